Background: an optimization exercise with open tools, aiming at small area, a short achievable clock period and few clock cycles per item. Do not read the settings as production practice. At most, simulation tests tie the RTL to the original design; equivalence was not proved. Runs are listed by start time; runs that overlapped did not see each other's results, and the first one shown may already differ from the original design. Not every run is shown, and edits may drop behaviour that the tests do not exercise. The RTL of runs 3 to 5 was laid out without a check of its function. Power figures rest on the tool's default switching activity, not on a simulated workload.

**design/flow/design.v**
```verilog
module npl_cell #(
	parameter bit IS_LAST = 1'b0
) (
	input  logic        clk,
	input  logic        arst_n,
	input  logic [1:0]  mode,
	input  logic        cmp_en,
	input  logic [62:0] wave_in,
	input  logic [14:0] nb_ent,
	input  logic        prev_valid,
	output logic [62:0] wave_out,
	output logic [14:0] ent
);
	localparam logic OP_ON = 1'b0;
	logic        valid_q;
	logic [6:0]  pitch_q;
	logic [6:0]  vel_q;
	logic [62:0] wave_q;
	logic        in_act, in_op, in_placed, in_sounded, in_lim_hit, in_old_pend, in_old_valid;
	logic [6:0]  in_pitch, in_vel, in_old_pitch;
	logic [4:0]  in_left;
	logic [14:0] in_car, in_cap;
	logic        d_placed, d_sounded, d_lim_hit, d_old_pend, d_old_valid;
	logic [6:0]  d_old_pitch;
	logic [4:0]  d_left;
	logic [14:0] d_car, d_cap;
	logic [14:0] fin;
	logic [14:0] wdat;
	logic        take_new;
	logic        take_car;
	logic        match;
	logic        beats;
	assign {in_act, in_op, in_pitch, in_vel, in_left, in_placed, in_car, in_sounded,
		in_lim_hit, in_old_pend, in_old_valid, in_old_pitch, in_cap} = wave_in;
	assign ent = {valid_q, pitch_q, vel_q};
	always_comb begin
		case (mode)
			2'd0:    beats = 1'b1;
			2'd1:    beats = (in_pitch > pitch_q);
			2'd2:    beats = (in_pitch < pitch_q);
			default: beats = 1'b0;
		endcase
	end
	always_comb begin
		d_placed    = in_placed;
		d_car       = in_car;
		d_sounded   = in_sounded;
		d_lim_hit   = in_lim_hit;
		d_old_pend  = in_old_pend;
		d_old_valid = in_old_valid;
		d_old_pitch = in_old_pitch;
		d_left      = in_left;
		d_cap       = in_cap;
		fin         = ent;
		take_new    = !in_placed && (!valid_q || IS_LAST || beats);
		take_car    = in_placed && in_car[14];
		wdat        = take_new ? {1'b1, in_pitch, in_vel} : in_car;
		match       = valid_q && (pitch_q == in_pitch);
		if (in_act) begin
			if (in_op == OP_ON) begin
				if (take_new || take_car) begin
					fin   = wdat;
					d_car = ent;
				end
				d_placed  = in_placed | take_new;
				d_sounded = in_sounded | ((in_left != 5'd0) && fin[14] &&
					(fin[13:7] == in_pitch));
				d_lim_hit = in_lim_hit | ((in_left == 5'd1) && fin[14]);
				if (in_old_pend) begin
					d_old_valid = fin[14];
					d_old_pitch = fin[14] ? fin[13:7] : 7'd0;
				end
				d_old_pend = (in_left == 5'd1);
				if (in_left != 5'd0)
					d_left = in_left - 5'd1;
			end else begin
				if (match) begin
					fin[14] = 1'b0;
				end else if (valid_q) begin
					if (in_left == 5'd1)
						d_cap = ent;
					if (in_left != 5'd0)
						d_left = in_left - 5'd1;
				end
			end
		end else if (cmp_en) begin
			if (!valid_q)
				fin = nb_ent;
			else if (!prev_valid)
				fin[14] = 1'b0;
		end
	end
	always_ff @(posedge clk or negedge arst_n) begin
		if (!arst_n)
			valid_q <= 1'b0;
		else
			valid_q <= fin[14];
	end
	always_ff @(posedge clk) begin
		pitch_q <= fin[13:7];
		vel_q   <= fin[6:0];
	end
	always_ff @(posedge clk or negedge arst_n) begin
		if (!arst_n)
			wave_q <= '0;
		else
			wave_q <= {in_act, in_op, in_pitch, in_vel, d_left, d_placed, d_car, d_sounded,
				d_lim_hit, d_old_pend, d_old_valid, d_old_pitch, d_cap};
	end
	assign wave_out = wave_q;
endmodule
module npl_ctrl #(
	parameter int LIST_DEPTH = 16
) (
	input  logic        clk,
	input  logic        arst_n,
	input  logic        in_valid,
	output logic        in_ready,
	input  logic        in_op,
	input  logic [6:0]  in_pitch,
	input  logic [6:0]  in_velocity,
	output logic        out_valid,
	input  logic        out_ready,
	output logic        out_new_valid,
	output logic [6:0]  out_new_pitch,
	output logic [6:0]  out_new_velocity,
	output logic        out_old_valid,
	output logic [6:0]  out_old_pitch,
	output logic        out_dropped,
	input  logic        cfg_valid,
	output logic        cfg_ready,
	input  logic        cfg_index,
	input  logic [4:0]  cfg_data,
	output logic [1:0]  mode,
	output logic        cmp_en,
	output logic [62:0] wave_first,
	input  logic [62:0] wave_last
);
	localparam int CW = (LIST_DEPTH > 2) ? $clog2(LIST_DEPTH) : 1;
	localparam logic OP_ON  = 1'b0;
	localparam logic OP_OFF = 1'b1;
	localparam logic [1:0] ST_IDLE = 2'd0;
	localparam logic [1:0] ST_WAVE = 2'd1;
	localparam logic [1:0] ST_CMP  = 2'd2;
	localparam logic [1:0] ST_HOLD = 2'd3;
	logic [1:0]    state_q;
	logic [CW-1:0] cnt_q;
	logic [1:0]    mode_q;
	logic [4:0]    mv_q;
	logic [62:0]   wave0_q;
	logic [62:0]   seed;
	logic [23:0]   res_d;
	logic [23:0]   res_q;
	logic [23:0]   out_q;
	logic          out_valid_q;
	logic          in_acc;
	logic          out_acc;
	logic          out_load;
	logic        l_act, l_op, l_placed, l_sounded, l_lim_hit, l_old_pend, l_old_valid;
	logic [6:0]  l_pitch, l_vel, l_old_pitch;
	logic [4:0]  l_left;
	logic [14:0] l_car, l_cap;
	assign {l_act, l_op, l_pitch, l_vel, l_left, l_placed, l_car, l_sounded,
		l_lim_hit, l_old_pend, l_old_valid, l_old_pitch, l_cap} = wave_last;
	assign in_acc     = in_valid && in_ready;
	assign out_acc    = out_valid && out_ready;
	assign out_load   = (state_q == ST_HOLD) && (!out_valid_q || out_ready);
	assign in_ready   = (state_q == ST_IDLE);
	assign cfg_ready  = 1'b1;
	assign cmp_en     = (state_q == ST_CMP);
	assign mode       = mode_q;
	assign wave_first = wave0_q;
	always_ff @(posedge clk or negedge arst_n) begin
		if (!arst_n) begin
			mode_q <= '0;
			mv_q   <= '0;
		end else if (cfg_valid && cfg_ready) begin
			if (cfg_index == 1'b0)
				mode_q <= cfg_data[1:0];
			else
				mv_q   <= cfg_data[4:0];
		end
	end
	assign seed = {1'b1, in_op, in_pitch, in_velocity, mv_q, 42'd0};
	always_comb begin
		res_d = '0;
		if (l_op == OP_ON) begin
			res_d[0] = l_car[14];
			if (!(l_lim_hit && !l_sounded)) begin
				res_d[23]    = 1'b1;
				res_d[22:16] = l_pitch;
				res_d[15:9]  = l_vel;
				res_d[8]     = l_lim_hit && l_old_valid;
				res_d[7:1]   = (l_lim_hit && l_old_valid) ? l_old_pitch : 7'd0;
			end
		end else begin
			res_d[23]    = l_cap[14];
			res_d[22:16] = l_cap[13:7];
			res_d[15:9]  = l_cap[6:0];
		end
	end
	always_ff @(posedge clk or negedge arst_n) begin
		if (!arst_n)
			wave0_q <= '0;
		else
			wave0_q <= in_acc ? seed : '0;
	end
	always_ff @(posedge clk or negedge arst_n) begin
		if (!arst_n) begin
			state_q <= ST_IDLE;
			cnt_q   <= '0;
		end else begin
			case (state_q)
				ST_IDLE: begin
					if (in_acc)
						state_q <= ST_WAVE;
				end
				ST_WAVE: begin
					if (l_act) begin
						cnt_q   <= CW'(LIST_DEPTH - 1);
						state_q <= (l_op == OP_OFF) ? ST_CMP : ST_HOLD;
					end
				end
				ST_CMP: begin
					cnt_q <= cnt_q - CW'(1);
					if (cnt_q == '0)
						state_q <= ST_HOLD;
				end
				default: begin
					if (out_load)
						state_q <= ST_IDLE;
				end
			endcase
		end
	end
	always_ff @(posedge clk) begin
		if (state_q == ST_WAVE && l_act)
			res_q <= res_d;
		if (out_load)
			out_q <= res_q;
	end
	always_ff @(posedge clk or negedge arst_n) begin
		if (!arst_n)
			out_valid_q <= 1'b0;
		else if (out_load)
			out_valid_q <= 1'b1;
		else if (out_acc)
			out_valid_q <= 1'b0;
	end
	assign out_valid        = out_valid_q;
	assign {out_new_valid, out_new_pitch, out_new_velocity, out_old_valid, out_old_pitch,
		out_dropped} = out_q;
endmodule
module note_priority_list #(
	parameter int LIST_DEPTH = 16
) (
	input  logic       clk,
	input  logic       arst_n,
	input  logic       in_valid,
	output logic       in_ready,
	input  logic       in_op,
	input  logic [6:0] in_pitch,
	input  logic [6:0] in_velocity,
	output logic       out_valid,
	input  logic       out_ready,
	output logic       out_new_valid,
	output logic [6:0] out_new_pitch,
	output logic [6:0] out_new_velocity,
	output logic       out_old_valid,
	output logic [6:0] out_old_pitch,
	output logic       out_dropped,
	input  logic       cfg_valid,
	output logic       cfg_ready,
	input  logic       cfg_index,
	input  logic [4:0] cfg_data
);
	logic [1:0]  mode;
	logic        cmp_en;
	logic [62:0] wv  [0:LIST_DEPTH];
	logic [14:0] ent [0:LIST_DEPTH-1];
	npl_ctrl #(
		.LIST_DEPTH (LIST_DEPTH)
	) u_ctrl (
		.clk              (clk),
		.arst_n           (arst_n),
		.in_valid         (in_valid),
		.in_ready         (in_ready),
		.in_op            (in_op),
		.in_pitch         (in_pitch),
		.in_velocity      (in_velocity),
		.out_valid        (out_valid),
		.out_ready        (out_ready),
		.out_new_valid    (out_new_valid),
		.out_new_pitch    (out_new_pitch),
		.out_new_velocity (out_new_velocity),
		.out_old_valid    (out_old_valid),
		.out_old_pitch    (out_old_pitch),
		.out_dropped      (out_dropped),
		.cfg_valid        (cfg_valid),
		.cfg_ready        (cfg_ready),
		.cfg_index        (cfg_index),
		.cfg_data         (cfg_data),
		.mode             (mode),
		.cmp_en           (cmp_en),
		.wave_first       (wv[0]),
		.wave_last        (wv[LIST_DEPTH])
	);
	for (genvar gi = 0; gi < LIST_DEPTH; gi++) begin : g_cell
		logic [14:0] nb_ent;
		logic        prev_valid;
		if (gi < LIST_DEPTH - 1) begin : g_nb
			assign nb_ent = ent[gi+1];
		end else begin : g_nb_end
			assign nb_ent = '0;
		end
		if (gi > 0) begin : g_pv
			assign prev_valid = ent[gi-1][14];
		end else begin : g_pv_head
			assign prev_valid = 1'b1;
		end
		npl_cell #(
			.IS_LAST (gi == LIST_DEPTH - 1)
		) u_cell (
			.clk        (clk),
			.arst_n     (arst_n),
			.mode       (mode),
			.cmp_en     (cmp_en),
			.wave_in    (wv[gi]),
			.nb_ent     (nb_ent),
			.prev_valid (prev_valid),
			.wave_out   (wv[gi+1]),
			.ent        (ent[gi])
		);
	end
endmodule
```
**design/flow/run.sh**
```bash
#!/bin/bash
# synth_recipe.tcl (not shown) runs the flow's synth.tcl, then flattens the netlist and writes it again
# the make line also repeats each setting of config.mk as NAME=value (left out here)
make -C /OpenROAD-flow-scripts/flow DESIGN_CONFIG=/design/flow/config.mk WORK_HOME=/design/flow/orfs CLKGATE_MAP_FILE= SYNTH_SCRIPT=/design/flow/synth_recipe.tcl finish
```
**design/flow/config.mk**
```make
export PLATFORM = sky130hd
export DESIGN_NAME = note_priority_list
export DESIGN_NICKNAME = note_priority_list
export VERILOG_FILES = /design/flow/design.v
export SDC_FILE = /design/flow/constraint.sdc
export NUM_CORES = 4
export LEC_CHECK = 0
export CAP_MARGIN = 20
export CORE_MARGIN = 2
export CORE_UTILIZATION = 40
export PLACE_DENSITY = 0.6
export SLEW_MARGIN = 20
```
**design/flow/constraint.sdc**
```tcl
create_clock -name core_clock -period 5.0 [get_ports {clk}]
set_input_delay 1.0000 -clock core_clock [delete_from_list [all_inputs] [get_ports {clk}]]
set_output_delay 1.0000 -clock core_clock [all_outputs]
set_load 0.01 [all_outputs]
```
==> flow_summary.ini, run 1 <==
[status]
status = timing/DRC/antenna clean

[grt]
grtUsageTotal_pct = 23.39
gr-total-overflow = 0
grt_pass1_wl_mm = 262.2
grt_pass1_vias = 41380
grt_max_degree = 109
antenna_found_initial = 2

[cts]
cts_hold_buffers = 0
clockRootBuffer = clkbuf_16
ctsHtreeMaxLevel = 4
ctsResizeCount = 0
clk_latency_ns = 0.80
cts_tree = built
cts.path.max_buffers = 3
clk_pin_slew_ns = 0.06
cts_made_buffers = 142
post_cts_buffers = 0
clkSinkCount = 1302

[critical_path]
worstSetupEndpointType = flip-flop
critPathKind = reg2reg
worst-path-max-fanout = 15
r2r-start = g_cell[9].u_cell.pitch_q[4]$_DFFE_PP_
r2r-end = g_cell[9].u_cell.vel_q[3]$_DFFE_PP_
reg2reg_depth = 8
crit_arrival_ns = 4.12
crit_path_start_kind = flip-flop
cp_slowest_cell = o21ai_2
cpPeakStageDelay_ns = 0.87
worstPathCellList = inv_1 > ha_1 > a211o_1 > a21oi_1 > a221o_1 > a31oi_2 > o21ai_2 > nand2_1
crit_start = g_cell[9].u_cell.pitch_q[4]$_DFFE_PP_
cp_data_required_time_ns = 5.38
r2r_slack_ns = 1.26

[sta]
holdWs_ns = 0.2043
clock_skew_ns = 0.05791
tns_ns = 0
worstMarginPinSlew_ns = 1.211
setup-violations-final = 0
slew_headroom_pct = 18.23
maxSlewViolCount = 0
timing.final.crit_share_pct = 74.78
fmax_mhz = 267.4
rsz0062_at_grt = false
period_needed_ns = 3.739
finalHoldViolations = 0

[route]
drt_iter0_drc = 4464
antenna_left = 0
vias = 41070
viasPerCell = 5.818
drt-wirelength-per-cell_um = 24.29
drc_errors = 0
routed_wl_mm = 171.4
first_pass_iters = 7

[logic_synthesis]
synthArstFlopShare_pct = 79.11
yosys.area.top_type = dfrtp_1
netlist_instances = 5012
ys_warn_count = 6
synth-edff-count = 272
yosysUniqueCellTypes = 91
ys_seq_area_share_pct = 59.15
syn_area_sq_mm = 0.05739
synth-seq-cells = 1302
avgSynthCellArea_sq_um = 11.45
synth_ff_type = dfrtp_1
synth_area_leaders = dfrtp_1 45%, edfxtp_1 14%, mux2_2 6.3%
syn_nets = 5178
synth_top_area_share_pct = 44.92

[cells_and_area]
layout_commonest_cell = dfrtp_1
post-route-util_pct = 45.70
mostFrequentLayoutCells = 1030 x dfrtp_1, 511 x nand2_1, 348 x nor2_1
final_net_count = 5212
drive_gt1_share_pct = 12.93
syn_to_final_growth_pct = 13.03
final_area_sq_mm = 0.06486

[pwr]
totalPowerFinal_w = 0.03934
power_density_mw_per_mm2 = 606.5
ir_drop_v = 0.0003187
leakagePower_nw = 28.45

[floorplanning]
start_util_pct = 40.43
die_h_um = 382.8
core_region_area_sq_mm = 0.1419
rows = 138
die_area_sq_mm = 0.1465
die_w_um = 382.8
pin_count = 53

[placed_design]
dpl-instance-area_sq_mm = 0.05999
place.gp.congestion = 0.9297
dp_hpwl_mm = 126.2
io_buffers = 51

[run]
maxCapViolCount = 0

[worst_hold_path]
hold_class = in2async
## worst max path at each step
stage	to	slack, ns	cells past startpoint
after floorplan	g_cell[7].u_cell.pitch_q[0]$_DFFE_PP_	2.24	9
after global placement	g_cell[12].u_cell.vel_q[0]$_DFFE_PP_	1.28	8
after detailed placement	g_cell[10].u_cell.vel_q[0]$_DFFE_PP_	1.33	8
after CTS	in_ready	1.24	3
after global routing	g_cell[1].u_cell.vel_q[4]$_DFFE_PP_	0.97	8
final	g_cell[9].u_cell.vel_q[3]$_DFFE_PP_	1.26	8
## logic make-up after synthesis
group	share of synthesized area [%]
and+or+nand+nor	10.52
DFF	59.15
AOI/OAI and AO/OA	15.50
buffers and inverters	3.497
muxes	7.496
adders and majority gates	3.053
xor gates and xnor gates	0.7784
other	0.006535
## synth_stat cells, drive strengths merged, types with 10 or more instances
master and number:
nand2b 55, nor2b 30, or3 17, o21a 15, a22oi 107, o221ai 43
o31a 23, a21o 44, a32oi 12, nor3 64, nand3b 21, nor2 349
mux2i 60, and2 57, dfrtp 1030, ha 140, a221oi 53, mux2 327
o21bai 20, a31o 15, a31oi 79, nand2 512, a21oi 261, inv 284
and3 42, a21boi 10, a22o 25, nand4 43, xnor2 31, edfxtp 272
a221o 79, buf 47, o22ai 53, xor2 20, nor4 18, o21ai 286
o211ai 43, o31ai 24, nand3 73, a41oi 16, clkbuf 179
## stage by stage
step / instances / setup slack, ns
2_1_floorplan: 5012 / 2.242
3_3_place_gp: 6790 / 1.276
3_5_place_dp: 6792 / 1.332
4_1_cts: 7057 / 1.243
5_1_grt: 7057 / 0.9737
6_report: 7058 / 1.261
## registers in the layout (all words and copies together), names as in the netlist
name / cells
g_cell.u_cell.pitch_q: 112
g_cell.u_cell.valid_q: 16
g_cell.u_cell.vel_q: 112
g_cell.u_cell.wave_q: 979
u_ctrl.cnt_q: 4
u_ctrl.mode_q: 2
u_ctrl.mv_q: 5
u_ctrl.out_q: 24
u_ctrl.out_valid_q: 1
u_ctrl.res_q: 24
u_ctrl.state_q: 2
u_ctrl.wave0_q: 21
## cell type report
| type | count | area [sq um] |
|---|---|---|
| clock buffers | 220 | 4179 |
| diodes | 1 | 2.502 |
| clock inverters | 45 | 696.9 |
| multi-input cells | 3195 | 21470 |
| inverters | 289 | 1085 |
| well taps | 1890 | 2365 |
| repair buffers | 116 | 1129 |
| fillers | 13110 | 77070 |
| flip-flops and latches | 1302 | 33940 |
## layer usage
layer  track usage [%]  wire length [um]
met1             31.60             72330
met2             38.86             83610
met3             3.660             10830
met4             6.948              4615
met5                 0                13
## power by group
| part | leakage (nW) | internal (W) | total (W) | switching, W |
|---|---|---|---|---|
| Clock | 2.35 | 0.00614 | 0.0107 | 0.00454 |
| Combinational | 9.71 | 0.00429 | 0.0114 | 0.00711 |
| Sequential | 16.4 | 0.0141 | 0.0173 | 0.00311 |
| Total | 28.4 | 0.0246 | 0.0393 | 0.0148 |
## critical path, delay by kind of cell (launching register included)
kind | cells | cell delay [ns]
AO/OA/AOI/OAI | 5 | 2.01
flip-flops | 1 | 0.45
AND/OR/NAND/NOR | 1 | 0.44
adder cells (fa/ha/maj) | 1 | 0.32
buffers and inverters | 1 | 0.10
Testbench counts, summed over its fixed seeds: cycles 203,888, events 8,192.
==> inputs of run 2 (changes only) <==
==> design/flow/design.v (replaced) <==
module note_priority_list (
	input  logic       clk,
	input  logic       arst_n,
	input  logic       in_valid,
	output logic       in_ready,
	input  logic       in_op,
	input  logic [6:0] in_pitch,
	input  logic [6:0] in_velocity,
	output logic       out_valid,
	input  logic       out_ready,
	output logic       out_new_valid,
	output logic [6:0] out_new_pitch,
	output logic [6:0] out_new_velocity,
	output logic       out_old_valid,
	output logic [6:0] out_old_pitch,
	output logic       out_dropped,
	input  logic       cfg_valid,
	output logic       cfg_ready,
	input  logic       cfg_index,
	input  logic [4:0] cfg_data
);
	localparam int N = 16;
	logic [1:0] mode_q;
	logic [4:0] mv_q;
	always_ff @(posedge clk or negedge arst_n) begin
		if (!arst_n) begin
			mode_q <= 2'd0;
			mv_q   <= 5'd0;
		end else if (cfg_valid) begin
			if (cfg_index == 1'b0)
				mode_q <= cfg_data[1:0];
			else
				mv_q   <= cfg_data;
		end
	end
	assign cfg_ready = 1'b1;
	logic [N-1:0] valid_q;
	logic [6:0]   pitch_q [0:N-1];
	logic [6:0]   vel_q   [0:N-1];
	logic       a_valid, a_op, s_valid, s_op;
	logic [6:0] a_p, a_v, s_p, s_v;
	logic [1:0]  cnt_q;
	logic [23:0] f0_q, f1_q;
	logic go, complete, multi, a_free, acc, push, pop;
	logic [N-1:0] eq, cand, pre_c, ins, pre_e;
	logic [N-1:0] valid_d;
	logic [6:0]   pitch_d [0:N-1];
	logic [6:0]   vel_d   [0:N-1];
	assign go = a_valid && (cnt_q != 2'd2);
	always_comb begin
		for (int i = 0; i < N; i++) begin
			logic o;
			eq[i] = valid_q[i] && (pitch_q[i] == a_p);
			case (mode_q)
				2'd0:    o = 1'b1;
				2'd1:    o = a_p > pitch_q[i];
				2'd2:    o = a_p < pitch_q[i];
				default: o = 1'b0;
			endcase
			cand[i] = (i == N - 1) ? 1'b1 : (!valid_q[i] || o);
		end
		pre_c[0] = 1'b0;
		for (int i = 1; i < N; i++)
			pre_c[i] = pre_c[i-1] | cand[i-1];
		for (int i = 0; i < N; i++)
			ins[i] = cand[i] && !pre_c[i];
		pre_e[0] = eq[0];
		for (int i = 1; i < N; i++)
			pre_e[i] = pre_e[i-1] | eq[i];
		multi = 1'b0;
		for (int i = 1; i < N; i++)
			multi = multi | (eq[i] & pre_e[i-1]);
	end
	always_comb begin
		for (int i = 0; i < N; i++) begin
			valid_d[i] = valid_q[i];
			pitch_d[i] = pitch_q[i];
			vel_d[i]   = vel_q[i];
			if (go) begin
				if (a_op == 1'b0) begin
					if (i > 0 && pre_c[i]) begin
						valid_d[i] = valid_q[i-1];
						pitch_d[i] = pitch_q[i-1];
						vel_d[i]   = vel_q[i-1];
					end else if (ins[i]) begin
						valid_d[i] = 1'b1;
						pitch_d[i] = a_p;
						vel_d[i]   = a_v;
					end
				end else if (pre_e[i]) begin
					if (i < N - 1) begin
						valid_d[i] = valid_q[i+1];
						pitch_d[i] = pitch_q[i+1];
						vel_d[i]   = vel_q[i+1];
					end else begin
						valid_d[i] = 1'b0;
					end
				end
			end
		end
	end
	always_ff @(posedge clk or negedge arst_n) begin
		if (!arst_n)
			valid_q <= '0;
		else
			valid_q <= valid_d;
	end
	always_ff @(posedge clk) begin
		for (int i = 0; i < N; i++) begin
			pitch_q[i] <= pitch_d[i];
			vel_q[i]   <= vel_d[i];
		end
	end
	logic [23:0] res;
	logic [N-1:0] m_lt;            
	logic [N-1:0] sel_x, sel_y;    
	logic        lim_on, early, rem_lt, sounded, v_ok;
	logic        x_valid, y_valid, cand_y;
	logic [6:0]  x_p, x_v, y_p, y_v;
	always_comb begin
		v_ok = (mv_q != 5'd0) && (mv_q <= 5'd16);
		for (int i = 0; i < N; i++) begin
			m_lt[i]  = (5'(i) < mv_q);
			sel_x[i] = (5'(i + 1) == mv_q);
			sel_y[i] = (5'(i) == mv_q);
		end
		x_valid = 1'b0; x_p = '0; x_v = '0;
		y_valid = 1'b0; y_p = '0; y_v = '0;
		cand_y  = 1'b0;
		lim_on  = (mv_q == 5'd1);
		for (int i = 0; i < N; i++) begin
			x_valid = x_valid | (sel_x[i] & valid_q[i]);
			x_p     = x_p | ({7{sel_x[i]}} & pitch_q[i]);
			x_v     = x_v | ({7{sel_x[i]}} & vel_q[i]);
			y_valid = y_valid | (sel_y[i] & valid_q[i]);
			y_p     = y_p | ({7{sel_y[i]}} & pitch_q[i]);
			y_v     = y_v | ({7{sel_y[i]}} & vel_q[i]);
			cand_y  = cand_y | (sel_y[i] & cand[i]);
			if (i < N - 1)
				lim_on = lim_on | (sel_x[i+1] & valid_q[i]);
		end
		early   = |(m_lt & cand);
		rem_lt  = |(m_lt & eq);
		sounded = early | rem_lt;
		res = '0;
		if (a_op == 1'b0) begin
			res[0] = valid_q[N-1];
			if (!(lim_on && !sounded)) begin
				res[23]    = 1'b1;
				res[22:16] = a_p;
				res[15:9]  = a_v;
				if (lim_on && x_valid && (mv_q != 5'd16)) begin
					res[8]   = 1'b1;
					res[7:1] = early ? x_p : (cand_y ? a_p : y_p);
				end
			end
		end else if (v_ok) begin
			if (rem_lt) begin
				res[23]    = y_valid;
				res[22:16] = y_valid ? y_p : 7'd0;
				res[15:9]  = y_valid ? y_v : 7'd0;
			end else begin
				res[23]    = x_valid;
				res[22:16] = x_valid ? x_p : 7'd0;
				res[15:9]  = x_valid ? x_v : 7'd0;
			end
		end
	end
	assign complete = go && !(a_op && multi);
	assign a_free   = !a_valid || complete;
	assign in_ready = !s_valid;
	assign acc      = in_valid && !s_valid;
	always_ff @(posedge clk or negedge arst_n) begin
		if (!arst_n) begin
			a_valid <= 1'b0;
			s_valid <= 1'b0;
		end else begin
			if (a_free)
				a_valid <= s_valid || acc;
			if (a_free)
				s_valid <= 1'b0;
			else if (acc)
				s_valid <= 1'b1;
		end
	end
	always_ff @(posedge clk) begin
		if (a_free) begin
			if (s_valid) begin
				a_op <= s_op;
				a_p  <= s_p;
				a_v  <= s_v;
			end else begin
				a_op <= in_op;
				a_p  <= in_pitch;
				a_v  <= in_velocity;
			end
		end
		if (!s_valid) begin
			s_op <= in_op;
			s_p  <= in_pitch;
			s_v  <= in_velocity;
		end
	end
	assign push      = complete;
	assign out_valid = (cnt_q != 2'd0);
	assign pop       = out_valid && out_ready;
	always_ff @(posedge clk or negedge arst_n) begin
		if (!arst_n)
			cnt_q <= 2'd0;
		else
			cnt_q <= cnt_q + {1'b0, push} - {1'b0, pop};
	end
	always_ff @(posedge clk) begin
		if (push && (cnt_q == 2'd0 || (cnt_q == 2'd1 && pop)))
			f0_q <= res;
		else if (pop)
			f0_q <= f1_q;
		if (push && cnt_q == 2'd1 && !pop)
			f1_q <= res;
	end
	assign {out_new_valid, out_new_pitch, out_new_velocity, out_old_valid, out_old_pitch,
		out_dropped} = f0_q;
endmodule
==> run 2 against run 1 <==
Net effect: register-to-register slack got worse by 1.0 ns; die area fell by 60%; non-clock buffer count rose by 55; highest routed layer is now met4; cell count fell by 55%; critical endpoint is now f0_q[13]$_DFFE_PP_; utilization rose by 0.21 points; clock skew fell by 0.041 ns; fmax fell by 22%; synthesized cell count fell by 52%.
==> flow_summary.ini, run 2 <==
[status]
status = timing/DRC/antenna clean

[floorplanning]
pin_count = 53
die_h_um = 241.7
core_region_area_sq_mm = 0.05617
die_area_sq_mm = 0.05842
start_util_pct = 40.24
die_w_um = 241.7
rows = 87

[logic_synthesis]
ys_warn_count = 6
synthXorXnorAreaFrac_pct = 0.3487
yosysUniqueCellTypes = 85
synth-edff-count = 287
syn_nets = 2525
yosys.area.top_type = edfxtp_1
synth_ff_type = edfxtp_1
synth_compound_area_share_pct = 21.01
avgSynthCellArea_sq_um = 9.449
synth_top_area_share_pct = 38.13
synthSimpleGateAreaFrac_pct = 14.50
synth_comb_area_leader = compound AO/OA/AOI/OAI gates
synth-seq-cells = 329
syn_area_sq_mm = 0.02260
synth_common_cells = 287 x edfxtp_1, 277 x nand2_1, 234 x o21ai_0
synth_fa_ha_area_share_pct = 6.012
netlist_instances = 2392
synthArstFlopShare_pct = 8.207
yosysMostFrequentCell = edfxtp_1
synth_area_leaders = edfxtp_1 38%, mux2i_1 7.5%, ha_1 5.9%
ys_seq_area_share_pct = 42.45
synth.area.mux_share_pct = 10.17

[cells_and_area]
mostFrequentLayoutCells = 287 x edfxtp_1, 277 x nand2_1, 234 x o21ai_0
reg.largest.list = pitch_q: 112 flops, vel_q: 112 flops
multiInputGateArea_sq_mm = 0.01191
num-fill-cells = 5408
drive_gt1_share_pct = 11.27
syn_to_final_growth_pct = 14.09
layout_commonest_cell = edfxtp_1
regArea_sq_mm = 0.009594
final_net_count = 2548
antennaDiodeCount = 0

[sta]
worstMarginPinSlew_ns = 1.048
finalHoldViolations = 0
setup-violations-final = 0
fmax_mhz = 209.5
clock_skew_ns = 0.01659
tns_ns = 0
timing.final.crit_share_pct = 95.46
period_needed_ns = 4.773
slew_headroom_pct = 30.15
rsz0062_at_grt = false
maxSlewViolCount = 0

[grt]
grt_pass1_wl_mm = 148.2
grtUsageTotal_pct = 34.86
antenna_found_initial = 3
grt_pass1_vias = 20100
gr-total-overflow = 0
grt_max_degree = 124

[cts]
cts_tree = built
cts_hold_buffers = 0
cts_made_buffers = 41
cts.path.max_buffers = 3
ctsResizeCount = 0
post_cts_buffers = 0
clockRootBuffer = clkbuf_16
clkSinkCount = 329
clk_pin_slew_ns = 0.06
clk_latency_ns = 0.60
ctsHtreeMaxLevel = 2

[route]
routed_wl_mm = 104.3
drt-wirelength-per-cell_um = 32.55
viasPerCell = 6.729
drt_iter0_drc = 3476
vias = 21560
drc_errors = 0
antenna_left = 0
first_pass_iters = 6

[placed_design]
place.gp.congestion = 0.9813
io_buffers = 51
dp_hpwl_mm = 70.98

[critical_path]
cp_common_cell = buf_4
crit_path_start_kind = flip-flop
critPathKind = reg2reg
cp_slowest_cell = or4b_2
worst-path-max-fanout = 24
cp_data_required_time_ns = 5.26
cpPeakStageDelay_ns = 0.73
worstSetupEndpointType = flip-flop
worstPathCellList = buf_4 > ha_1 > and4_1 > and3_1 > or4b_2 > nor3b_1 > nor2_1 > nor4_1 > o2bb2ai_1 > or2_2 > nand2b_1 > buf_4
crit_arrival_ns = 5.03

[worst_hold_path]
hold_class = reg2reg

[run]
maxCapViolCount = 0
run 2: cell types whose count changed after synthesis, sizes merged, moves of 49 or more:
cell,before,now
dfrtp,1030,27
mux2,327,54
nand2,512,278
nor2,349,147
a21oi,261,85
inv,284,121
mux2i,60,169
a221o,79,5
a31oi,79,20
a22oi,107,163
o21ai,286,237
run 2: layout make-up:
class                   instances  share of cell area, %
repair buffers                171                  5.861
clock buffers                  52                  4.337
well taps                     756                  3.668
multi-input cells            1749                  46.19
flip-flops and latches        329                  37.20
inverters                     123                  1.790
clock inverters                24                 0.9461
run 2: path summary, 6_finish.rpt:
check	start	to	slack, ns	cells past startpoint
max reg2reg	a_p[4]$_DFFE_PN_	f0_q[13]$_DFFE_PP_	0.23	12
min in group asynchronous	arst_n	mv_q[0]$_DFFE_PN0P_	0.81	2
min	s_p[1]$_DFF_P_	s_p[1]$_DFF_P_	0.47	1
max	a_p[4]$_DFFE_PN_	f0_q[13]$_DFFE_PP_	0.23	12
min reg2reg	s_p[1]$_DFF_P_	s_p[1]$_DFF_P_	0.47	1
max in group asynchronous	arst_n	cnt_q[0]$_DFF_PN0_	3.91	2
run 2: metal layers:
layer / GRT usage, % / wire length [um]
met1: 48.11 / 41690
met2: 50.68 / 43280
met3: 9.212 / 13420
met4: 16.63 / 5895
met5: 0 / 0
run 2: logic make-up (layout without fill, tap and decap cells):
| group | Yosys count | count (layout) |
|---|---|---|
| adders and majority gates | 109 | 109 |
| xor gates and xnor gates | 9 | 9 |
| and+or+nand+nor | 689 | 689 |
| other | 1 | 1 |
| DFF | 329 | 329 |
| muxes | 223 | 223 |
| buffers and inverters | 314 | 370 |
| AOI/OAI and AO/OA | 718 | 718 |
run 2: critical path, delay by kind of cell (launching register included):
kind | cells | cell delay (ns)
and+or+nand+nor | 8 | 2.56
AOI/OAI and AO/OA | 1 | 0.38
buffers and inverters | 2 | 0.58
DFF | 1 | 0.61
adders and majority gates | 1 | 0.31
run 2: metrics by stage:
| step | util (%) | hold WS (ns) | area, sq um | setup WS (ns) | instances |
|---|---|---|---|---|---|
| 3_3_place_gp | 43.49 | 0.4515 | 24430 | 0.4556 | 3128 |
| 3_5_place_dp | 43.49 | 0.4626 | 24430 | 0.3367 | 3128 |
| 6_report | 45.91 | 0.4690 | 25790 | 0.2268 | 3204 |
| 2_1_floorplan | - | 0.4461 | 22610 | 0.2161 | 2392 |
| 5_1_grt | 45.91 | 0.4934 | 25790 | 0.1167 | 3204 |
| 4_1_cts | 45.91 | 0.4756 | 25790 | 0.3336 | 3204 |
Testbench counts for the RTL of run 2, summed over its fixed seeds: cycles 9,815, events 8,192.
Power of run 2 is not shown: the default activity estimate is doubtful for this run.
==> inputs of run 3 (changes only) <==
--- a/design/flow/design.v
+++ b/design/flow/design.v
@@ -39,24 +39,33 @@
 	logic [6:0]   vel_q   [0:N-1];
-	logic       a_valid, a_op, s_valid, s_op;
-	logic [6:0] a_p, a_v, s_p, s_v;
+	logic       s_valid, s_op, p_valid, p_op, a_valid, a_op;
+	logic [6:0] s_p, s_v, p_p, p_v, a_p, a_v;
+	logic [N-1:0] c_q, e_q;
 	logic [1:0]  cnt_q;
 	logic [23:0] f0_q, f1_q;
-	logic go, complete, multi, a_free, acc, push, pop;
-	logic [N-1:0] eq, cand, pre_c, ins, pre_e;
-	logic [N-1:0] valid_d;
+	logic go, complete, multi, a_free, ld_a, p_free, acc, push, pop;
+	logic [N-1:0] pc, pe, cand, pre_c, ins, pre_e;
+	logic         xc, xe;
+	logic [N-1:0] valid_d, c_d, e_d, c_src, e_src;
+	logic         c_new, e_new;
 	logic [6:0]   pitch_d [0:N-1];
 	logic [6:0]   vel_d   [0:N-1];
-	assign go = a_valid && (cnt_q != 2'd2);
-	always_comb begin
-		for (int i = 0; i < N; i++) begin
-			logic o;
-			eq[i] = valid_q[i] && (pitch_q[i] == a_p);
-			case (mode_q)
-				2'd0:    o = 1'b1;
-				2'd1:    o = a_p > pitch_q[i];
-				2'd2:    o = a_p < pitch_q[i];
-				default: o = 1'b0;
-			endcase
-			cand[i] = (i == N - 1) ? 1'b1 : (!valid_q[i] || o);
-		end
+	function automatic logic outranks(input logic [1:0] m, input logic [6:0] np,
+		input logic [6:0] op);
+		case (m)
+			2'd0:    outranks = 1'b1;
+			2'd1:    outranks = np > op;
+			2'd2:    outranks = np < op;
+			default: outranks = 1'b0;
+		endcase
+	endfunction
+	always_comb begin
+		for (int i = 0; i < N; i++) begin
+			pc[i] = !valid_q[i] || outranks(mode_q, p_p, pitch_q[i]);
+			pe[i] = valid_q[i] && (pitch_q[i] == p_p);
+		end
+		xc = outranks(mode_q, p_p, a_p);
+		xe = (p_p == a_p);
+	end
+	always_comb begin
+		cand = {1'b1, c_q[N-2:0]};
 		pre_c[0] = 1'b0;
@@ -66,10 +75,21 @@
 			ins[i] = cand[i] && !pre_c[i];
-		pre_e[0] = eq[0];
+		pre_e[0] = e_q[0];
 		for (int i = 1; i < N; i++)
-			pre_e[i] = pre_e[i-1] | eq[i];
+			pre_e[i] = pre_e[i-1] | e_q[i];
 		multi = 1'b0;
 		for (int i = 1; i < N; i++)
-			multi = multi | (eq[i] & pre_e[i-1]);
-	end
-	always_comb begin
+			multi = multi | (e_q[i] & pre_e[i-1]);
+	end
+	assign go       = a_valid && (cnt_q != 2'd2);
+	assign complete = go && !(a_op && multi);
+	assign a_free   = !a_valid || complete;
+	assign ld_a     = a_free && p_valid;
+	assign p_free   = !p_valid || a_free;
+	assign in_ready = !s_valid;
+	assign acc      = in_valid && !s_valid;
+	always_comb begin
+		c_src = a_free ? pc : c_q;
+		e_src = a_free ? pe : e_q;
+		c_new = xc;
+		e_new = xe;
 		for (int i = 0; i < N; i++) begin
@@ -78,2 +98,4 @@
 			vel_d[i]   = vel_q[i];
+			c_d[i]     = c_src[i];
+			e_d[i]     = e_src[i];
 			if (go) begin
@@ -84,2 +106,4 @@
 						vel_d[i]   = vel_q[i-1];
+						c_d[i]     = c_src[i-1];
+						e_d[i]     = e_src[i-1];
 					end else if (ins[i]) begin
@@ -88,2 +112,4 @@
 						vel_d[i]   = a_v;
+						c_d[i]     = c_new;
+						e_d[i]     = e_new;
 					end
@@ -94,4 +120,8 @@
 						vel_d[i]   = vel_q[i+1];
+						c_d[i]     = c_src[i+1];
+						e_d[i]     = e_src[i+1];
 					end else begin
 						valid_d[i] = 1'b0;
+						c_d[i]     = 1'b1;
+						e_d[i]     = 1'b0;
 					end
@@ -111,2 +141,6 @@
 			vel_q[i]   <= vel_d[i];
+		end
+		if (ld_a || (go && !complete)) begin
+			c_q <= c_d;
+			e_q <= e_d;
 		end
@@ -142,3 +176,3 @@
 		early   = |(m_lt & cand);
-		rem_lt  = |(m_lt & eq);
+		rem_lt  = |(m_lt & e_q);
 		sounded = early | rem_lt;
@@ -168,14 +202,13 @@
 	end
-	assign complete = go && !(a_op && multi);
-	assign a_free   = !a_valid || complete;
-	assign in_ready = !s_valid;
-	assign acc      = in_valid && !s_valid;
 	always_ff @(posedge clk or negedge arst_n) begin
 		if (!arst_n) begin
+			s_valid <= 1'b0;
+			p_valid <= 1'b0;
 			a_valid <= 1'b0;
-			s_valid <= 1'b0;
 		end else begin
 			if (a_free)
-				a_valid <= s_valid || acc;
-			if (a_free)
+				a_valid <= p_valid;
+			if (p_free)
+				p_valid <= s_valid || acc;
+			if (p_free)
 				s_valid <= 1'b0;
@@ -186,11 +219,16 @@
 	always_ff @(posedge clk) begin
-		if (a_free) begin
+		if (ld_a) begin
+			a_op <= p_op;
+			a_p  <= p_p;
+			a_v  <= p_v;
+		end
+		if (p_free) begin
 			if (s_valid) begin
-				a_op <= s_op;
-				a_p  <= s_p;
-				a_v  <= s_v;
+				p_op <= s_op;
+				p_p  <= s_p;
+				p_v  <= s_v;
 			end else begin
-				a_op <= in_op;
-				a_p  <= in_pitch;
-				a_v  <= in_velocity;
+				p_op <= in_op;
+				p_p  <= in_pitch;
+				p_v  <= in_velocity;
 			end
==> run 3 against run 2 <==
Net effect: non-clock buffer count decreased by 5; sequential share of layout area increased by 0.27 points; cell count increased by 16%; critical path type unchanged; die area increased by 15%; via count increased by 14%; design area increased by 14%; worst hold slack got worse by 0.048 ns; first-iteration DRC count increased by 15%; routed wire length increased by 3.9%; synthesized area increased by 15%.
==> flow_summary.ini, run 3 <==
[logic_synthesis]
syn_area_sq_mm = 0.02604
synthXorXnorAreaFrac_pct = 0.06727
avgSynthCellArea_sq_um = 9.267
synth_common_cells = 382 x nand2_1, 334 x edfxtp_1, 293 x o21ai_0
synth_top_area_share_pct = 38.51
ys_seq_area_share_pct = 42.36
synth_area_leaders = edfxtp_1 39%, mux2i_1 7.7%, ha_1 5.8%
synth_ff_type = edfxtp_1
synthSimpleGateAreaFrac_pct = 15.54
synth.area.mux_share_pct = 10.62
synth_comb_area_leader = compound AO/OA/AOI/OAI gates
yosysUniqueCellTypes = 83
synth_fa_ha_area_share_pct = 5.972
yosys.area.top_type = edfxtp_1
yosysMostFrequentCell = nand2_1
synthArstFlopShare_pct = 7.427
ys_warn_count = 8
synth_compound_area_share_pct = 19.92
syn_nets = 2957
synth-seq-cells = 377
synth-edff-count = 334
netlist_instances = 2810

[route]
viasPerCell = 6.638
vias = 24590
drc_errors = 0
first_pass_iters = 6
drt-wirelength-per-cell_um = 29.24
drt_iter0_drc = 4007
routed_wl_mm = 108.3
antenna_left = 0

[cts]
clk_pin_slew_ns = 0.06
clk_latency_ns = 0.61
post_cts_buffers = 0
cts.path.max_buffers = 3
cts_made_buffers = 46
clkSinkCount = 377
ctsResizeCount = 0
cts_tree = built
ctsHtreeMaxLevel = 2
cts_hold_buffers = 0
clockRootBuffer = clkbuf_16

[sta]
maxSlewViolCount = 0
slew_headroom_pct = 23.48
worstMarginPinSlew_ns = 1.146
clock_skew_ns = 0.03427
tns_ns = 0
fmax_mhz = 230.4
timing.final.crit_share_pct = 86.79
rsz0062_at_grt = false
period_needed_ns = 4.340
finalHoldViolations = 0
worst_slack_ns = 0.6604
setup-violations-final = 0

[critical_path]
crit_arrival_ns = 4.70
r2r-start = e_q[2]$_DFFE_PP_
cp_common_cell = or4_1
cp_slowest_cell = or4_1
worstPathCellList = or4_1 > or4_1 > nor2_1 > a21o_1 > a31o_2 > buf_4 > mux2_2 > o311ai_0
crit_path_start_kind = flip-flop
cpPeakStageDelay_ns = 0.71
crit_start = e_q[2]$_DFFE_PP_
worst-path-max-fanout = 18
critPathKind = reg2reg
cp_data_required_time_ns = 5.36
worstSetupEndpointType = flip-flop

[cells_and_area]
mostFrequentLayoutCells = 382 x nand2_1, 334 x edfxtp_1, 293 x o21ai_0
final_net_count = 2960
antennaDiodeCount = 0
regArea_sq_mm = 0.01103
final_area_sq_mm = 0.02943
syn_to_final_growth_pct = 13.02
reg.largest.list = pitch_q: 112 flops, vel_q: 112 flops
layout_commonest_cell = nand2_1
post-route-util_pct = 45.66
multiInputGateArea_sq_mm = 0.01375
num-fill-cells = 6083
drive_gt1_share_pct = 11.09

[placed_design]
place.gp.congestion = 1.008
dp_hpwl_mm = 76.41
preCtsSetupSlack_ns = 0.8275
dpl-instance-area_sq_mm = 0.02781
io_buffers = 51

[grt]
antenna_found_initial = 1
gr-total-overflow = 0
grtUsageTotal_pct = 31.57
grt_pass1_wl_mm = 157.0
grt_max_degree = 197
grt_pass1_vias = 23040

[worst_hold_path]
hold_class = reg2reg
hold_path_startpoint = p_v[6]$_DFFE_PP_

[run]
maxCapViolCount = 0

[floorplanning]
start_util_pct = 40.40
core_region_area_sq_mm = 0.06446
pin_count = 53
die_h_um = 259.2
die_area_sq_mm = 0.06716
die_w_um = 259.2
rows = 93

[status]
status = timing/DRC/antenna clean
run 3: worst paths after layout:
kind	slack, ns	cells after the start	to
setup / recovery	0.66	8	e_q[13]$_DFFE_PP_
hold / removal	0.42	0	a_v[6]$_DFFE_PP_
setup reg to reg	0.66	8	e_q[13]$_DFFE_PP_
hold reg to reg	0.42	0	a_v[6]$_DFFE_PP_
max in group asynchronous	3.91	1	valid_q[13]$_DFFE_PN0P_
min in group asynchronous	0.49	1	a_valid$_DFFE_PN0N_
run 3: kinds of logic after synthesis:
family          count (synthesis)
flops                         377
mux                           268
buf+inv                       365
fa+ha+maj                     125
simple gates                  879
other cells                     1
xor+xnor                        2
compound gates                793
run 3: final cells by class:
cell class	instances	share of cell area (%)
multi-input cells	2068	46.70
flip-flops and latches	377	37.48
repair buffers	166	4.693
clock buffers	54	4.332
well taps	855	3.635
inverters	154	1.964
clock inverters	30	1.195
run 3: through the flow:
step	std cells	hold slack, ns
floorplan	2810	0.4003
detailed placement	3620	0.4063
global placement	3620	0.4029
finish	3704	0.4207
global route	3704	0.4329
CTS	3704	0.4214
run 3: worst max-delay path: cells and delay by family, from the launching register on:
kind	cells	cell delay (ns)
AOI/OAI and AO/OA	3	1.12
DFF	1	0.49
buffers and inverters	1	0.35
muxes	1	0.38
and+or+nand+nor	3	1.74
run 3: per-layer routing:
metal	global-route usage [%]	share of wire [%]
met5	0	0.016
met3	8.416	13
met2	46.20	42
met4	13.11	4.3
met1	44.02	40
Power of run 3 is not shown: the default activity estimate is doubtful for this run.
==> inputs of run 4 (changes only) <==
--- a/design/flow/design.v
+++ b/design/flow/design.v
@@ -44,3 +44,3 @@
 	logic [23:0] f0_q, f1_q;
-	logic go, complete, multi, a_free, ld_a, p_free, acc, push, pop;
+	logic go, complete, multi, multi_d, p1, p2, p3, a1, a2, a3, a_free, ld_a, p_free, acc, push, pop;
 	logic [N-1:0] pc, pe, cand, pre_c, ins, pre_e;
@@ -78,5 +78,28 @@
 			pre_e[i] = pre_e[i-1] | e_q[i];
-		multi = 1'b0;
-		for (int i = 1; i < N; i++)
-			multi = multi | (e_q[i] & pre_e[i-1]);
+	end
+	always_comb begin
+		p1 = 1'b0; p2 = 1'b0; p3 = 1'b0;
+		a1 = 1'b0; a2 = 1'b0; a3 = 1'b0;
+		for (int i = 0; i < N; i++) begin
+			p3 = p3 | (p2 & pe[i]);
+			p2 = p2 | (p1 & pe[i]);
+			p1 = p1 | pe[i];
+			a3 = a3 | (a2 & e_q[i]);
+			a2 = a2 | (a1 & e_q[i]);
+			a1 = a1 | e_q[i];
+		end
+		if (!a_valid)
+			multi_d = p2;
+		else if (a_op == 1'b1)
+			multi_d = xe ? 1'b0 : p2;
+		else if (valid_q[N-1] && pe[N-1])
+			multi_d = xe ? p2 : p3;
+		else
+			multi_d = xe ? p1 : p2;
+	end
+	always_ff @(posedge clk) begin
+		if (ld_a)
+			multi <= multi_d;
+		else if (go && !complete)
+			multi <= a3;
 	end
@@ -251,3 +274,3 @@
 	always_ff @(posedge clk) begin
-		if (push && (cnt_q == 2'd0 || (cnt_q == 2'd1 && pop)))
+		if (cnt_q == 2'd0 || (cnt_q == 2'd1 && pop))
 			f0_q <= res;
@@ -255,3 +278,3 @@
 			f0_q <= f1_q;
-		if (push && cnt_q == 2'd1 && !pop)
+		if (cnt_q == 2'd1 && !pop)
 			f1_q <= res;
--- a/design/flow/config.mk
+++ b/design/flow/config.mk
@@ -7,2 +7,3 @@
 export LEC_CHECK = 0
+export ABC_CLOCK_PERIOD_IN_PS = 2000
 export CAP_MARGIN = 20
@@ -11,2 +12,3 @@
 export PLACE_DENSITY = 0.6
+export SETUP_SLACK_MARGIN = 2.0
 export SLEW_MARGIN = 20
==> run 4 against run 3 <==
Net effect: critical path depth increased by 5; first-iteration DRC count decreased by 3.5%; global-route usage increased by 2.7 points; utilization increased by 3.1 points; register-to-register slack improved by 1.2 ns.
==> flow_summary.ini, run 4 <==
[status]
status = timing/DRC/antenna clean

[logic_synthesis]
yosysMostFrequentCell = nand2_1
synth_area_leaders = edfxtp_1 38%, mux2i_1 7.1%, o21ai_0 6.2%
synth-edff-count = 335
syn_nets = 3059
synthArstFlopShare_pct = 7.407
synth-seq-cells = 378
synth_top_area_share_pct = 37.61
yosys.area.top_type = edfxtp_1
synth_ff_type = edfxtp_1
yosysUniqueCellTypes = 84
ys_seq_area_share_pct = 41.35
synth_common_cells = 345 x nand2_1, 335 x edfxtp_1, 330 x o21ai_0
avgSynthCellArea_sq_um = 9.186
ys_warn_count = 8
syn_area_sq_mm = 0.02675
netlist_instances = 2912

[sta]
clock_skew_ns = 0.02544
slew_headroom_pct = 30.84
timing.final.crit_share_pct = 63.40
setup-violations-final = 0
worstMarginPinSlew_ns = 1.034
period_needed_ns = 3.170
finalHoldViolations = 0
tns_ns = 0
fmax_mhz = 315.5
maxSlewViolCount = 0
rsz0062_at_grt = true

[cts]
clkSinkCount = 378
clk_pin_slew_ns = 0.06
cts.path.max_buffers = 3
cts_tree = built
clk_latency_ns = 0.62
cts_made_buffers = 46
ctsHtreeMaxLevel = 2
clockRootBuffer = clkbuf_16

[critical_path]
crit_arrival_ns = 3.54
crit_path_start_kind = flip-flop
reg2reg_depth = 13
r2r-start = mv_q[2]$_DFFE_PN0P_
endpoint = f0_q[20]$_DFFE_PP_
worst-path-max-fanout = 7
worstSetupEndpointType = flip-flop
cp_data_required_time_ns = 5.37
critPathKind = reg2reg
crit_start = mv_q[2]$_DFFE_PN0P_
r2r-end = f0_q[20]$_DFFE_PP_
r2r_slack_ns = 1.83

[cells_and_area]
instances_no_fill = 3899
post-route-util_pct = 48.73
syn_to_final_growth_pct = 20.19
mostFrequentLayoutCells = 343 x nand2_1, 335 x edfxtp_1, 323 x o21ai_0
drive_gt1_share_pct = 17.67
reg.largest.list = pitch_q: 112 flops, vel_q: 112 flops
final_area_sq_mm = 0.03215
final_net_count = 3143
layout_commonest_cell = nand2_1

[floorplanning]
start_util_pct = 40.54
rows = 94
die_w_um = 262.6
die_area_sq_mm = 0.06896
pin_count = 53
die_h_um = 262.6
core_region_area_sq_mm = 0.06598

[grt]
grt_pass1_wl_mm = 173.7
antenna_found_initial = 3
grt_max_degree = 199
gr-total-overflow = 0
grtUsageTotal_pct = 34.23
grt_pass1_vias = 24650

[run]
maxCapViolCount = 0

[placed_design]
place.gp.congestion = 0.9586
io_buffers = 51
dp_hpwl_mm = 84.41
dpl-instance-area_sq_mm = 0.02848
place_inst = 3704

[route]
antenna_left = 0
vias = 26130
drc_errors = 0
routed_wl_mm = 121.9
drt_iter0_drc = 3865
drt-wirelength-per-cell_um = 31.25
viasPerCell = 6.702
first_pass_iters = 6

[worst_hold_path]
hold_class = reg2reg
run 4: changes by cell type after synthesis, sizes merged, moves of 14 or more:
cell / delta
nand2: -37
o21ai: +37
nand3: +28
a22oi: -24
a22o: +21
o22ai: +21
a21oi: +20
nor4: +17
buf: +15
o21a: +15
a221oi: +14
and2: +14
run 4: logic make-up (layout without fill, tap and decap cells):
| family | Yosys count | after routing | share of synthesized area, % |
|---|---|---|---|
| flip-flops | 378 | 378 | 41.35 |
| XOR/XNOR | 2 | 2 | 0.06550 |
| AND/OR/NAND/NOR | 901 | 902 | 16.00 |
| AO/OA/AOI/OAI | 857 | 857 | 20.85 |
| buffers and inverters | 383 | 503 | 5.622 |
| other | 1 | 3 | 0.01402 |
| multiplexers | 258 | 258 | 10.02 |
| adder cells (fa/ha/maj) | 132 | 132 | 6.076 |
run 4: area by class of cell:
class | count | area, sq um
tap | 864 | 1081
fill | 6186 | 33830
clock inverter | 31 | 381.6
inverter | 146 | 570.5
timing repair buffer | 272 | 2686
multi-input combinational | 2152 | 15140
sequential | 378 | 11070
antenna | 2 | 5.005
clock buffer | 54 | 1211
run 4: critical path: stages (launching register included):
cell and delay (ns):
dfrtp_2 0.45, buf_4 0.16, buf_4 0.15, nor3_2 0.27, nand2_1 0.13, a22oi_2 0.20
o2111ai_4 0.21, or2_4 0.31, buf_12 0.13, buf_6 0.11, a21oi_4 0.23, clkbuf_16 0.23
o22ai_4 0.07, mux2_4 0.26
run 4: repair_timing:
action                                  CTS  global route
hold buffers                              0             0
pin swaps                                29            22
cloned                                    3             2
setup buffers                            83            20
gates resized for setup                 164            60
endpoints found under the setup margin  180           122
hold endpoints to repair                  0             0
run 4: routing by layer:
metal  track usage (%)  vias to the layer above  routed length (um)
met3             8.424                      293               15340
met5                 0                        -                  13
met1             47.70                    12840               49160
met4             15.84                        2                5793
li1                  -                    11130                   -
met2             49.83                     1866               51550
run 4: worst min-delay path by stage:
stage | endpoint | cells after the start | start | slack, ns
after floorplan | a_op$_DFFE_PP_ | 0 | p_op$_DFFE_PN_ | 0.40
after global placement | a_v[0]$_DFFE_PP_ | 0 | p_v[0]$_DFFE_PN_ | 0.41
after detailed placement | a_v[2]$_DFFE_PP_ | 0 | p_v[2]$_DFFE_PN_ | 0.41
after CTS | a_v[2]$_DFFE_PP_ | 0 | p_v[2]$_DFFE_PN_ | 0.42
after global routing | a_v[2]$_DFFE_PP_ | 0 | p_v[2]$_DFFE_PN_ | 0.43
final | a_v[2]$_DFFE_PP_ | 0 | p_v[2]$_DFFE_PN_ | 0.42
run 4: metrics by stage:
stage	hold WS (ns)	worst slack, ns
after global routing	0.4323	1.761
after floorplan	0.4003	2.021
final	0.4187	1.830
after global placement	0.4065	1.063
after CTS	0.4188	1.881
after detailed placement	0.4054	0.9677
Power of run 4 is not shown: the default activity estimate is doubtful for this run.
==> inputs of run 5 (changes only) <==
--- a/design/flow/design.v
+++ b/design/flow/design.v
@@ -48,4 +48,3 @@
 	logic [N-1:0] valid_d, c_d, e_d, c_src, e_src;
-	logic         c_new, e_new;
-	logic [6:0]   pitch_d [0:N-1];
+		logic [6:0]   pitch_d [0:N-1];
 	logic [6:0]   vel_d   [0:N-1];
@@ -112,2 +111,6 @@
 	assign acc      = in_valid && !s_valid;
+	logic [N-1:0] s_dn, s_in, s_up, s_hd;
+	logic [N-1:0] vec_en;
+	logic [N:0]   valid_x, c_x;
+	logic [N-1:0] c_nx, e_nx;
 	always_comb begin
@@ -115,40 +118,25 @@
 		e_src = a_free ? pe : e_q;
-		c_new = xc;
-		e_new = xe;
-		for (int i = 0; i < N; i++) begin
-			valid_d[i] = valid_q[i];
-			pitch_d[i] = pitch_q[i];
-			vel_d[i]   = vel_q[i];
-			c_d[i]     = c_src[i];
-			e_d[i]     = e_src[i];
-			if (go) begin
-				if (a_op == 1'b0) begin
-					if (i > 0 && pre_c[i]) begin
-						valid_d[i] = valid_q[i-1];
-						pitch_d[i] = pitch_q[i-1];
-						vel_d[i]   = vel_q[i-1];
-						c_d[i]     = c_src[i-1];
-						e_d[i]     = e_src[i-1];
-					end else if (ins[i]) begin
-						valid_d[i] = 1'b1;
-						pitch_d[i] = a_p;
-						vel_d[i]   = a_v;
-						c_d[i]     = c_new;
-						e_d[i]     = e_new;
-					end
-				end else if (pre_e[i]) begin
-					if (i < N - 1) begin
-						valid_d[i] = valid_q[i+1];
-						pitch_d[i] = pitch_q[i+1];
-						vel_d[i]   = vel_q[i+1];
-						c_d[i]     = c_src[i+1];
-						e_d[i]     = e_src[i+1];
-					end else begin
-						valid_d[i] = 1'b0;
-						c_d[i]     = 1'b1;
-						e_d[i]     = 1'b0;
-					end
-				end
-			end
-		end
+		for (int i = 0; i < N; i++) begin
+			s_dn[i] = go && !a_op && (i > 0) && pre_c[i];
+			s_in[i] = go && !a_op && ins[i];
+			s_up[i] = go && a_op && pre_e[i];
+			s_hd[i] = !(s_dn[i] || s_in[i] || s_up[i]);
+		end
+		valid_x = {1'b0, valid_q};
+		c_x     = {1'b1, c_src};
+		for (int i = 0; i < N; i++) begin
+			valid_d[i] = (s_dn[i] & ((i > 0) ? valid_q[(i + N - 1) % N] : 1'b0)) | s_in[i] |
+				(s_up[i] & valid_x[i+1]) | (s_hd[i] & valid_q[i]);
+			pitch_d[i] = ({7{s_dn[i]}} & pitch_q[(i + N - 1) % N]) | ({7{s_in[i]}} & a_p) |
+				({7{s_up[i]}} & pitch_q[(i + 1) % N]) | ({7{s_hd[i]}} & pitch_q[i]);
+			vel_d[i]   = ({7{s_dn[i]}} & vel_q[(i + N - 1) % N]) | ({7{s_in[i]}} & a_v) |
+				({7{s_up[i]}} & vel_q[(i + 1) % N]) | ({7{s_hd[i]}} & vel_q[i]);
+			c_d[i]     = (s_dn[i] & c_src[(i + N - 1) % N]) | (s_in[i] & xc) |
+				(s_up[i] & c_x[i+1]) | (s_hd[i] & c_src[i]);
+			e_d[i]     = (s_dn[i] & e_src[(i + N - 1) % N]) | (s_in[i] & xe) |
+				(s_up[i] & (i < N - 1) & e_src[(i + 1) % N]) | (s_hd[i] & e_src[i]);
+		end
+		vec_en = {N{ld_a || (go && !complete)}};
+		c_nx   = (vec_en & c_d) | (~vec_en & c_q);
+		e_nx   = (vec_en & e_d) | (~vec_en & e_q);
 	end
@@ -165,6 +153,4 @@
 		end
-		if (ld_a || (go && !complete)) begin
-			c_q <= c_d;
-			e_q <= e_d;
-		end
+		c_q <= c_nx;
+		e_q <= e_nx;
 	end
--- a/design/flow/config.mk
+++ b/design/flow/config.mk
@@ -7,3 +7,3 @@
 export LEC_CHECK = 0
-export ABC_CLOCK_PERIOD_IN_PS = 2000
+export ABC_CLOCK_PERIOD_IN_PS = 1000
 export CAP_MARGIN = 20
==> run 5 against run 4 <==
Net effect: still clean on timing, DRC and antenna; setup slack improved by 0.027 ns; via count up 0.21%; sequential share of layout area is 4.5 points lower; register-to-register slack gained 0.03 ns; clock skew increased by 0.017 ns; fmax rose by 0.87%; non-clock buffer count is 6 lower; global-route usage up 1.4 points; critical path depth is 1 lower; design area decreased by 8.3%; die area is 9.0% lower; largest cell class unchanged.
==> flow_summary.ini, run 5 <==
[sta]
period_needed_ns = 3.142
finalHoldViolations = 0
setup-violations-final = 0
maxSlewViolCount = 0
tns_ns = 0
timing.final.crit_share_pct = 62.85
worstMarginPinSlew_ns = 1.012
clock_skew_ns = 0.04260
slew_headroom_pct = 32.53
rsz0062_at_grt = true
fmax_mhz = 318.2

[cells_and_area]
reg.largest.list = pitch_q: 112 flops, vel_q: 112 flops
final_net_count = 3035
num-fill-cells = 5645
layout_commonest_cell = nand2_1
drive_gt1_share_pct = 18.37
mostFrequentLayoutCells = 384 x nand2_1, 239 x dfxtp_1, 213 x a22oi_1
syn_to_final_growth_pct = 21.26

[logic_synthesis]
synth_area_leaders = dfxtp_1 20%, edfxtp_1 14%, a22oi_1 6.7%
yosysMostFrequentCell = nand2_1
syn_nets = 2963
synth-edff-count = 111
yosys.area.top_type = dfxtp_1
yosysUniqueCellTypes = 90
ys_warn_count = 5
netlist_instances = 2816
syn_area_sq_mm = 0.02432
synth_ff_type = dfxtp_1
ys_seq_area_share_pct = 36.26
synth-seq-cells = 378
synth_common_cells = 394 x nand2_1, 239 x dfxtp_1, 216 x a22oi_1
synthArstFlopShare_pct = 7.407
synth_fa_ha_area_share_pct = 6.473
avgSynthCellArea_sq_um = 8.635
synthXorXnorAreaFrac_pct = 0.07203
synthSimpleGateAreaFrac_pct = 19.04
synth_comb_area_leader = compound AO/OA/AOI/OAI gates
synth.area.mux_share_pct = 2.321
synth_compound_area_share_pct = 29.13
synth_top_area_share_pct = 19.68

[grt]
grt_max_degree = 33
gr-total-overflow = 0
grt_pass1_wl_mm = 166.3
antenna_found_initial = 2
grt_pass1_vias = 23990
grtUsageTotal_pct = 35.59

[cts]
clk_pin_slew_ns = 0.06
clkSinkCount = 378
cts.path.max_buffers = 3
clockRootBuffer = clkbuf_16
cts_hold_buffers = 0
clk_latency_ns = 0.62
cts_tree = built
cts_made_buffers = 45
ctsHtreeMaxLevel = 2

[route]
first_pass_iters = 9
drt-wirelength-per-cell_um = 31.34
antenna_left = 0
viasPerCell = 7.059
drt_iter0_drc = 4464
drc_errors = 0
vias = 26190
routed_wl_mm = 116.3

[placed_design]
dp_hpwl_mm = 84.46
place.gp.congestion = 1.062
io_buffers = 51

[floorplanning]
pin_count = 53
die_area_sq_mm = 0.06278
core_region_area_sq_mm = 0.06025
die_h_um = 250.6
start_util_pct = 40.36
die_w_um = 250.6
rows = 90

[critical_path]
r2r-end = f0_q[9]$_DFFE_PP_
endpoint = f0_q[9]$_DFFE_PP_
crit_start = mv_q[3]$_DFFE_PN0P_
r2r_slack_ns = 1.86
crit_path_start_kind = flip-flop
worstPathCellList = buf_12 > buf_12 > nor4_4 > nand2_2 > a211oi_2 > and4b_4 > nand4b_1 > o21ai_4 > buf_4 > clkbuf_4 > o32ai_4 > mux2_4
worstSetupEndpointType = flip-flop
crit_family = simple AND/OR/NAND/NOR gates
critPathKind = reg2reg
crit_arrival_ns = 3.51
cp_common_cell = buf_12
cpPeakStageDelay_ns = 0.46
cp_num_buf_inv = 4
cp.depth = 12
worst-path-max-fanout = 6
reg2reg_depth = 12
cp_data_required_time_ns = 5.37
cp_slowest_cell = dfrtp_2
r2r-start = mv_q[3]$_DFFE_PN0P_

[run]
maxCapViolCount = 0

[worst_hold_path]
hold_class = reg2reg

[status]
status = timing/DRC/antenna clean
[run 5: kinds of logic after synthesis]
family,after synthesis
other,1
and+or+nand+nor,952
adders and majority gates,127
buffers and inverters,388
muxes,51
DFF,378
AOI/OAI and AO/OA,917
xor gates and xnor gates,2
[run 5: cell type report]
class,count,area [sq um],share of cell area (%)
Clock inverter,16,160.2,0.5431
Multi-Input combinational cell,2053,15030,50.97
Tap cell,782,978.4,3.318
Timing Repair Buffer,266,2636,8.940
Inverter,144,540.5,1.833
Antenna cell,4,10.01,0.03395
Sequential cell,378,8833,29.96
Clock buffer,67,1299,4.404
[run 5: how the worst min path moves through the flow]
stage | endpoint | start | slack, ns | cells after the start
6_report | a_v[3]$_DFFE_PP_ | p_v[3]$_DFFE_PN_ | 0.41 | 0
5_1_grt | a_v[5]$_DFFE_PP_ | p_v[5]$_DFFE_PN_ | 0.43 | 0
4_1_cts | a_v[3]$_DFFE_PP_ | p_v[3]$_DFFE_PN_ | 0.42 | 0
3_5_place_dp | a_v[3]$_DFFE_PP_ | p_v[3]$_DFFE_PN_ | 0.40 | 0
3_3_place_gp | a_v[1]$_DFFE_PP_ | p_v[1]$_DFFE_PN_ | 0.40 | 0
2_1_floorplan | a_op$_DFFE_PP_ | p_op$_DFFE_PN_ | 0.40 | 0
[run 5: routing by layer]
metal  GRT usage (%)  vias to the layer above  part of all wire [%]
met1           49.28                    12910                    41
li1                -                    11090                     -
met4           12.88                        0                   3.5
met2           52.07                     1901                    42
met3           10.82                      279                    13
met5               0                        -                     0
[run 5: timing repair]
item / 4_1_cts / 5_1_grt
endpoints found under the setup margin: 219 / 181
resized for setup: 204 / 124
gates cloned: 8 / 1
setup buffers: 90 / 21
pin swaps: 59 / 47
[run 5: per-stage QoR]
step	setup WS, ns	hold slack [ns]	cells	instance area, sq um	utilization (%)
6_report	1.858	0.4149	3710	29490	48.95
5_1_grt	1.807	0.4277	3706	29480	48.93
4_1_cts	1.884	0.4185	3684	28720	47.67
3_5_place_dp	1.046	0.4045	3503	25510	42.34
3_3_place_gp	1.193	0.4029	3503	25510	42.34
2_1_floorplan	2.077	0.4003	2816	24320	-
Power of run 5 is not shown: the default activity estimate is doubtful for this run.
==> inputs of run 6 (changes only) <==
--- a/design/flow/design.v
+++ b/design/flow/design.v
@@ -22,4 +22,6 @@
 	localparam int N = 16;
-	logic [1:0] mode_q;
-	logic [4:0] mv_q;
+	logic [1:0]  mode_q;
+	logic [16:0] v_is;
+	logic        v_big;
+	logic [15:0] v_gt;
 	always_ff @(posedge clk or negedge arst_n) begin
@@ -27,8 +29,15 @@
 			mode_q <= 2'd0;
-			mv_q   <= 5'd0;
+			v_is   <= 17'd1;
+			v_big  <= 1'b0;
+			v_gt   <= 16'd0;
 		end else if (cfg_valid) begin
-			if (cfg_index == 1'b0)
+			if (cfg_index == 1'b0) begin
 				mode_q <= cfg_data[1:0];
-			else
-				mv_q   <= cfg_data;
+			end else begin
+				for (int k = 0; k <= 16; k++)
+					v_is[k] <= (cfg_data == 5'(k));
+				v_big <= (cfg_data > 5'd16);
+				for (int i = 0; i < 16; i++)
+					v_gt[i] <= (5'(i) < cfg_data);
+			end
 		end
@@ -44,6 +53,7 @@
 	logic [23:0] f0_q, f1_q;
-	logic go, complete, multi, multi_d, p1, p2, p3, a1, a2, a3, a_free, ld_a, p_free, acc, push, pop;
+	logic [2:0] pn, an;
+	logic go, go_q, hold_q, complete, multi_d, p1, p2, p3, a3, a_free, ld_a, p_free, acc, push, pop;
 	logic [N-1:0] pc, pe, cand, pre_c, ins, pre_e;
 	logic         xc, xe;
-	logic [N-1:0] valid_d, c_d, e_d, c_src, e_src;
+	logic [N-1:0] valid_d, c_d, e_d, e_src;
 		logic [6:0]   pitch_d [0:N-1];
@@ -59,2 +69,23 @@
 	endfunction
+	function automatic logic [N-1:0] prefix_or(input logic [N-1:0] v);
+		logic [N-1:0] r;
+		r = v;
+		for (int d = 1; d < N; d = d * 2)
+			r = r | (r << d);
+		prefix_or = r;
+	endfunction
+	function automatic logic [2:0] count3(input logic [N-1:0] v);
+		logic [3*N-1:0] c;
+		logic [2:0] x, y;
+		for (int i = 0; i < N; i++)
+			c[3*i +: 3] = {2'b00, v[i]};
+		for (int d = 1; d < N; d = d * 2)
+			for (int i = 0; i < N; i = i + 2 * d) begin
+				x = c[3*i +: 3];
+				y = c[3*(i+d) +: 3];
+				c[3*i +: 3] = {x[2] | y[2] | (x[1] & y[0]) | (x[0] & y[1]),
+					x[1] | y[1] | (x[0] & y[0]), x[0] | y[0]};
+			end
+		count3 = c[2:0];
+	endfunction
 	always_comb begin
@@ -69,22 +100,14 @@
 		cand = {1'b1, c_q[N-2:0]};
-		pre_c[0] = 1'b0;
-		for (int i = 1; i < N; i++)
-			pre_c[i] = pre_c[i-1] | cand[i-1];
+		pre_c = prefix_or(cand) << 1;
 		for (int i = 0; i < N; i++)
 			ins[i] = cand[i] && !pre_c[i];
-		pre_e[0] = e_q[0];
-		for (int i = 1; i < N; i++)
-			pre_e[i] = pre_e[i-1] | e_q[i];
-	end
-	always_comb begin
-		p1 = 1'b0; p2 = 1'b0; p3 = 1'b0;
-		a1 = 1'b0; a2 = 1'b0; a3 = 1'b0;
-		for (int i = 0; i < N; i++) begin
-			p3 = p3 | (p2 & pe[i]);
-			p2 = p2 | (p1 & pe[i]);
-			p1 = p1 | pe[i];
-			a3 = a3 | (a2 & e_q[i]);
-			a2 = a2 | (a1 & e_q[i]);
-			a1 = a1 | e_q[i];
-		end
+		pre_e = prefix_or(e_q);
+	end
+	always_comb begin
+		pn = count3(pe);
+		an = count3(e_q);
+		p1 = pn[0];
+		p2 = pn[1];
+		p3 = pn[2];
+		a3 = an[2];
 		if (!a_valid)
@@ -100,8 +123,8 @@
 		if (ld_a)
-			multi <= multi_d;
+			hold_q <= p_op && multi_d;
 		else if (go && !complete)
-			multi <= a3;
-	end
-	assign go       = a_valid && (cnt_q != 2'd2);
-	assign complete = go && !(a_op && multi);
+			hold_q <= a3;
+	end
+	assign go       = go_q;
+	assign complete = go_q && !hold_q;
 	assign a_free   = !a_valid || complete;
@@ -116,3 +139,2 @@
 	always_comb begin
-		c_src = a_free ? pc : c_q;
 		e_src = a_free ? pe : e_q;
@@ -125,3 +147,3 @@
 		valid_x = {1'b0, valid_q};
-		c_x     = {1'b1, c_src};
+		c_x     = {1'b1, pc};
 		for (int i = 0; i < N; i++) begin
@@ -133,4 +155,4 @@
 				({7{s_up[i]}} & vel_q[(i + 1) % N]) | ({7{s_hd[i]}} & vel_q[i]);
-			c_d[i]     = (s_dn[i] & c_src[(i + N - 1) % N]) | (s_in[i] & xc) |
-				(s_up[i] & c_x[i+1]) | (s_hd[i] & c_src[i]);
+			c_d[i]     = (s_dn[i] & pc[(i + N - 1) % N]) | (s_in[i] & xc) |
+				(s_up[i] & c_x[i+1]) | (s_hd[i] & pc[i]);
 			e_d[i]     = (s_dn[i] & e_src[(i + N - 1) % N]) | (s_in[i] & xe) |
@@ -139,3 +161,3 @@
 		vec_en = {N{ld_a || (go && !complete)}};
-		c_nx   = (vec_en & c_d) | (~vec_en & c_q);
+		c_nx   = ({N{ld_a}} & c_d) | ({N{!ld_a}} & c_q);
 		e_nx   = (vec_en & e_d) | (~vec_en & e_q);
@@ -163,7 +185,7 @@
 	always_comb begin
-		v_ok = (mv_q != 5'd0) && (mv_q <= 5'd16);
-		for (int i = 0; i < N; i++) begin
-			m_lt[i]  = (5'(i) < mv_q);
-			sel_x[i] = (5'(i + 1) == mv_q);
-			sel_y[i] = (5'(i) == mv_q);
+		v_ok = !v_is[0] && !v_big;
+		m_lt = v_gt;
+		for (int i = 0; i < N; i++) begin
+			sel_x[i] = v_is[i+1];
+			sel_y[i] = v_is[i];
 		end
@@ -172,3 +194,3 @@
 		cand_y  = 1'b0;
-		lim_on  = (mv_q == 5'd1);
+		lim_on  = v_is[1];
 		for (int i = 0; i < N; i++) begin
@@ -182,3 +204,3 @@
 			if (i < N - 1)
-				lim_on = lim_on | (sel_x[i+1] & valid_q[i]);
+				lim_on = lim_on | (v_is[i+2] & valid_q[i]);
 		end
@@ -194,3 +216,3 @@
 				res[15:9]  = a_v;
-				if (lim_on && x_valid && (mv_q != 5'd16)) begin
+				if (lim_on && x_valid && !v_is[16]) begin
 					res[8]   = 1'b1;
@@ -253,2 +275,10 @@
 	assign pop       = out_valid && out_ready;
+	logic [1:0] cnt_d;
+	assign cnt_d = cnt_q + {1'b0, push} - {1'b0, pop};
+	always_ff @(posedge clk or negedge arst_n) begin
+		if (!arst_n)
+			go_q <= 1'b0;
+		else
+			go_q <= (a_free ? p_valid : a_valid) && (cnt_d != 2'd2);
+	end
 	always_ff @(posedge clk or negedge arst_n) begin
@@ -257,3 +287,3 @@
 		else
-			cnt_q <= cnt_q + {1'b0, push} - {1'b0, pop};
+			cnt_q <= cnt_d;
 	end
--- a/design/flow/config.mk
+++ b/design/flow/config.mk
@@ -12,3 +12,3 @@
 export PLACE_DENSITY = 0.6
-export SETUP_SLACK_MARGIN = 2.0
+export SETUP_SLACK_MARGIN = 2.5
 export SLEW_MARGIN = 20
==> run 6 against run 5 <==
Net effect: synthesized cell count is 2.5% lower; design area is 6.6% higher; first-iteration DRC count is 38% higher; count of clock-buffer cells in the layout is 10 lower; routed wire length is 16% higher; highest routed layer unchanged.
==> flow_summary.ini, run 6 <==
[critical_path]
r2r-end = hold_q$_DFFE_PN_
worst-path-max-fanout = 6
crit_arrival_ns = 3.41
worstSetupEndpointType = flip-flop
r2r-start = pitch_q[10][2]$_DFF_P_
critPathKind = reg2reg
reg2reg_depth = 11
cp_data_required_time_ns = 5.35
r2r_slack_ns = 1.94
crit_path_start_kind = flip-flop

[logic_synthesis]
syn_area_sq_mm = 0.02432
synthArstFlopShare_pct = 14.25
ys_seq_area_share_pct = 39.24
netlist_instances = 2745
synth_ff_type = dfxtp_1
yosys.area.top_type = dfxtp_1
synth-seq-cells = 407
avgSynthCellArea_sq_um = 8.858
synth_area_leaders = dfxtp_1 20%, edfxtp_1 14%, nand2_1 7.7%
ys_warn_count = 5
synth_top_area_share_pct = 19.68
syn_nets = 2892
synth-edff-count = 110
yosysMostFrequentCell = nand2_1
yosysUniqueCellTypes = 82
synth_common_cells = 498 x nand2_1, 239 x dfxtp_1, 175 x clkbuf_1

[pwr]
totalPowerFinal_w = 0.02533
leakagePower_nw = 12.71
ir_drop_v = 0.0003604
power_density_mw_per_mm2 = 805.7

[cts]
ctsHtreeMaxLevel = 2
clockRootBuffer = clkbuf_16
cts_made_buffers = 48
cts_tree = built
clk_pin_slew_ns = 0.06
clk_latency_ns = 0.63
cts.path.max_buffers = 3
clkSinkCount = 407
cts_hold_buffers = 0

[floorplanning]
die_area_sq_mm = 0.06278
core_region_area_sq_mm = 0.06025
die_w_um = 250.6
pin_count = 53
start_util_pct = 40.36
die_h_um = 250.6
rows = 90

[grt]
grtUsageTotal_pct = 40.56
grt_max_degree = 44
gr-total-overflow = 0
antenna_found_initial = 2
grt_pass1_wl_mm = 185.0
grt_pass1_vias = 25530

[placed_design]
place.gp.congestion = 1.006
place_inst = 3443
io_buffers = 51
dp_hpwl_mm = 83.01

[sta]
holdWs_ns = 0.3504
rsz0062_at_grt = true
slew_headroom_pct = 31.52
finalHoldViolations = 0
clock_skew_ns = 0.02332
tns_ns = 0
fmax_mhz = 327.2
maxSlewViolCount = 0
worstMarginPinSlew_ns = 1.023
period_needed_ns = 3.056
setup-violations-final = 0
timing.final.crit_share_pct = 61.13

[route]
drt_iter0_drc = 6141
routed_wl_mm = 134.6
first_pass_iters = 11
drt-wirelength-per-cell_um = 35.93
viasPerCell = 7.374
vias = 27620
antenna_left = 0
drc_errors = 0

[status]
status = timing/DRC/antenna clean

[run]
maxCapViolCount = 0

[cells_and_area]
reg.largest.list = pitch_q: 112 flops, vel_q: 112 flops
antennaDiodeCount = 0
mostFrequentLayoutCells = 489 x nand2_1, 222 x dfxtp_1, 196 x buf_4
syn_to_final_growth_pct = 29.28
instances_no_fill = 3745
drive_gt1_share_pct = 24.50
layout_commonest_cell = nand2_1
final_net_count = 3070

[worst_hold_path]
hold_class = in2async
-- run 6: cell count changes in the layout (fill, tap and decap cells not counted), sizes merged, moves of 18 or more --
cell / delta
a221oi: +26
o211ai: -21
a22oi: -62
a22o: +19
clkdlybuf4s50: -18
buf: +84
dfrtp: +29
nor3: -19
nand2: +107
nand3: -77
a222oi: +54
-- run 6: layout make-up --
cell class	instances	area, sq um
fillers	5425	28810
multi-input cells	1988	14960
flip-flops and latches	407	9623
repair buffers	351	3681
clock buffers	57	1276
well taps	782	978.4
inverters	127	480.5
clock inverters	33	441.7
-- run 6: worst max path at each step --
stage                            from                end  slack (ns)  cells after the start
3_3_place_gp                flip-flop  f0_q[9]$_DFFE_PP_        1.11                      9
2_1_floorplan        p_p[2]$_DFFE_PN_   hold_q$_DFFE_PN_        2.08                     10
4_1_cts              p_p[0]$_DFFE_PN_   hold_q$_DFFE_PN_        1.98                     12
5_1_grt              p_p[0]$_DFFE_PN_   hold_q$_DFFE_PN_        1.82                     13
6_report       pitch_q[10][2]$_DFF_P_   hold_q$_DFFE_PN_        1.94                     11
3_5_place_dp                flip-flop  f0_q[9]$_DFFE_PP_        1.12                      9
-- run 6: cells by family (layout without fill, tap and decap cells) --
logic type	Yosys count	in the layout	synth area share, %
AO/OA/AOI/OAI	879	880	28.76
other	1	1	0.01542
adder cells (fa/ha/maj)	130	130	6.602
AND/OR/NAND/NOR	930	931	17.53
buffers and inverters	352	568	5.779
flip-flops	407	407	39.24
XOR/XNOR	2	2	0.07205
multiplexers	44	44	2.007
-- run 6: where the power goes --
group	leakage [nW]	internal, W	total [W]	switching [W]
sequential	3.75	0.00513	0.00779	0.00266
combinational	8.12	0.00540	0.0136	0.00822
clock	0.838	0.00231	0.00392	0.00161
total	12.7	0.0128	0.0253	0.0125
-- run 6: per-layer routing --
metal | vias to the layer above | GRT usage, % | part of all wire (%)
met5 | - | 0.3089 | 0
met3 | 696 | 16.72 | 17
met4 | 0 | 26.09 | 8.3
met2 | 2719 | 55.06 | 38
met1 | 13200 | 52.58 | 37
li1 | 11000 | - | -
-- run 6: worst max-delay path: stages, from the launching register on --
cell and delay [ns]:
dfxtp_2 0.43, inv_1 0.15, ha_1 0.34, and4_4 0.21, and3_4 0.19, or4_4 0.56, nand2_4 0.09, o2111ai_4 0.13
a2111oi_4 0.26, a31oi_4 0.15, a41oi_2 0.19, o22ai_1 0.08
-- run 6: through the flow --
step	util (%)	area (sq um)	setup slack (ns)
6_report	52.18	31440	1.944
3_3_place_gp	42.60	25660	1.115
3_5_place_dp	42.64	25690	1.117
2_1_floorplan	-	24410	2.078
4_1_cts	49.46	29800	1.982
5_1_grt	52.18	31440	1.824
-- run 6: repair_timing --
item                       CTS  global route
setup endpoints to repair  276           230
pin swaps                   84           101
gates resized for setup    277           198
cloned                       7             5
setup buffers              122            77
Testbench counts for the RTL of run 6, summed over its fixed seeds: cycles 9,879, events 8,192.
==> inputs of run 7 (changes only) <==
--- a/design/flow/design.v
+++ b/design/flow/design.v
@@ -51,6 +51,4 @@
 	logic [N-1:0] c_q, e_q;
-	logic [1:0]  cnt_q;
-	logic [23:0] f0_q, f1_q;
 	logic [2:0] pn, an;
-	logic go, go_q, hold_q, complete, multi_d, p1, p2, p3, a3, a_free, ld_a, p_free, acc, push, pop;
+	logic out_free, go, hold_q, complete, multi_d, p1, p2, a3, a_free, ld_a, p_free, acc;
 	logic [N-1:0] pc, pe, cand, pre_c, ins, pre_e;
@@ -110,12 +108,4 @@
 		p2 = pn[1];
-		p3 = pn[2];
 		a3 = an[2];
-		if (!a_valid)
-			multi_d = p2;
-		else if (a_op == 1'b1)
-			multi_d = xe ? 1'b0 : p2;
-		else if (valid_q[N-1] && pe[N-1])
-			multi_d = xe ? p2 : p3;
-		else
-			multi_d = xe ? p1 : p2;
+		multi_d = p2 || (a_valid && !a_op && xe && p1);
 	end
@@ -127,4 +117,4 @@
 	end
-	assign go       = go_q;
-	assign complete = go_q && !hold_q;
+	assign go       = a_valid && (!b_valid || out_free);
+	assign complete = go && !hold_q;
 	assign a_free   = !a_valid || complete;
@@ -178,55 +168,53 @@
 	end
+	logic        early, rem_lt;
+	logic        b_valid, b_op, b_snd, b_drop, b_adv;
+	logic [6:0]  b_p, b_v;
 	logic [23:0] res;
-	logic [N-1:0] m_lt;            
-	logic [N-1:0] sel_x, sel_y;    
-	logic        lim_on, early, rem_lt, sounded, v_ok;
-	logic        x_valid, y_valid, cand_y;
-	logic [6:0]  x_p, x_v, y_p, y_v;
-	always_comb begin
-		v_ok = !v_is[0] && !v_big;
-		m_lt = v_gt;
-		for (int i = 0; i < N; i++) begin
-			sel_x[i] = v_is[i+1];
-			sel_y[i] = v_is[i];
-		end
-		x_valid = 1'b0; x_p = '0; x_v = '0;
-		y_valid = 1'b0; y_p = '0; y_v = '0;
-		cand_y  = 1'b0;
-		lim_on  = v_is[1];
-		for (int i = 0; i < N; i++) begin
-			x_valid = x_valid | (sel_x[i] & valid_q[i]);
-			x_p     = x_p | ({7{sel_x[i]}} & pitch_q[i]);
-			x_v     = x_v | ({7{sel_x[i]}} & vel_q[i]);
-			y_valid = y_valid | (sel_y[i] & valid_q[i]);
-			y_p     = y_p | ({7{sel_y[i]}} & pitch_q[i]);
-			y_v     = y_v | ({7{sel_y[i]}} & vel_q[i]);
-			cand_y  = cand_y | (sel_y[i] & cand[i]);
-			if (i < N - 1)
-				lim_on = lim_on | (v_is[i+2] & valid_q[i]);
-		end
-		early   = |(m_lt & cand);
-		rem_lt  = |(m_lt & e_q);
-		sounded = early | rem_lt;
+	logic [N-1:0] sel_z;
+	logic        lim_on, z_valid;
+	logic [6:0]  z_p, z_v;
+	assign early  = |(v_gt & cand);
+	assign rem_lt = |(v_gt & e_q);
+	assign b_adv  = !b_valid || out_free;
+	always_ff @(posedge clk or negedge arst_n) begin
+		if (!arst_n)
+			b_valid <= 1'b0;
+		else if (b_adv)
+			b_valid <= complete;
+	end
+	always_ff @(posedge clk) begin
+		if (b_adv) begin
+			b_op   <= a_op;
+			b_p    <= a_p;
+			b_v    <= a_v;
+			b_snd  <= early || rem_lt;
+			b_drop <= valid_q[N-1];
+		end
+	end
+	always_comb begin
+		lim_on  = 1'b0;
+		z_valid = 1'b0; z_p = '0; z_v = '0;
+		for (int i = 0; i < N; i++) begin
+			sel_z[i] = b_op ? v_is[i+1] : v_is[i];
+			lim_on  = lim_on | (v_is[i+1] & valid_q[i]);
+			z_valid = z_valid | (sel_z[i] & valid_q[i]);
+			z_p     = z_p | ({7{sel_z[i]}} & pitch_q[i]);
+			z_v     = z_v | ({7{sel_z[i]}} & vel_q[i]);
+		end
 		res = '0;
-		if (a_op == 1'b0) begin
-			res[0] = valid_q[N-1];
-			if (!(lim_on && !sounded)) begin
+		if (b_op == 1'b0) begin
+			res[0] = b_drop;
+			if (!(lim_on && !b_snd)) begin
 				res[23]    = 1'b1;
-				res[22:16] = a_p;
-				res[15:9]  = a_v;
-				if (lim_on && x_valid && !v_is[16]) begin
+				res[22:16] = b_p;
+				res[15:9]  = b_v;
+				if (lim_on && z_valid) begin
 					res[8]   = 1'b1;
-					res[7:1] = early ? x_p : (cand_y ? a_p : y_p);
+					res[7:1] = z_p;
 				end
 			end
-		end else if (v_ok) begin
-			if (rem_lt) begin
-				res[23]    = y_valid;
-				res[22:16] = y_valid ? y_p : 7'd0;
-				res[15:9]  = y_valid ? y_v : 7'd0;
-			end else begin
-				res[23]    = x_valid;
-				res[22:16] = x_valid ? x_p : 7'd0;
-				res[15:9]  = x_valid ? x_v : 7'd0;
-			end
+		end else if (z_valid) begin
+			res[23]    = 1'b1;
+			res[22:16] = z_p;
+			res[15:9]  = z_v;
 		end
@@ -272,29 +260,18 @@
 	end
-	assign push      = complete;
-	assign out_valid = (cnt_q != 2'd0);
-	assign pop       = out_valid && out_ready;
-	logic [1:0] cnt_d;
-	assign cnt_d = cnt_q + {1'b0, push} - {1'b0, pop};
+	logic out_valid_q;
+	logic [23:0] out_q;
+	assign out_free  = !out_valid_q || out_ready;
+	assign out_valid = out_valid_q;
 	always_ff @(posedge clk or negedge arst_n) begin
 		if (!arst_n)
-			go_q <= 1'b0;
-		else
-			go_q <= (a_free ? p_valid : a_valid) && (cnt_d != 2'd2);
-	end
-	always_ff @(posedge clk or negedge arst_n) begin
-		if (!arst_n)
-			cnt_q <= 2'd0;
-		else
-			cnt_q <= cnt_d;
-	end
-	always_ff @(posedge clk) begin
-		if (cnt_q == 2'd0 || (cnt_q == 2'd1 && pop))
-			f0_q <= res;
-		else if (pop)
-			f0_q <= f1_q;
-		if (cnt_q == 2'd1 && !pop)
-			f1_q <= res;
+			out_valid_q <= 1'b0;
+		else if (out_free)
+			out_valid_q <= b_valid;
+	end
+	always_ff @(posedge clk) begin
+		if (out_free)
+			out_q <= res;
 	end
 	assign {out_new_valid, out_new_pitch, out_new_velocity, out_old_valid, out_old_pitch,
-		out_dropped} = f0_q;
+		out_dropped} = out_q;
 endmodule
--- a/design/flow/config.mk
+++ b/design/flow/config.mk
@@ -7,3 +7,3 @@
 export LEC_CHECK = 0
-export ABC_CLOCK_PERIOD_IN_PS = 1000
+export ABC_AREA = 1
 export CAP_MARGIN = 20
==> run 7 against run 6 <==
Net effect: global-route usage fell by 2.6 points; worst hold slack better by 0.057 ns; synthesized cell count up 14%; cell count up 10%; design area down 11%; critical path depth up 2; setup slack improved by 0.53 ns; still clean; utilization fell by 2.4 points; routed wire length is 13% lower; via count is 9.2% lower; fmax grew 21%; largest cell class unchanged; die area is 5.6% lower.
==> flow_summary.ini, run 7 <==
[sta]
period_needed_ns = 2.527
worstMarginPinSlew_ns = 1.005
tns_ns = 0
maxSlewViolCount = 0
clock_skew_ns = 0.01880
setup-violations-final = 0
finalHoldViolations = 0
fmax_mhz = 395.7
timing.final.crit_share_pct = 50.55
rsz0062_at_grt = true
slew_headroom_pct = 32.71

[cts]
ctsHtreeMaxLevel = 2
cts_tree = built
clk_latency_ns = 0.62
clkSinkCount = 398
cts.path.max_buffers = 3
cts_made_buffers = 47
clockRootBuffer = clkbuf_16
clk_pin_slew_ns = 0.06

[route]
drc_errors = 0
antenna_left = 0
first_pass_iters = 6
drt_iter0_drc = 3124
viasPerCell = 6.066
drt-wirelength-per-cell_um = 28.26
routed_wl_mm = 116.8
vias = 25080

[logic_synthesis]
yosysUniqueCellTypes = 50
ys_warn_count = 5
netlist_instances = 3143
synth_top_area_share_pct = 20.86
synth-edff-count = 103
yosysMostFrequentCell = nand2_1
synth_area_leaders = dfxtp_1 21%, nand2_1 20%, edfxtp_1 13%
syn_nets = 3288
avgSynthCellArea_sq_um = 7.298
ys_seq_area_share_pct = 40.46
yosys.area.top_type = dfxtp_1
synth_common_cells = 1204 x nand2_1, 297 x inv_1, 239 x dfxtp_1
synth_ff_type = dfxtp_1
synthArstFlopShare_pct = 14.07
synth-seq-cells = 398
syn_area_sq_mm = 0.02294

[run]
maxCapViolCount = 0

[cells_and_area]
reg.largest.list = pitch_q: 112 flops, vel_q: 112 flops, out_q: 24 flops
mostFrequentLayoutCells = 1161 x nand2_1, 269 x inv_1, 239 x dfxtp_1
num-fill-cells = 5592
layout_commonest_cell = nand2_1
syn_to_final_growth_pct = 22.58
final_net_count = 3485
drive_gt1_share_pct = 14.36
regArea_sq_mm = 0.009283
multiInputGateArea_sq_mm = 0.01257
final_area_sq_mm = 0.02812

[critical_path]
crit_path_start_kind = flip-flop
crit_arrival_ns = 2.88
worstSetupEndpointType = flip-flop
critPathKind = reg2reg
cp_data_required_time_ns = 5.36
worst-path-max-fanout = 7

[placed_design]
dp_hpwl_mm = 85.67
dpl-instance-area_sq_mm = 0.02448
io_buffers = 51
place.gp.congestion = 1.043

[floorplanning]
core_region_area_sq_mm = 0.05650
start_util_pct = 40.60
die_h_um = 243.5
pin_count = 53
rows = 87
die_w_um = 243.5
die_area_sq_mm = 0.05928

[grt]
antenna_found_initial = 3
grt_pass1_wl_mm = 163.3
grt_pass1_vias = 23590
grt_max_degree = 44
gr-total-overflow = 0
grtUsageTotal_pct = 38.00

[status]
status = timing/DRC/antenna clean

[worst_hold_path]
hold_class = in2async
run 7: cell types whose count changed in the layout (fill, tap and decap cells not counted), moves of 36 or more:
| cell | change |
|---|---|
| nand2_1 | +672 |
| o22ai_1 | +64 |
| a21oi_1 | +82 |
| nor2_1 | +48 |
| a221o_1 | -50 |
| buf_4 | -57 |
| inv_1 | +147 |
| o2111ai_1 | +120 |
| a22oi_1 | -102 |
| a222oi_1 | -173 |
| a22o_1 | -94 |
| a221oi_1 | -71 |
| o21ai_0 | +103 |
| mux2_2 | -36 |
run 7: logic make-up (layout without fill, tap and decap cells):
| logic type | count (synthesis) | count (layout) | synth area share, % |
|---|---|---|---|
| adder cells (fa/ha/maj) | 119 | 119 | 6.491 |
| AO/OA/AOI/OAI | 646 | 647 | 18.03 |
| AND/OR/NAND/NOR | 1547 | 1549 | 27.34 |
| flip-flops | 398 | 398 | 40.46 |
| other | 1 | 2 | 0.01635 |
| buffers and inverters | 432 | 663 | 7.658 |
run 7: routing by layer:
metal,track usage (%),vias to the layer above,share of wire (%)
met5,0,-,0.025
met4,26.18,4,8.3
met3,6.609,462,9.1
met2,59.13,1507,44
met1,48.07,12060,39
li1,-,11040,-
run 7: final cells by class:
cell class / count / share of cell area (%)
antenna: 1 / 0.008900
clock buffer: 65 / 4.708
clock inverter: 21 / 0.5340
inverter: 331 / 4.993
multi-input combinational: 2316 / 44.71
sequential: 398 / 33.01
tap: 756 / 3.364
timing repair buffer: 245 / 8.637
timing repair inverter: 1 / 0.02670
run 7: worst paths after layout:
kind                                   from                 endpoint  slack, ns  cells after the start
setup / recovery             b_op$_DFFE_PN_       out_q[9]$_DFFE_PP_       2.47                     13
hold / removal                       arst_n    valid_q[11]$_DFF_PN0_       0.41                      1
setup reg to reg             b_op$_DFFE_PN_       out_q[9]$_DFFE_PP_       2.47                     13
hold reg to reg            p_v[0]$_DFFE_PN_         a_v[0]$_DFFE_PP_       0.42                      0
max in group asynchronous            arst_n  out_valid_q$_DFFE_PN0P_       3.54                      2
min in group core_clock    p_v[0]$_DFFE_PN_         a_v[0]$_DFFE_PP_       0.42                      0
run 7: critical path, cell delays in order, from the launching register on:
cell and delay (ns):
edfxtp_1 0.40, buf_6 0.15, buf_4 0.12, buf_6 0.11
nand2_2 0.07, nand2_4 0.16, clkinvlp_4 0.24, buf_4 0.20
nand2_1 0.04, o21ai_0 0.13, a21oi_1 0.25, nand3_2 0.21
nand2_1 0.11, nand2_1 0.06
run 7: metrics by stage:
| step | std cells | hold slack, ns | setup slack (ns) | utilization [%] |
|---|---|---|---|---|
| 3_3_place_gp | 3920 | 0.4032 | 0.7688 | 43.33 |
| 2_1_floorplan | 3143 | 0.4003 | 2.324 | - |
| 5_1_grt | 4133 | 0.4170 | 2.424 | 49.76 |
| 4_1_cts | 4077 | 0.4144 | 2.422 | 47.86 |
| 3_5_place_dp | 3920 | 0.4079 | 0.6777 | 43.33 |
| 6_report | 4134 | 0.4079 | 2.473 | 49.77 |
run 7: what timing repair did:
action,in CTS,in global routing
pin swaps,14,29
hold buffers,0,0
endpoints found under the setup margin,366,211
gates resized for setup,114,149
cloned,3,4
setup buffers,68,52
Testbench counts for the RTL of run 7, summed over its fixed seeds: cycles 9,945, events 8,192.
Power of run 7 is not shown: the default activity estimate is doubtful for this run.
==> inputs of run 8 (changes only) <==
--- a/design/flow/design.v
+++ b/design/flow/design.v
@@ -51,5 +51,5 @@
 	logic [N-1:0] c_q, e_q;
-	logic [2:0] pn, an;
-	logic out_free, go, hold_q, complete, multi_d, p1, p2, a3, a_free, ld_a, p_free, acc;
-	logic [N-1:0] pc, pe, cand, pre_c, ins, pre_e;
+	logic [4:0] pn, an;
+	logic out_free, go, hold_q, complete, multi_d, p1, p2, p3, a5, a_free, ld_a, p_free, acc;
+	logic [N-1:0] pc, pe, cand, pre_c, ins, pre_e, two_e;
 	logic         xc, xe;
@@ -74,15 +74,30 @@
 	endfunction
-	function automatic logic [2:0] count3(input logic [N-1:0] v);
-		logic [3*N-1:0] c;
-		logic [2:0] x, y;
+	function automatic logic [4:0] count5(input logic [N-1:0] v);
+		logic [5*N-1:0] c;
+		logic [5:0] x, y, z;
 		for (int i = 0; i < N; i++)
-			c[3*i +: 3] = {2'b00, v[i]};
+			c[5*i +: 5] = {4'b0000, v[i]};
 		for (int d = 1; d < N; d = d * 2)
 			for (int i = 0; i < N; i = i + 2 * d) begin
-				x = c[3*i +: 3];
-				y = c[3*(i+d) +: 3];
-				c[3*i +: 3] = {x[2] | y[2] | (x[1] & y[0]) | (x[0] & y[1]),
-					x[1] | y[1] | (x[0] & y[0]), x[0] | y[0]};
+				x = {c[5*i +: 5], 1'b1};
+				y = {c[5*(i+d) +: 5], 1'b1};
+				z = '0;
+				for (int k = 1; k <= 5; k++)
+					for (int j = 0; j <= k; j++)
+						z[k] = z[k] | (x[j] & y[k-j]);
+				c[5*i +: 5] = z[5:1];
 			end
-		count3 = c[2:0];
+		count5 = c[4:0];
+	endfunction
+	function automatic logic [N-1:0] prefix_two(input logic [N-1:0] v);
+		logic [N-1:0] o, t, o2, t2;
+		o = v;
+		t = '0;
+		for (int d = 1; d < N; d = d * 2) begin
+			o2 = o | (o << d);
+			t2 = t | (t << d) | (o & (o << d));
+			o  = o2;
+			t  = t2;
+		end
+		prefix_two = t;
 	endfunction
@@ -102,10 +117,12 @@
 		pre_e = prefix_or(e_q);
-	end
-	always_comb begin
-		pn = count3(pe);
-		an = count3(e_q);
+		two_e = prefix_two(e_q);
+	end
+	always_comb begin
+		pn = count5(pe);
+		an = count5(e_q);
 		p1 = pn[0];
 		p2 = pn[1];
-		a3 = an[2];
-		multi_d = p2 || (a_valid && !a_op && xe && p1);
+		p3 = pn[2];
+		a5 = an[4];
+		multi_d = p3 || (a_valid && !a_op && xe && p2);
 	end
@@ -115,3 +132,3 @@
 		else if (go && !complete)
-			hold_q <= a3;
+			hold_q <= a5;
 	end
@@ -124,5 +141,6 @@
 	assign acc      = in_valid && !s_valid;
-	logic [N-1:0] s_dn, s_in, s_up, s_hd;
+	logic [N-1:0] s_dn, s_in, s_up, s_up2, s_hd;
 	logic [N-1:0] vec_en;
-	logic [N:0]   valid_x, c_x;
+	logic [N+1:0] valid_x, c_x, e_x;
+	logic [N:0]   two_x;
 	logic [N-1:0] c_nx, e_nx;
@@ -130,2 +148,3 @@
 		e_src = a_free ? pe : e_q;
+		two_x = {two_e[N-1], two_e};
 		for (int i = 0; i < N; i++) begin
@@ -133,18 +152,22 @@
 			s_in[i] = go && !a_op && ins[i];
-			s_up[i] = go && a_op && pre_e[i];
-			s_hd[i] = !(s_dn[i] || s_in[i] || s_up[i]);
-		end
-		valid_x = {1'b0, valid_q};
-		c_x     = {1'b1, pc};
+			s_up[i]  = go && a_op && pre_e[i] && !two_x[i+1];
+			s_up2[i] = go && a_op && two_x[i+1];
+			s_hd[i]  = !(s_dn[i] || s_in[i] || s_up[i] || s_up2[i]);
+		end
+		valid_x = {2'b00, valid_q};
+		c_x     = {2'b11, pc};
+		e_x     = {2'b00, e_src};
 		for (int i = 0; i < N; i++) begin
 			valid_d[i] = (s_dn[i] & ((i > 0) ? valid_q[(i + N - 1) % N] : 1'b0)) | s_in[i] |
-				(s_up[i] & valid_x[i+1]) | (s_hd[i] & valid_q[i]);
+				(s_up[i] & valid_x[i+1]) | (s_up2[i] & valid_x[i+2]) | (s_hd[i] & valid_q[i]);
 			pitch_d[i] = ({7{s_dn[i]}} & pitch_q[(i + N - 1) % N]) | ({7{s_in[i]}} & a_p) |
-				({7{s_up[i]}} & pitch_q[(i + 1) % N]) | ({7{s_hd[i]}} & pitch_q[i]);
+				({7{s_up[i]}} & pitch_q[(i + 1) % N]) | ({7{s_up2[i]}} & pitch_q[(i + 2) % N]) |
+				({7{s_hd[i]}} & pitch_q[i]);
 			vel_d[i]   = ({7{s_dn[i]}} & vel_q[(i + N - 1) % N]) | ({7{s_in[i]}} & a_v) |
-				({7{s_up[i]}} & vel_q[(i + 1) % N]) | ({7{s_hd[i]}} & vel_q[i]);
+				({7{s_up[i]}} & vel_q[(i + 1) % N]) | ({7{s_up2[i]}} & vel_q[(i + 2) % N]) |
+				({7{s_hd[i]}} & vel_q[i]);
 			c_d[i]     = (s_dn[i] & pc[(i + N - 1) % N]) | (s_in[i] & xc) |
-				(s_up[i] & c_x[i+1]) | (s_hd[i] & pc[i]);
+				(s_up[i] & c_x[i+1]) | (s_up2[i] & c_x[i+2]) | (s_hd[i] & pc[i]);
 			e_d[i]     = (s_dn[i] & e_src[(i + N - 1) % N]) | (s_in[i] & xe) |
-				(s_up[i] & (i < N - 1) & e_src[(i + 1) % N]) | (s_hd[i] & e_src[i]);
+				(s_up[i] & e_x[i+1]) | (s_up2[i] & e_x[i+2]) | (s_hd[i] & e_src[i]);
 		end
==> run 8 against run 7 <==
Net effect: register-to-register slack about the same; global-route usage up 2.0 points; sequential cell count unchanged; worst hold slack worse by 0.15 ns; synthesized cell count up 17%; die area up 12%; largest cell class unchanged.
==> flow_summary.ini, run 8 <==
[run]
maxCapViolCount = 0

[grt]
grtUsageTotal_pct = 39.95
antenna_found_initial = 5
grt_pass1_wl_mm = 192.5
grt_max_degree = 48
gr-total-overflow = 0
grt_pass1_vias = 26800

[sta]
clock_skew_ns = 0.02739
worstMarginPinSlew_ns = 1.103
period_needed_ns = 2.541
timing.final.crit_share_pct = 50.83
tns_ns = 0
rsz0062_at_grt = true
slew_headroom_pct = 26.45
fmax_mhz = 393.5
finalHoldViolations = 0
maxSlewViolCount = 0
setup-violations-final = 0

[cts]
cts.path.max_buffers = 3
cts_made_buffers = 48
cts_tree = built
clk_pin_slew_ns = 0.06
ctsHtreeMaxLevel = 2
clockRootBuffer = clkbuf_16
clkSinkCount = 398
cts_hold_buffers = 0
clk_latency_ns = 0.63

[status]
status = timing/DRC/antenna clean

[logic_synthesis]
syn_area_sq_mm = 0.02584
syn_nets = 3808
ys_seq_area_share_pct = 35.92
synthArstFlopShare_pct = 14.07
yosys.area.top_type = dfxtp_1
netlist_instances = 3663
yosysMostFrequentCell = nand2_1
yosysUniqueCellTypes = 65
synth_ff_type = dfxtp_1
synth-edff-count = 103
avgSynthCellArea_sq_um = 7.054
ys_warn_count = 5
synth-seq-cells = 398
synth_area_leaders = dfxtp_1 19%, nand2_1 18%, edfxtp_1 12%
synth_top_area_share_pct = 18.52
synth_common_cells = 1228 x nand2_1, 388 x inv_1, 239 x dfxtp_1

[cells_and_area]
num-fill-cells = 6332
drive_gt1_share_pct = 18.90
post-route-util_pct = 50.73
syn_to_final_growth_pct = 25.89
mostFrequentLayoutCells = 1117 x nand2_1, 347 x inv_1, 238 x dfxtp_1
final_net_count = 3989
reg.largest.list = pitch_q: 112 flops, vel_q: 112 flops, out_q: 24 flops
layout_commonest_cell = nand2_1

[route]
antenna_left = 0
routed_wl_mm = 140.0
viasPerCell = 6.334
first_pass_iters = 8
drc_errors = 0
drt-wirelength-per-cell_um = 29.55
drt_iter0_drc = 4719
vias = 30020

[critical_path]
worst-path-max-fanout = 23
cp_num_buf_inv = 7
cpPeakStageDelay_ns = 0.26
crit_family = buffers and inverters
worstSetupEndpointType = flip-flop
cp_common_cell = buf_8
crit_path_start_kind = primary input
crit_arrival_ns = 2.90
worstPathCellList = clkdlybuf4s15_2 > inv_12 > nand3_4 > buf_12 > nand2_4 > buf_8 > nor2_2 > buf_8 > inv_2 > nand2_1 > inv_6 > a21oi_1 > nand3_1
cp_data_required_time_ns = 5.36
cp_slowest_cell = clkdlybuf4s15_2
critPathKind = in2reg

[placed_design]
place.gp.congestion = 1.084
io_buffers = 51
dp_hpwl_mm = 102.8

[floorplanning]
start_util_pct = 40.30
rows = 93
pin_count = 53
die_h_um = 258.2
core_region_area_sq_mm = 0.06412
die_area_sq_mm = 0.06664
die_w_um = 258.2

[worst_hold_path]
hold_class = in2async
-- run 8: changes by cell type in the layout (fill, tap and decap cells not counted), sizes merged, moves of 68 or more --
cell and delta:
nand3 +68, a21oi +73, inv +110, nor2 +72
o22ai +70
-- run 8: layout make-up --
class | instances | area [sq um] | area share [%]
Clock inverter | 16 | 120.1 | 0.3693
Sequential cell | 398 | 9281 | 28.53
Inverter | 429 | 1790 | 5.504
Multi-Input combinational cell | 2711 | 16120 | 49.56
Clock buffer | 73 | 1471 | 4.524
Timing Repair inverter | 1 | 7.507 | 0.02308
Timing Repair Buffer | 255 | 2663 | 8.186
Antenna cell | 1 | 2.502 | 0.007693
Tap cell | 855 | 1070 | 3.289
-- run 8: worst paths after layout --
kind,start,end,slack [ns],depth (start not counted)
worst max-delay path,out_ready,flip-flop,2.46,13
worst min-delay path,arst_n,mode_q[0]$_DFFE_PN0P_,0.26,1
worst max register to register,b_op$_DFFE_PN_,out_q[15]$_DFFE_PP_,2.46,11
worst min register to register,p_v[4]$_DFFE_PN_,a_v[4]$_DFFE_PP_,0.42,0
max in group asynchronous,arst_n,valid_q[9]$_DFF_PN0_,3.76,2
min in group core_clock,p_v[4]$_DFFE_PN_,a_v[4]$_DFFE_PP_,0.42,0
-- run 8: cell families (layout without fill, tap and decap cells) --
group                      count (synthesis)  in the layout  share of synthesized area, %
and+or+nand+nor                         1815           1816                         30.30
other                                      1              2                       0.01451
DFF                                      398            398                         35.92
AOI/OAI and AO/OA                        775            775                         19.27
adders and majority gates                119            119                         5.763
buffers and inverters                    555            774                         8.731
-- run 8: per-stage QoR --
step	cell area, sq um	hold WS (ns)	worst slack, ns	cells
after global placement	27390	0.4014	1.053	4512
after floorplan	25950	0.4003	2.316	3663
final	32530	0.2570	2.459	4739
after global routing	32520	0.2656	2.392	4738
after detailed placement	27390	0.4045	1.001	4512
after CTS	30150	0.2504	2.439	4663
-- run 8: routing by layer --
metal | wire [um] | global-route usage [%] | part of all wire (%)
met1 | 51880 | 52.67 | 37
met2 | 56440 | 57.24 | 40
met3 | 20910 | 13.08 | 15
met4 | 10660 | 22.56 | 7.6
met5 | 132 | 0 | 0.094
-- run 8: repair_timing --
action                     4_1_cts  5_1_grt
setup buffers                   61       72
setup endpoints to repair      364      256
pin swaps                       18       86
hold endpoints to repair         0        0
cloned                           1        3
gates resized for setup        177      368
Testbench counts for the RTL of run 8, summed over its fixed seeds: cycles 8,837, events 8,192.
Power of run 8 is not shown: the default activity estimate is doubtful for this run.
==> inputs of run 9 (changes only) <==
--- a/design/flow/design.v
+++ b/design/flow/design.v
@@ -26,2 +26,7 @@
 	logic [15:0] v_gt;
+	always_comb begin
+		v_gt[15] = v_is[16] || v_big;
+		for (int i = 14; i >= 0; i--)
+			v_gt[i] = v_gt[i+1] || v_is[i+1];
+	end
 	always_ff @(posedge clk or negedge arst_n) begin
@@ -31,3 +36,2 @@
 			v_big  <= 1'b0;
-			v_gt   <= 16'd0;
 		end else if (cfg_valid) begin
@@ -39,4 +43,2 @@
 				v_big <= (cfg_data > 5'd16);
-				for (int i = 0; i < 16; i++)
-					v_gt[i] <= (5'(i) < cfg_data);
 			end
@@ -48,8 +50,8 @@
 	logic [6:0]   vel_q   [0:N-1];
-	logic       s_valid, s_op, p_valid, p_op, a_valid, a_op;
+	logic       s_free, s_valid, s_op, p_valid, p_op, a_valid, a_op;
 	logic [6:0] s_p, s_v, p_p, p_v, a_p, a_v;
 	logic [N-1:0] c_q, e_q;
-	logic [4:0] pn, an;
-	logic out_free, go, hold_q, complete, multi_d, p1, p2, p3, a5, a_free, ld_a, p_free, acc;
-	logic [N-1:0] pc, pe, cand, pre_c, ins, pre_e, two_e;
+	logic [2:0] pn, an;
+	logic out_free, go, hold_q, complete, multi_d, p1, p2, a3, a_free, ld_a, p_free, acc;
+	logic [N-1:0] pc, pe, cand, pre_c, ins, pre_e;
 	logic         xc, xe;
@@ -74,30 +76,15 @@
 	endfunction
-	function automatic logic [4:0] count5(input logic [N-1:0] v);
-		logic [5*N-1:0] c;
-		logic [5:0] x, y, z;
+	function automatic logic [2:0] count3(input logic [N-1:0] v);
+		logic [3*N-1:0] c;
+		logic [2:0] x, y;
 		for (int i = 0; i < N; i++)
-			c[5*i +: 5] = {4'b0000, v[i]};
+			c[3*i +: 3] = {2'b00, v[i]};
 		for (int d = 1; d < N; d = d * 2)
 			for (int i = 0; i < N; i = i + 2 * d) begin
-				x = {c[5*i +: 5], 1'b1};
-				y = {c[5*(i+d) +: 5], 1'b1};
-				z = '0;
-				for (int k = 1; k <= 5; k++)
-					for (int j = 0; j <= k; j++)
-						z[k] = z[k] | (x[j] & y[k-j]);
-				c[5*i +: 5] = z[5:1];
-			end
-		count5 = c[4:0];
-	endfunction
-	function automatic logic [N-1:0] prefix_two(input logic [N-1:0] v);
-		logic [N-1:0] o, t, o2, t2;
-		o = v;
-		t = '0;
-		for (int d = 1; d < N; d = d * 2) begin
-			o2 = o | (o << d);
-			t2 = t | (t << d) | (o & (o << d));
-			o  = o2;
-			t  = t2;
-		end
-		prefix_two = t;
+				x = c[3*i +: 3];
+				y = c[3*(i+d) +: 3];
+				c[3*i +: 3] = {x[2] | y[2] | (x[1] & y[0]) | (x[0] & y[1]),
+					x[1] | y[1] | (x[0] & y[0]), x[0] | y[0]};
+			end
+		count3 = c[2:0];
 	endfunction
@@ -117,12 +104,10 @@
 		pre_e = prefix_or(e_q);
-		two_e = prefix_two(e_q);
-	end
-	always_comb begin
-		pn = count5(pe);
-		an = count5(e_q);
+	end
+	always_comb begin
+		pn = count3(pe);
+		an = count3(e_q);
 		p1 = pn[0];
 		p2 = pn[1];
-		p3 = pn[2];
-		a5 = an[4];
-		multi_d = p3 || (a_valid && !a_op && xe && p2);
+		a3 = an[2];
+		multi_d = p2 || (a_valid && !a_op && xe && p1);
 	end
@@ -132,3 +117,3 @@
 		else if (go && !complete)
-			hold_q <= a5;
+			hold_q <= a3;
 	end
@@ -139,8 +124,8 @@
 	assign p_free   = !p_valid || a_free;
-	assign in_ready = !s_valid;
-	assign acc      = in_valid && !s_valid;
-	logic [N-1:0] s_dn, s_in, s_up, s_up2, s_hd;
+	assign s_valid  = !s_free;
+	assign in_ready = s_free;
+	assign acc      = in_valid && s_free;
+	logic [N-1:0] s_dn, s_in, s_up, s_hd;
 	logic [N-1:0] vec_en;
-	logic [N+1:0] valid_x, c_x, e_x;
-	logic [N:0]   two_x;
+	logic [N:0]   valid_x, c_x;
 	logic [N-1:0] c_nx, e_nx;
@@ -148,3 +133,2 @@
 		e_src = a_free ? pe : e_q;
-		two_x = {two_e[N-1], two_e};
 		for (int i = 0; i < N; i++) begin
@@ -152,22 +136,18 @@
 			s_in[i] = go && !a_op && ins[i];
-			s_up[i]  = go && a_op && pre_e[i] && !two_x[i+1];
-			s_up2[i] = go && a_op && two_x[i+1];
-			s_hd[i]  = !(s_dn[i] || s_in[i] || s_up[i] || s_up2[i]);
-		end
-		valid_x = {2'b00, valid_q};
-		c_x     = {2'b11, pc};
-		e_x     = {2'b00, e_src};
+			s_up[i] = go && a_op && pre_e[i];
+			s_hd[i] = !(s_dn[i] || s_in[i] || s_up[i]);
+		end
+		valid_x = {1'b0, valid_q};
+		c_x     = {1'b1, pc};
 		for (int i = 0; i < N; i++) begin
 			valid_d[i] = (s_dn[i] & ((i > 0) ? valid_q[(i + N - 1) % N] : 1'b0)) | s_in[i] |
-				(s_up[i] & valid_x[i+1]) | (s_up2[i] & valid_x[i+2]) | (s_hd[i] & valid_q[i]);
+				(s_up[i] & valid_x[i+1]) | (s_hd[i] & valid_q[i]);
 			pitch_d[i] = ({7{s_dn[i]}} & pitch_q[(i + N - 1) % N]) | ({7{s_in[i]}} & a_p) |
-				({7{s_up[i]}} & pitch_q[(i + 1) % N]) | ({7{s_up2[i]}} & pitch_q[(i + 2) % N]) |
-				({7{s_hd[i]}} & pitch_q[i]);
+				({7{s_up[i]}} & pitch_q[(i + 1) % N]) | ({7{s_hd[i]}} & pitch_q[i]);
 			vel_d[i]   = ({7{s_dn[i]}} & vel_q[(i + N - 1) % N]) | ({7{s_in[i]}} & a_v) |
-				({7{s_up[i]}} & vel_q[(i + 1) % N]) | ({7{s_up2[i]}} & vel_q[(i + 2) % N]) |
-				({7{s_hd[i]}} & vel_q[i]);
+				({7{s_up[i]}} & vel_q[(i + 1) % N]) | ({7{s_hd[i]}} & vel_q[i]);
 			c_d[i]     = (s_dn[i] & pc[(i + N - 1) % N]) | (s_in[i] & xc) |
-				(s_up[i] & c_x[i+1]) | (s_up2[i] & c_x[i+2]) | (s_hd[i] & pc[i]);
+				(s_up[i] & c_x[i+1]) | (s_hd[i] & pc[i]);
 			e_d[i]     = (s_dn[i] & e_src[(i + N - 1) % N]) | (s_in[i] & xe) |
-				(s_up[i] & e_x[i+1]) | (s_up2[i] & e_x[i+2]) | (s_hd[i] & e_src[i]);
+				(s_up[i] & (i < N - 1) & e_src[(i + 1) % N]) | (s_hd[i] & e_src[i]);
 		end
@@ -246,3 +226,3 @@
 		if (!arst_n) begin
-			s_valid <= 1'b0;
+			s_free  <= 1'b1;
 			p_valid <= 1'b0;
@@ -255,5 +235,5 @@
 			if (p_free)
-				s_valid <= 1'b0;
+				s_free <= 1'b1;
 			else if (acc)
-				s_valid <= 1'b1;
+				s_free <= 1'b0;
 		end
==> run 9 against run 8 <==
Net effect: still clean; design area is 12% lower; utilization is 2.5 points higher; fmax is 1.9% lower; via count fell by 19%; die area decreased by 16%; synthesized area fell by 16%; cell count shrank 19%; global-route usage decreased by 2.6 points; count of clock-buffer cells in the layout is 12 lower.
==> flow_summary.ini, run 9 <==
[cts]
cts_tree = built
clkSinkCount = 383
clk_latency_ns = 0.61
cts.path.max_buffers = 3
clockRootBuffer = clkbuf_16
clk_pin_slew_ns = 0.06
ctsHtreeMaxLevel = 2
cts_made_buffers = 46

[route]
antenna_left = 0
routed_wl_mm = 111.0
wirelength_met1_mm = 42.24
met2_length_mm = 44.89
top_layer = met5
viasPerCell = 6.320
vias = 24250
first_pass_iters = 8
drt-wirelength-per-cell_um = 28.93
dr_wl_met3_mm = 14.32
drt_iter0_drc = 3655
drc_errors = 0

[critical_path]
critPathKind = reg2reg
worstSetupEndpointType = flip-flop
worstPathCellList = buf_6 > clkinvlp_4 > buf_6 > nand2_8 > nand2_8 > clkinvlp_4 > buf_6 > nand2_4 > o2111ai_4 > nor4_2 > buf_4 > o21ai_2
crit_arrival_ns = 2.95
crit_path_start_kind = flip-flop
cpPeakStageDelay_ns = 0.50
cp_common_cell = buf_6
worst-path-max-fanout = 6
cp_num_buf_inv = 6
cp_slowest_cell = edfxtp_1
crit_family = buffers and inverters
cp_data_required_time_ns = 5.36

[cells_and_area]
reg.largest.list = pitch_q: 112 flops, vel_q: 112 flops, out_q: 24 flops
num-fill-cells = 5096
final_net_count = 3246
layout_commonest_cell = nand2_1
mostFrequentLayoutCells = 825 x nand2_1, 244 x inv_1, 239 x dfxtp_1
syn_to_final_growth_pct = 31.67
multiInputGateArea_sq_mm = 0.01296
final_area_sq_mm = 0.02866
regArea_sq_mm = 0.008911
drive_gt1_share_pct = 20.75

[sta]
holdWs_ns = 0.4133
worstMarginPinSlew_ns = 0.8288
timing.final.crit_share_pct = 51.84
slew_headroom_pct = 44.75
setup-violations-final = 0
period_needed_ns = 2.592
rsz0062_at_grt = true
maxSlewViolCount = 0
tns_ns = 0
fmax_mhz = 385.8
finalHoldViolations = 0
clock_skew_ns = 0.01950

[logic_synthesis]
ys_seq_area_share_pct = 40.92
synthArstFlopShare_pct = 10.70
syn_area_sq_mm = 0.02176
synth-seq-cells = 383
synth_common_cells = 891 x nand2_1, 283 x inv_1, 239 x dfxtp_1
yosys.area.top_type = dfxtp_1
netlist_instances = 2833
yosysMostFrequentCell = nand2_1
synth_ff_type = dfxtp_1
syn_nets = 2978
synth-edff-count = 103
avgSynthCellArea_sq_um = 7.682
yosysUniqueCellTypes = 57
synth_area_leaders = dfxtp_1 22%, nand2_1 15%, edfxtp_1 14%
ys_warn_count = 5
synth_top_area_share_pct = 21.98

[floorplanning]
die_w_um = 237.3
die_area_sq_mm = 0.05629
core_region_area_sq_mm = 0.05381
pin_count = 53
die_h_um = 237.3
start_util_pct = 40.44
rows = 85

[placed_design]
dp_hpwl_mm = 78.31
place.gp.congestion = 1.072
dpl-instance-area_sq_mm = 0.02330
io_buffers = 51

[grt]
grtUsageTotal_pct = 37.40
antenna_found_initial = 4
grt_pass1_vias = 22100
grt_pass1_wl_mm = 153.1
grt_max_degree = 42
gr-total-overflow = 0

[worst_hold_path]
hold_class = reg2reg

[status]
status = timing/DRC/antenna clean

[run]
maxCapViolCount = 0
run 9: cell count changes after synthesis, sizes merged, moves of 25 or more:
cell,previous run,this run
nand2,1261,904
o21ai,143,198
buf,74,41
inv,419,299
nand3,149,70
nand4,108,40
o2111ai,68,122
a21oi,215,153
nor2,245,120
o22ai,139,103
a22oi,74,49
run 9: layout make-up:
type | instances | area share, %
clock inverter | 24 | 0.7161
clock buffer | 61 | 4.388
antenna | 3 | 0.02620
timing repair buffer | 308 | 10.54
inverter | 319 | 4.890
sequential | 383 | 31.10
tap | 696 | 3.039
timing repair inverter | 3 | 0.07860
multi-input combinational | 2040 | 45.22
run 9: per-layer routing:
| metal | up-vias | global-route usage [%] |
|---|---|---|
| met3 | 427 | 8.884 |
| li1 | 10490 | - |
| met2 | 1874 | 54.74 |
| met4 | 2 | 25.12 |
| met1 | 11450 | 48.99 |
| met5 | - | 0 |
run 9: path summary, 6_finish.rpt:
path	from	slack [ns]	depth (start not counted)	endpoint
setup reg to reg	b_op$_DFFE_PN_	2.41	12	out_q[21]$_DFFE_PP_
hold / removal	p_v[3]$_DFFE_PP_	0.41	0	a_v[3]$_DFFE_PP_
setup / recovery	b_op$_DFFE_PN_	2.41	12	out_q[21]$_DFFE_PP_
min in group asynchronous	arst_n	0.59	2	mode_q[0]$_DFFE_PN0P_
max in group asynchronous	arst_n	3.85	2	mode_q[0]$_DFFE_PN0P_
hold reg to reg	p_v[3]$_DFFE_PP_	0.41	0	a_v[3]$_DFFE_PP_
run 9: kinds of logic after synthesis:
logic type | share of synthesized area, %
buffers and inverters | 7.457
DFF | 40.92
other | 0.01723
adders and majority gates | 6.841
AOI/OAI and AO/OA | 22.32
and+or+nand+nor | 22.44
run 9: timing repair:
item | 4_1_cts | 5_1_grt
hold buffers | 0 | 0
pin swaps | 30 | 93
resized for setup | 184 | 256
gates cloned | 3 | 6
setup buffers | 104 | 93
endpoints found under the setup margin | 361 | 175
run 9: metrics by stage:
step | utilization, % | setup WS, ns | instances
after floorplan | - | 2.084 | 2833
after global placement | 43.29 | 0.7576 | 3542
after detailed placement | 43.29 | 0.7181 | 3542
after CTS | 49.01 | 2.372 | 3734
after global routing | 53.23 | 2.371 | 3834
final | 53.25 | 2.408 | 3837
run 9: worst reg2reg max path, delay by kind of cell (launching register included):
family | cells | cell delay [ns]
AOI/OAI and AO/OA | 2 | 0.23
DFF | 1 | 0.50
buffers and inverters | 6 | 1.11
and+or+nand+nor | 4 | 0.50
Testbench counts for the RTL of run 9, summed over its fixed seeds: cycles 9,945, events 8,192.
Power of run 9 is not shown: the default activity estimate is doubtful for this run.
==> inputs of run 10 (changes only) <==
--- a/design/flow/design.v
+++ b/design/flow/design.v
@@ -53,5 +53,5 @@
 	logic [N-1:0] c_q, e_q;
-	logic [2:0] pn, an;
-	logic out_free, go, hold_q, complete, multi_d, p1, p2, a3, a_free, ld_a, p_free, acc;
-	logic [N-1:0] pc, pe, cand, pre_c, ins, pre_e;
+	logic [4:0] pn, an;
+	logic out_free, go, hold_q, complete, multi_d, p1, p2, p3, a5, a_free, ld_a, p_free, acc;
+	logic [N-1:0] pc, pe, cand, pre_c, ins, pre_e, two_e;
 	logic         xc, xe;
@@ -76,15 +76,30 @@
 	endfunction
-	function automatic logic [2:0] count3(input logic [N-1:0] v);
-		logic [3*N-1:0] c;
-		logic [2:0] x, y;
+	function automatic logic [4:0] count5(input logic [N-1:0] v);
+		logic [5*N-1:0] c;
+		logic [5:0] x, y, z;
 		for (int i = 0; i < N; i++)
-			c[3*i +: 3] = {2'b00, v[i]};
+			c[5*i +: 5] = {4'b0000, v[i]};
 		for (int d = 1; d < N; d = d * 2)
 			for (int i = 0; i < N; i = i + 2 * d) begin
-				x = c[3*i +: 3];
-				y = c[3*(i+d) +: 3];
-				c[3*i +: 3] = {x[2] | y[2] | (x[1] & y[0]) | (x[0] & y[1]),
-					x[1] | y[1] | (x[0] & y[0]), x[0] | y[0]};
+				x = {c[5*i +: 5], 1'b1};
+				y = {c[5*(i+d) +: 5], 1'b1};
+				z = '0;
+				for (int k = 1; k <= 5; k++)
+					for (int j = 0; j <= k; j++)
+						z[k] = z[k] | (x[j] & y[k-j]);
+				c[5*i +: 5] = z[5:1];
 			end
-		count3 = c[2:0];
+		count5 = c[4:0];
+	endfunction
+	function automatic logic [N-1:0] prefix_two(input logic [N-1:0] v);
+		logic [N-1:0] o, t, o2, t2;
+		o = v;
+		t = '0;
+		for (int d = 1; d < N; d = d * 2) begin
+			o2 = o | (o << d);
+			t2 = t | (t << d) | (o & (o << d));
+			o  = o2;
+			t  = t2;
+		end
+		prefix_two = t;
 	endfunction
@@ -104,10 +119,12 @@
 		pre_e = prefix_or(e_q);
-	end
-	always_comb begin
-		pn = count3(pe);
-		an = count3(e_q);
+		two_e = prefix_two(e_q);
+	end
+	always_comb begin
+		pn = count5(pe);
+		an = count5(e_q);
 		p1 = pn[0];
 		p2 = pn[1];
-		a3 = an[2];
-		multi_d = p2 || (a_valid && !a_op && xe && p1);
+		p3 = pn[2];
+		a5 = an[4];
+		multi_d = p3 || (a_valid && !a_op && xe && p2);
 	end
@@ -117,3 +134,3 @@
 		else if (go && !complete)
-			hold_q <= a3;
+			hold_q <= a5;
 	end
@@ -127,5 +144,6 @@
 	assign acc      = in_valid && s_free;
-	logic [N-1:0] s_dn, s_in, s_up, s_hd;
+	logic [N-1:0] s_dn, s_in, s_up, s_up2, s_hd;
 	logic [N-1:0] vec_en;
-	logic [N:0]   valid_x, c_x;
+	logic [N+1:0] valid_x, c_x, e_x;
+	logic [N:0]   two_x;
 	logic [N-1:0] c_nx, e_nx;
@@ -133,2 +151,3 @@
 		e_src = a_free ? pe : e_q;
+		two_x = {two_e[N-1], two_e};
 		for (int i = 0; i < N; i++) begin
@@ -136,18 +155,22 @@
 			s_in[i] = go && !a_op && ins[i];
-			s_up[i] = go && a_op && pre_e[i];
-			s_hd[i] = !(s_dn[i] || s_in[i] || s_up[i]);
-		end
-		valid_x = {1'b0, valid_q};
-		c_x     = {1'b1, pc};
+			s_up[i]  = go && a_op && pre_e[i] && !two_x[i+1];
+			s_up2[i] = go && a_op && two_x[i+1];
+			s_hd[i]  = !(s_dn[i] || s_in[i] || s_up[i] || s_up2[i]);
+		end
+		valid_x = {2'b00, valid_q};
+		c_x     = {2'b11, pc};
+		e_x     = {2'b00, e_src};
 		for (int i = 0; i < N; i++) begin
 			valid_d[i] = (s_dn[i] & ((i > 0) ? valid_q[(i + N - 1) % N] : 1'b0)) | s_in[i] |
-				(s_up[i] & valid_x[i+1]) | (s_hd[i] & valid_q[i]);
+				(s_up[i] & valid_x[i+1]) | (s_up2[i] & valid_x[i+2]) | (s_hd[i] & valid_q[i]);
 			pitch_d[i] = ({7{s_dn[i]}} & pitch_q[(i + N - 1) % N]) | ({7{s_in[i]}} & a_p) |
-				({7{s_up[i]}} & pitch_q[(i + 1) % N]) | ({7{s_hd[i]}} & pitch_q[i]);
+				({7{s_up[i]}} & pitch_q[(i + 1) % N]) | ({7{s_up2[i]}} & pitch_q[(i + 2) % N]) |
+				({7{s_hd[i]}} & pitch_q[i]);
 			vel_d[i]   = ({7{s_dn[i]}} & vel_q[(i + N - 1) % N]) | ({7{s_in[i]}} & a_v) |
-				({7{s_up[i]}} & vel_q[(i + 1) % N]) | ({7{s_hd[i]}} & vel_q[i]);
+				({7{s_up[i]}} & vel_q[(i + 1) % N]) | ({7{s_up2[i]}} & vel_q[(i + 2) % N]) |
+				({7{s_hd[i]}} & vel_q[i]);
 			c_d[i]     = (s_dn[i] & pc[(i + N - 1) % N]) | (s_in[i] & xc) |
-				(s_up[i] & c_x[i+1]) | (s_hd[i] & pc[i]);
+				(s_up[i] & c_x[i+1]) | (s_up2[i] & c_x[i+2]) | (s_hd[i] & pc[i]);
 			e_d[i]     = (s_dn[i] & e_src[(i + N - 1) % N]) | (s_in[i] & xe) |
-				(s_up[i] & (i < N - 1) & e_src[(i + 1) % N]) | (s_hd[i] & e_src[i]);
+				(s_up[i] & e_x[i+1]) | (s_up2[i] & e_x[i+2]) | (s_hd[i] & e_src[i]);
 		end
==> run 10 against run 9 <==
Net effect: synthesized cell count up 19%; setup slack got worse by 0.026 ns; non-clock buffer count increased by 16; sequential share of layout area down 3.2 points; count of clock-buffer cells in the layout increased by 5; via count grew 19%; sequential cell count unchanged; cell count rose by 16%; die area grew 13%.
==> flow_summary.ini, run 10 <==
[route]
routed_wl_mm = 128.9
drc_errors = 0
viasPerCell = 6.481
drt_iter0_drc = 5199
first_pass_iters = 7
vias = 28880
antenna_left = 0
drt-wirelength-per-cell_um = 28.92

[logic_synthesis]
synth_comb_area_leader = simple AND/OR/NAND/NOR gates
synth_area_leaders = dfxtp_1 19%, nand2_1 15%, edfxtp_1 13%
synth-edff-count = 103
ys_warn_count = 5
synth.area.mux_share_pct = 0
syn_area_sq_mm = 0.02466
synthSimpleGateAreaFrac_pct = 27.23
yosysMostFrequentCell = nand2_1
synth_ff_type = dfxtp_1
synth_top_area_share_pct = 19.40
netlist_instances = 3379
synth_fa_ha_area_share_pct = 6.037
syn_nets = 3524
synthArstFlopShare_pct = 10.70
yosys.area.top_type = dfxtp_1
synthXorXnorAreaFrac_pct = 0
synth_common_cells = 1005 x nand2_1, 375 x inv_1, 239 x dfxtp_1
yosysUniqueCellTypes = 61
ys_seq_area_share_pct = 36.11
synth-seq-cells = 383
synth_compound_area_share_pct = 21.74
avgSynthCellArea_sq_um = 7.299

[sta]
slew_headroom_pct = 38.79
fmax_mhz = 382.1
maxSlewViolCount = 0
rsz0062_at_grt = true
setup-violations-final = 0
finalHoldViolations = 0
holdWs_ns = 0.4191
tns_ns = 0
period_needed_ns = 2.617
clock_skew_ns = 0.02590
worstMarginPinSlew_ns = 0.9182
timing.final.crit_share_pct = 52.35

[critical_path]
worstSetupEndpointType = flip-flop
cp_data_required_time_ns = 5.36
critPathKind = reg2reg
crit_arrival_ns = 2.98
crit_path_start_kind = flip-flop
r2r_slack_ns = 2.38
worst-path-max-fanout = 4

[grt]
grt_max_degree = 42
gr-total-overflow = 0
grt_pass1_wl_mm = 181.0
grtUsageTotal_pct = 38.74
grt_pass1_vias = 26040
antenna_found_initial = 3

[cells_and_area]
antennaDiodeCount = 0
num-fill-cells = 5801
mostFrequentLayoutCells = 922 x nand2_1, 341 x inv_1, 239 x dfxtp_1
layout_commonest_cell = nand2_1
final_area_sq_mm = 0.03197
drive_gt1_share_pct = 20.98
syn_to_final_growth_pct = 29.61
instances_no_fill = 4456
reg.largest.list = pitch_q: 112 flops, vel_q: 112 flops, out_q: 24 flops
final_net_count = 3776

[cts]
cts_hold_buffers = 0
cts_tree = built
clk_latency_ns = 0.62
ctsHtreeMaxLevel = 2
clockRootBuffer = clkbuf_16
clk_pin_slew_ns = 0.06
clkSinkCount = 383
cts_made_buffers = 45
cts.path.max_buffers = 3

[floorplanning]
die_area_sq_mm = 0.06367
start_util_pct = 40.19
core_region_area_sq_mm = 0.06137
die_h_um = 252.3
rows = 91
pin_count = 53
die_w_um = 252.3

[placed_design]
dpl-instance-area_sq_mm = 0.02631
place_inst = 4181
io_buffers = 51
dp_hpwl_mm = 92.67
place.gp.congestion = 1.038

[run]
maxCapViolCount = 0

[status]
status = timing/DRC/antenna clean

[worst_hold_path]
hold_class = reg2reg
[run 10: changes by cell type after synthesis, sizes merged, moves of 58 or more]
cell     delta
a22oi      +64
inv       +112
nand2     +121
nand3      +58
nand4      +71
nor2       +83
o2111ai    -59
o21ai      -68
o22ai      +71
[run 10: cell families after synthesis]
group,after synthesis
compound gates,806
buf+inv,540
flops,383
other cells,1
simple gates,1530
fa+ha+maj,119
[run 10: layout make-up]
class                      instances  area (sq um)  area share [%]
clock buffer                      66          1338           4.184
clock inverter                    16         116.4          0.3640
inverter                         416          1725           5.397
multi-input combinational       2459         15570           48.72
sequential                       383          8911           27.87
tap                              790         988.4           3.092
timing repair buffer             324          3302           10.33
timing repair inverter             2         12.51         0.03914
[run 10: worst paths after layout]
kind	from	end	cells after the start
hold reg to reg	p_v[1]$_DFFE_PP_	a_v[1]$_DFFE_PP_	0
max in group asynchronous	arst_n	out_valid_q$_DFFE_PN0P_	2
setup reg to reg	p_p[1]$_DFFE_PP_	flip-flop	14
hold / removal	p_v[1]$_DFFE_PP_	a_v[1]$_DFFE_PP_	0
setup / recovery	p_p[1]$_DFFE_PP_	flip-flop	14
min in group asynchronous	arst_n	valid_q[3]$_DFF_PN0_	2
[run 10: worst max-delay path, stage by stage (launching register included)]
cell	delay, ns
edfxtp_1	0.41
buf_12	0.17
buf_8	0.14
ha_4	0.27
nand2_4	0.05
o21ai_2	0.13
nand4_1	0.10
o211ai_1	0.15
nand2_1	0.14
nand2_2	0.12
clkinvlp_4	0.15
buf_12	0.17
nand2_2	0.07
nand3_2	0.05
or2_4	0.22
[run 10: metrics by stage]
stage	utilization [%]	setup slack, ns
2_1_floorplan	-	2.292
3_3_place_gp	42.87	0.7857
3_5_place_dp	42.87	0.7371
4_1_cts	48.95	2.450
5_1_grt	52.09	2.302
6_report	52.09	2.383
[run 10: metal layers]
metal	GRT usage, %	vias up	routed length, um
met5	0	-	27
met2	55.50	2396	51760
met3	9.825	505	18440
li1	-	12370	-
met4	20.86	4	9181
met1	53.23	13610	49470
[run 10: repair_timing]
item	CTS	global route
setup buffers	92	91
gates resized for setup	278	236
cloned	4	6
pin swaps	57	95
setup endpoints to repair	368	244
Testbench counts for the RTL of run 10, summed over its fixed seeds: cycles 8,837, events 8,192.
Power of run 10 is not shown: the default activity estimate is doubtful for this run.

[afterwards: timing with drivers on the ports]
How much do the figures lean on ideal ports? The routed layouts below were timed once more, with nothing changed but the port constraints.
Step 1 sets driving cells, clkbuf_16 on the clock port and buf_2 on the other inputs (assumed; they add their load-dependent delay and slew).
Step 2 times the ports against the registers' clock, not the clock port: input delays grow and output delays shrink by t, the midpoint of the rising clock arrivals with the driver on.
Slacks: ideal ports / drivers / drivers and shift; pairs: ideal ports / drivers.
| run | t, ns | setup WS [ns] | worst slew at a driven data input, ns |
|---|---|---|---|
| run 1 | 0.847 | 1.261 / 1.261 / 1.261 | 0.06 |
| run 2 | 0.655 | 0.227 / 0.227 / 0.227 | 0.06 |
| run 3 | 0.653 | 0.660 / 0.660 / 0.660 | 0.03 |
| run 4 | 0.673 | 1.830 / 1.830 / 1.830 | 0.04 |
| run 5 | 0.667 | 1.858 / 1.858 / 1.858 | 0.04 |
| run 6 | 0.681 | 1.944 / 1.944 / 1.944 | 0.04 |
| run 7 | 0.671 | 2.473 / 2.471 / 1.907 | 0.08 |
| run 8 | 0.679 | 2.459 / 2.449 / 1.818 | 0.04 |
| run 9 | 0.663 | 2.408 / 2.408 / 1.853 | 0.03 |
| run 10 | 0.673 | 2.383 / 2.383 / 1.875 | 0.03 |
After both steps every run listed still meets setup and hold. The setup slack of run 8, which loses most, moves by -0.010 ns with the drivers and by -0.641 ns with both steps.
